From an optimization exercise on the open Yosys and OpenROAD flow, aimed at small area; shortcuts taken in it are not production practice.
Function was checked by simulation only, so behaviour that the tests miss may differ from the original.
Order is by start time. A run may have started before the one above it ended, and the first run may already hold edits.
Not every run is shown, and edits may drop behaviour that the tests do not exercise.
Power is estimated from default activity; no workload was simulated.

==> flow/design.v <==
package cpu_mc_pkg;
   typedef enum logic [2:0] {
      ST_FETCH  = 3'd0,
      ST_DECODE = 3'd1,
      ST_EXEC   = 3'd2,
      ST_MEM    = 3'd3,
      ST_WB     = 3'd4,
      ST_TRAP   = 3'd5
   } state_t;
   localparam logic [5:0] OP_RTYPE = 6'h00;
   localparam logic [5:0] OP_J     = 6'h02;
   localparam logic [5:0] OP_JAL   = 6'h03;
   localparam logic [5:0] OP_BEQ   = 6'h04;
   localparam logic [5:0] OP_BNE   = 6'h05;
   localparam logic [5:0] OP_ADDI  = 6'h08;
   localparam logic [5:0] OP_ANDI  = 6'h0C;
   localparam logic [5:0] OP_ORI   = 6'h0D;
   localparam logic [5:0] OP_XORI  = 6'h0E;
   localparam logic [5:0] OP_LUI   = 6'h0F;
   localparam logic [5:0] OP_LW    = 6'h23;
   localparam logic [5:0] OP_SW    = 6'h2B;
   localparam logic [5:0] F_SLL = 6'h00;
   localparam logic [5:0] F_SRL = 6'h02;
   localparam logic [5:0] F_SRA = 6'h03;
   localparam logic [5:0] F_JR  = 6'h08;
   localparam logic [5:0] F_ADD = 6'h20;
   localparam logic [5:0] F_SUB = 6'h22;
   localparam logic [5:0] F_AND = 6'h24;
   localparam logic [5:0] F_OR  = 6'h25;
   localparam logic [5:0] F_XOR = 6'h26;
   typedef enum logic [3:0] {
      ALU_ADD, ALU_SUB, ALU_AND, ALU_OR, ALU_XOR,
      ALU_SLL, ALU_SRL, ALU_SRA, ALU_PASS_B
   } alu_ctrl_t;
   typedef enum logic [1:0] {IMM_SIGN, IMM_ZERO, IMM_LUI} imm_kind_t;
   typedef enum logic [2:0] {PC_HOLD, PC_INC, PC_JUMP, PC_JR, PC_BRANCH, PC_TRAP} pc_sel_t;
   typedef enum logic [1:0] {DEST_RT, DEST_RD, DEST_RA} dest_sel_t;
   typedef enum logic [1:0] {WB_ALU, WB_MDR, WB_PC} wb_sel_t;
   typedef struct packed {
      alu_ctrl_t alu_ctrl;
      logic      alu_src_imm;
      imm_kind_t imm_kind;
      logic      ir_load;
      logic      ab_load;
      logic      alu_out_load;
      logic      mdr_load;
      logic      rf_we;
      dest_sel_t dest_sel;
      wb_sel_t   wb_sel;
      pc_sel_t   pc_sel;
      logic      mem_write;
   } ctrl_t;
   function automatic logic inst_legal(input logic [5:0] op, input logic [5:0] funct);
      logic ok;
      case (op)
         cpu_mc_pkg::OP_RTYPE: begin
            case (funct)
               cpu_mc_pkg::F_ADD, cpu_mc_pkg::F_SUB, cpu_mc_pkg::F_AND, cpu_mc_pkg::F_OR, cpu_mc_pkg::F_XOR, cpu_mc_pkg::F_SLL, cpu_mc_pkg::F_SRL, cpu_mc_pkg::F_SRA, cpu_mc_pkg::F_JR: ok = 1'b1;
               default: ok = 1'b0;
            endcase
         end
         cpu_mc_pkg::OP_J, cpu_mc_pkg::OP_JAL, cpu_mc_pkg::OP_BEQ, cpu_mc_pkg::OP_BNE, cpu_mc_pkg::OP_ADDI, cpu_mc_pkg::OP_ANDI, cpu_mc_pkg::OP_ORI,
         cpu_mc_pkg::OP_XORI, cpu_mc_pkg::OP_LUI, cpu_mc_pkg::OP_LW, cpu_mc_pkg::OP_SW: ok = 1'b1;
         default: ok = 1'b0;
      endcase
      inst_legal = ok;
   endfunction
   function automatic logic [31:0] alu_calc(input cpu_mc_pkg::alu_ctrl_t ctrl, input logic [31:0] a,
                                            input logic [31:0] b, input logic [4:0] shamt);
      logic [31:0] y;
      case (ctrl)
         cpu_mc_pkg::ALU_ADD:    y = a + b;
         cpu_mc_pkg::ALU_SUB:    y = a - b;
         cpu_mc_pkg::ALU_AND:    y = a & b;
         cpu_mc_pkg::ALU_OR:     y = a | b;
         cpu_mc_pkg::ALU_XOR:    y = a ^ b;
         cpu_mc_pkg::ALU_SLL:    y = b << shamt;
         cpu_mc_pkg::ALU_SRL:    y = b >> shamt;
         cpu_mc_pkg::ALU_SRA:    y = $signed(b) >>> shamt;
         cpu_mc_pkg::ALU_PASS_B: y = b;
         default:    y = a + b;
      endcase
      alu_calc = y;
   endfunction
endpackage
module cpu_mc_control
(
   input  logic        clock,
   input  logic        reset,
   input  logic [31:0] ir,
   input  logic        mem_done,
   input  logic        ab_equal,
   output cpu_mc_pkg::state_t state,
   output cpu_mc_pkg::state_t next_state,
   output cpu_mc_pkg::ctrl_t ctrl
);
   logic [5:0] op_s;
   logic [5:0] funct_s;
   logic       is_rtype_s;
   cpu_mc_pkg::alu_ctrl_t  alu_ctrl_s;
   cpu_mc_pkg::imm_kind_t  imm_kind_s;
   assign op_s       = ir[31:26];
   assign funct_s    = ir[5:0];
   assign is_rtype_s = (op_s == cpu_mc_pkg::OP_RTYPE);
   always_ff @(posedge clock) begin
      if (reset) begin
         state <= cpu_mc_pkg::ST_FETCH;
      end else begin
         state <= next_state;
      end
   end
   always_comb begin
      alu_ctrl_s = cpu_mc_pkg::ALU_ADD;
      imm_kind_s = cpu_mc_pkg::IMM_SIGN;
      case (op_s)
         cpu_mc_pkg::OP_RTYPE: begin
            case (funct_s)
               cpu_mc_pkg::F_SUB:   alu_ctrl_s = cpu_mc_pkg::ALU_SUB;
               cpu_mc_pkg::F_AND:   alu_ctrl_s = cpu_mc_pkg::ALU_AND;
               cpu_mc_pkg::F_OR:    alu_ctrl_s = cpu_mc_pkg::ALU_OR;
               cpu_mc_pkg::F_XOR:   alu_ctrl_s = cpu_mc_pkg::ALU_XOR;
               cpu_mc_pkg::F_SLL:   alu_ctrl_s = cpu_mc_pkg::ALU_SLL;
               cpu_mc_pkg::F_SRL:   alu_ctrl_s = cpu_mc_pkg::ALU_SRL;
               cpu_mc_pkg::F_SRA:   alu_ctrl_s = cpu_mc_pkg::ALU_SRA;
               default: alu_ctrl_s = cpu_mc_pkg::ALU_ADD;
            endcase
         end
         cpu_mc_pkg::OP_ANDI: begin alu_ctrl_s = cpu_mc_pkg::ALU_AND;    imm_kind_s = cpu_mc_pkg::IMM_ZERO; end
         cpu_mc_pkg::OP_ORI:  begin alu_ctrl_s = cpu_mc_pkg::ALU_OR;     imm_kind_s = cpu_mc_pkg::IMM_ZERO; end
         cpu_mc_pkg::OP_XORI: begin alu_ctrl_s = cpu_mc_pkg::ALU_XOR;    imm_kind_s = cpu_mc_pkg::IMM_ZERO; end
         cpu_mc_pkg::OP_LUI:  begin alu_ctrl_s = cpu_mc_pkg::ALU_PASS_B; imm_kind_s = cpu_mc_pkg::IMM_LUI;  end
         cpu_mc_pkg::OP_BEQ, cpu_mc_pkg::OP_BNE: alu_ctrl_s = cpu_mc_pkg::ALU_SUB;
         default: alu_ctrl_s = cpu_mc_pkg::ALU_ADD;
      endcase
   end
   always_comb begin
      next_state     = state;
      ctrl           = '0;
      ctrl.alu_ctrl  = alu_ctrl_s;
      ctrl.imm_kind  = imm_kind_s;
      ctrl.mem_write = (op_s == cpu_mc_pkg::OP_SW);
      case (state)
         cpu_mc_pkg::ST_FETCH: begin
            if (mem_done) begin
               ctrl.ir_load = 1'b1;
               ctrl.pc_sel  = cpu_mc_pkg::PC_INC;
               next_state   = cpu_mc_pkg::ST_DECODE;
            end else begin
               ctrl.pc_sel  = cpu_mc_pkg::PC_HOLD;
            end
         end
         cpu_mc_pkg::ST_DECODE: begin
            ctrl.ab_load = 1'b1;
            if (!cpu_mc_pkg::inst_legal(op_s, funct_s)) begin
               next_state = cpu_mc_pkg::ST_TRAP;
            end else if (op_s == cpu_mc_pkg::OP_J) begin
               ctrl.pc_sel = cpu_mc_pkg::PC_JUMP;
               next_state  = cpu_mc_pkg::ST_FETCH;
            end else if (op_s == cpu_mc_pkg::OP_JAL) begin
               ctrl.rf_we    = 1'b1;
               ctrl.dest_sel = cpu_mc_pkg::DEST_RA;
               ctrl.wb_sel   = cpu_mc_pkg::WB_PC;
               ctrl.pc_sel   = cpu_mc_pkg::PC_JUMP;
               next_state    = cpu_mc_pkg::ST_FETCH;
            end else if (is_rtype_s && (funct_s == cpu_mc_pkg::F_JR)) begin
               ctrl.pc_sel = cpu_mc_pkg::PC_JR;
               next_state  = cpu_mc_pkg::ST_FETCH;
            end else begin
               next_state  = cpu_mc_pkg::ST_EXEC;
            end
         end
         cpu_mc_pkg::ST_EXEC: begin
            ctrl.alu_out_load = 1'b1;
            ctrl.alu_src_imm  = !is_rtype_s;
            if ((op_s == cpu_mc_pkg::OP_BEQ) || (op_s == cpu_mc_pkg::OP_BNE)) begin
               if (ab_equal ^ (op_s == cpu_mc_pkg::OP_BNE)) begin
                  ctrl.pc_sel = cpu_mc_pkg::PC_BRANCH;
               end else begin
                  ctrl.pc_sel = cpu_mc_pkg::PC_HOLD;
               end
               next_state = cpu_mc_pkg::ST_FETCH;
            end else if ((op_s == cpu_mc_pkg::OP_LW) || (op_s == cpu_mc_pkg::OP_SW)) begin
               next_state = cpu_mc_pkg::ST_MEM;
            end else begin
               next_state = cpu_mc_pkg::ST_WB;
            end
         end
         cpu_mc_pkg::ST_MEM: begin
            if (mem_done) begin
               if (op_s == cpu_mc_pkg::OP_SW) begin
                  next_state = cpu_mc_pkg::ST_FETCH;
               end else begin
                  ctrl.mdr_load = 1'b1;
                  next_state    = cpu_mc_pkg::ST_WB;
               end
            end else begin
               next_state = cpu_mc_pkg::ST_MEM;
            end
         end
         cpu_mc_pkg::ST_WB: begin
            ctrl.rf_we    = 1'b1;
            ctrl.dest_sel = is_rtype_s ? cpu_mc_pkg::DEST_RD : cpu_mc_pkg::DEST_RT;
            ctrl.wb_sel   = (op_s == cpu_mc_pkg::OP_LW) ? cpu_mc_pkg::WB_MDR : cpu_mc_pkg::WB_ALU;
            next_state    = cpu_mc_pkg::ST_FETCH;
         end
         cpu_mc_pkg::ST_TRAP: begin
            ctrl.pc_sel = cpu_mc_pkg::PC_TRAP;
            next_state  = cpu_mc_pkg::ST_FETCH;
         end
         default: next_state = cpu_mc_pkg::ST_FETCH;
      endcase
   end
endmodule
module cpu_multicycle
#(
   parameter logic [31:0] RESET_PC    = 32'h0000_0000,
   parameter int          PC_STEP     = 4,
   parameter logic [31:0] TRAP_VECTOR = 32'h0000_0080
) (
   input  logic        clock,
   input  logic        reset,
   output logic        mem_req,
   output logic        mem_we,
   output logic [31:0] mem_addr,
   output logic [31:0] mem_wdata,
   input  logic [31:0] mem_rdata,
   input  logic        mem_ready,
   output logic [31:0] pc,
   output logic [2:0]  state,
   output logic        trap
);
   localparam logic [31:0] PC_STEP_W = 32'(PC_STEP);
   logic [31:0] ir_r, a_r, b_r, alu_out_r, mdr_r;
   logic [31:0] rf_r [32];
   cpu_mc_pkg::state_t      state_s, next_state_s;
   cpu_mc_pkg::ctrl_t       ctrl_s;
   logic        mem_done_s;
   logic [4:0]  rs_s, rt_s, dest_s;
   logic [31:0] rs_val_s, rt_val_s, imm_sext_s, imm_ext_s, alu_b_s, alu_res_s;
   logic [31:0] pc_next_s, wb_data_s;
   assign mem_done_s = mem_req & mem_ready;
   assign rs_s       = ir_r[25:21];
   assign rt_s       = ir_r[20:16];
   assign rs_val_s   = (rs_s == 5'd0) ? 32'h0 : rf_r[rs_s];
   assign rt_val_s   = (rt_s == 5'd0) ? 32'h0 : rf_r[rt_s];
   assign imm_sext_s = {{16{ir_r[15]}}, ir_r[15:0]};
   assign alu_b_s    = ctrl_s.alu_src_imm ? imm_ext_s : b_r;
   assign alu_res_s  = cpu_mc_pkg::alu_calc(ctrl_s.alu_ctrl, a_r, alu_b_s, ir_r[10:6]);
   assign state      = state_s;
   cpu_mc_control u_control (
      .clock      (clock),
      .reset      (reset),
      .ir         (ir_r),
      .mem_done   (mem_done_s),
      .ab_equal   (a_r == b_r),
      .state      (state_s),
      .next_state (next_state_s),
      .ctrl       (ctrl_s)
   );
   always_comb begin
      imm_ext_s = imm_sext_s;
      case (ctrl_s.imm_kind)
         cpu_mc_pkg::IMM_SIGN: imm_ext_s = imm_sext_s;
         cpu_mc_pkg::IMM_ZERO: imm_ext_s = {16'h0000, ir_r[15:0]};
         cpu_mc_pkg::IMM_LUI:  imm_ext_s = {ir_r[15:0], 16'h0000};
         default:  imm_ext_s = imm_sext_s;
      endcase
   end
   always_comb begin
      pc_next_s = pc;
      case (ctrl_s.pc_sel)
         cpu_mc_pkg::PC_HOLD:   pc_next_s = pc;
         cpu_mc_pkg::PC_INC:    pc_next_s = pc + PC_STEP_W;
         cpu_mc_pkg::PC_JUMP:   pc_next_s = {pc[31:28], ir_r[25:0], 2'b00};
         cpu_mc_pkg::PC_JR:     pc_next_s = rs_val_s;
         cpu_mc_pkg::PC_BRANCH: pc_next_s = pc + (imm_sext_s * PC_STEP_W);
         cpu_mc_pkg::PC_TRAP:   pc_next_s = TRAP_VECTOR;
         default:   pc_next_s = pc;
      endcase
   end
   always_comb begin
      dest_s    = rt_s;
      wb_data_s = alu_out_r;
      case (ctrl_s.dest_sel)
         cpu_mc_pkg::DEST_RT: dest_s = rt_s;
         cpu_mc_pkg::DEST_RD: dest_s = ir_r[15:11];
         cpu_mc_pkg::DEST_RA: dest_s = 5'd31;
         default: dest_s = rt_s;
      endcase
      case (ctrl_s.wb_sel)
         cpu_mc_pkg::WB_ALU:  wb_data_s = alu_out_r;
         cpu_mc_pkg::WB_MDR:  wb_data_s = mdr_r;
         cpu_mc_pkg::WB_PC:   wb_data_s = pc;
         default: wb_data_s = alu_out_r;
      endcase
   end
   always_ff @(posedge clock) begin
      if (reset) begin
         ir_r      <= 32'h0;
         a_r       <= 32'h0;
         b_r       <= 32'h0;
         alu_out_r <= 32'h0;
         mdr_r     <= 32'h0;
         pc        <= RESET_PC;
         for (int i = 0; i < 32; i++) begin
            rf_r[i] <= 32'h0;
         end
      end else begin
         if (ctrl_s.ir_load)      ir_r      <= mem_rdata;
         if (ctrl_s.ab_load)      a_r       <= rs_val_s;
         if (ctrl_s.ab_load)      b_r       <= rt_val_s;
         if (ctrl_s.alu_out_load) alu_out_r <= alu_res_s;
         if (ctrl_s.mdr_load)     mdr_r     <= mem_rdata;
         pc <= pc_next_s;
         if (ctrl_s.rf_we && (dest_s != 5'd0)) begin
            rf_r[dest_s] <= wb_data_s;
         end
      end
   end
   always_ff @(posedge clock) begin
      if (reset) begin
         mem_req   <= 1'b0;
         mem_we    <= 1'b0;
         mem_addr  <= 32'h0;
         mem_wdata <= 32'h0;
         trap      <= 1'b0;
      end else begin
         trap <= (next_state_s == cpu_mc_pkg::ST_TRAP);
         if (next_state_s == cpu_mc_pkg::ST_FETCH) begin
            mem_req  <= 1'b1;
            mem_we   <= 1'b0;
            mem_addr <= pc_next_s;
         end else if (next_state_s == cpu_mc_pkg::ST_MEM) begin
            mem_req   <= 1'b1;
            mem_we    <= ctrl_s.mem_write;
            mem_addr  <= (state_s == cpu_mc_pkg::ST_EXEC) ? alu_res_s : alu_out_r;
            mem_wdata <= b_r;
         end else begin
            mem_req <= 1'b0;
            mem_we  <= 1'b0;
         end
      end
   end
endmodule
==> flow/run.sh <==
#!/bin/bash
# synth_recipe.tcl (not shown) runs the flow's synth.tcl, then flattens the netlist and writes it again
# the make line also repeats each setting of config.mk as NAME=value (left out here)
make -C /OpenROAD-flow-scripts/flow DESIGN_CONFIG=/design/flow/config.mk WORK_HOME=/design/flow/orfs CLKGATE_MAP_FILE= SYNTH_SCRIPT=/design/flow/synth_recipe.tcl finish
==> flow/config.mk <==
export PLATFORM = sky130hd
export DESIGN_NAME = cpu_multicycle
export DESIGN_NICKNAME = cpu_multicycle
export VERILOG_FILES = /design/flow/design.v
export SDC_FILE = /design/flow/constraint.sdc
export NUM_CORES = 4
export LEC_CHECK = 0
export CAP_MARGIN = 20
export CORE_MARGIN = 2
export CORE_UTILIZATION = 40
export SLEW_MARGIN = 20
==> flow/constraint.sdc <==
create_clock -name core_clock -period 9.0 [get_ports {clock}]
set_input_delay 1.8000 -clock core_clock [delete_from_list [all_inputs] [get_ports {clock}]]
set_output_delay 1.8000 -clock core_clock [all_outputs]
set_load 0.01 [all_outputs]
==> results of run 1 <==
==> where the power goes <==
part	total [W]	switching [W]	leakage, nW	internal, W
combinational	0.00498	0.00327	12.3	0.00172
sequential	0.00695	0.000269	12.8	0.00668
clock	0.00609	0.00270	2.33	0.00339
total	0.0180	0.00624	27.4	0.0118
==> worst max-delay path, delay by kind of cell (launching register included) <==
kind	cells	cell delay (ns)
compound gates	10	2.32
xor+xnor	2	0.39
fa+ha+maj	3	1.02
buf+inv	2	0.41
flops	1	0.63
simple gates	10	3.33
==> state kept, by name (all words and copies together) (netlist names), named ones only <==
name             cells
alu_out_r           32
trap                 1
ir_r                32
mem_req              1
mem_wdata           32
mem_we               1
mem_addr            32
rf_r              1024
a_r                 32
mdr_r               32
pc                  32
b_r                 32
u_control.state      3
==> path summary, 6_finish.rpt <==
kind | cells after the start | start | slack (ns) | end
min reg2reg | 2 | mem_wdata[27] | 0.45 | mem_wdata[27]
min | 2 | mem_wdata[27] | 0.45 | mem_wdata[27]
max | 27 | ir_r[29] | 0.74 | mem_addr[28]
max reg2reg | 27 | ir_r[29] | 0.74 | mem_addr[28]
==> cell type report <==
cell class | count | area [µm²] | share of cell area [%]
diodes | 4 | 10.0 | 0.0120
clock buffers | 210 | 4130 | 4.94
clock inverters | 67 | 677 | 0.809
inverters | 102 | 383 | 0.458
multi-input cells | 4285 | 35800 | 42.8
flip-flops and latches | 1296 | 36200 | 43.3
well taps | 2480 | 3100 | 3.71
repair buffers | 377 | 3330 | 3.98
==> cells in the mapped netlist (all sizes together) (8+ instances only) <==
library cell  instances  area, µm²
a211o                13        114
a211oi               27        213
a21boi               11       82.6
a21o                 37        278
a21oi               340       1710
a221o                12        120
a221oi               36        315
a22o                  8       70.1
a22oi                85        638
a2bb2oi              14        123
a311oi               15        131
a31oi                36        225
and2                 46        288
and3                 22        138
buf                 136        622
clkbuf              466       1750
dfxtp               272       5450
edfxtp             1024      30700
ha                  131       1640
inv                 102        383
mux2                 32        360
mux2i               134       1350
mux4                688      15500
nand2               484       1820
nand2b               28        175
nand3                40        200
nand4                16        100
nor2               1346       5050
nor2b                16        100
nor3                 60        305
nor3b                 9       82.6
nor4                 20        153
o2111ai               8       70.1
o211ai               35        268
o21a                 23        180
o21ai               177        890
o221ai               26        228
o22ai                30        188
o31ai                14        105
or3                  13       81.3
xnor2                60        526
xor2                 46        403
==> cell usage in the layout (no fill, tap or decap), drive strengths merged, types with 28 or more instances in the layout <==
master	count
clkinv	54
conb	32
nand2	484
clkdlybuf4s50	135
a31oi	36
buf	242
o211ai	35
xor2	46
mux2i	134
nor2	1346
nor3	60
and2	46
edfxtp	1024
a221oi	36
clkbuf	210
xnor2	60
mux2	32
dfxtp	272
inv	108
a21o	37
a21oi	340
o22ai	30
o21ai	177
ha	131
a22oi	85
nand3	40
mux4	688
nand2b	28
==> cell families (layout without fill, tap and decap cells) <==
| group | after synthesis | count (layout) | share of synthesized area (%) |
|---|---|---|---|
| XOR/XNOR | 106 | 106 | 1.25 |
| AO/OA/AOI/OAI | 1030 | 1030 | 9.07 |
| adder cells (fa/ha/maj) | 133 | 133 | 2.26 |
| AND/OR/NAND/NOR | 2130 | 2130 | 11.8 |
| other | 1 | 36 | 0.00505 |
| flip-flops | 1296 | 1296 | 48.8 |
| multiplexers | 854 | 854 | 23.2 |
| buffers and inverters | 704 | 756 | 3.71 |
==> metal layers <==
metal  track usage, %  share of wire, %  vias up
li1                 -                 -    23500
met1             42.4                35    29700
met2             52.3                45     4416
met3             9.46                12     1037
met4             22.1               7.8        6
met5                0             0.011        -
==> stage by stage <==
step / cell area, µm² / std cells
2_1_floorplan: 74300 / 6285
3_3_place_gp: 78800 / 8538
3_5_place_dp: 78800 / 8540
4_1_cts: 83600 / 8817
5_1_grt: 83700 / 8818
6_report: 83700 / 8821
==> results.toml, run 1 <==
[pwr]
powerDensity_nw_per_um2 = 215
ir_worst_vdd_v = 0.000189
power.leakage_nw = 27.4
power_w = 0.0180

[synth]
async_flop_share_pct = 0
synth_ff_type = "edfxtp_1"
syn_area_um2 = 74200
synthCells = 6254
yosysSeqAreaShare_pct = 48.8
ys_ff_latch = 1296
ys_types = 96
synth_warnings = 2
syn_area_per_cell_um2 = 11.9
synth-edff-count = 1024

[layout]
drive_gt1_share_pct = 21.0
nNetsFinal = 6380
final_util_pct = 45.3
area_growth_pct = 12.7
fill_cells = 16800

[global_route]
grt_pass1_wl_mm = 453
first_global_vias = 56900
grt_util_all_layers_pct = 34.1
grt_overflow = 0
antenna_found_initial = 7
grt_max_degree = 102

[clock_tree]
root_buffer = "clkbuf_16"
numCtsBuffers = 150
cts_tree = "done"
hold_buffers = 0
clk_pin_slew_ns = 0.07
cts_sinks = 1296
cts_resized = 0
insertion_delay_ns = 0.85
postCtsSetupBuffers = 0
clk_path_buf_depth = 3
htree_levels = 4

[timing]
rsz0062_at_grt = "false"
relSlewSlack_pct = 14.3
fin_crit_sh_pct = 91.8
fin_skew_ns = 0.0757
whs_ns = 0.452
drv_slew = 0
worst_slew_pin_slew_ns = 1.28
setup_tns_ns = 0
max_freq_mhz = 121
setup_ws_ns = 0.742
fin_crit_ns = 8.26
hold_viol_final = 0
finalSetupViolations = 0

[floorplan]
die_x_um = 435
dieArea_um2 = 189000
core_region_area_um2 = 185000
die_h_um = 435
ioPinCount = 137
fp-row-count = 158
initial_utilization_pct = 40.2

[setup_path]
cp.arrival_ns = 8.94
worstPathRequired_ns = 9.68
end_kind = "flop"
path_max_fanout = 15
slowest_delay_ns = 0.73
startpoint_type = "flop"
cp_slowest_cell = "a2111oi_0"
worstSetupPathType = "reg -> reg"

[detailed_routing]
drc_errors = 0
ant_nets = 0
drt-initial-drc-count = 9651
firstDrtPassIters = 7
vias = 58700
wire_per_inst_um = 37.4
via_per_inst = 6.65
wirelength_mm = 330

[placement]
post-dp-hpwl_mm = 217
io_buffers = 136
place_ws_ns = 1.00
gp_congestion = 1.05

[hold_path]
holdCritPathClass = "reg -> reg"

[flow_run]
cap_violations = 0

[status]
status = "timing/DRC/antenna clean"
==> run 2, diff against run 1 <==
==> flow/design.v (replaced) <==
package cpu_mc_pkg;
   localparam logic [2:0] ST_FETCH  = 3'd0;
   localparam logic [2:0] ST_DECODE = 3'd1;
   localparam logic [2:0] ST_EXEC   = 3'd2;
   localparam logic [2:0] ST_MEM    = 3'd3;
   localparam logic [2:0] ST_WB     = 3'd4;
   localparam logic [2:0] ST_TRAP   = 3'd5;
   localparam logic [5:0] OP_RTYPE = 6'h00;
   localparam logic [5:0] OP_J     = 6'h02;
   localparam logic [5:0] OP_JAL   = 6'h03;
   localparam logic [5:0] OP_BEQ   = 6'h04;
   localparam logic [5:0] OP_BNE   = 6'h05;
   localparam logic [5:0] OP_ADDI  = 6'h08;
   localparam logic [5:0] OP_ANDI  = 6'h0C;
   localparam logic [5:0] OP_ORI   = 6'h0D;
   localparam logic [5:0] OP_XORI  = 6'h0E;
   localparam logic [5:0] OP_LUI   = 6'h0F;
   localparam logic [5:0] OP_LW    = 6'h23;
   localparam logic [5:0] OP_SW    = 6'h2B;
   localparam logic [5:0] F_SLL = 6'h00;
   localparam logic [5:0] F_SRL = 6'h02;
   localparam logic [5:0] F_SRA = 6'h03;
   localparam logic [5:0] F_JR  = 6'h08;
   localparam logic [5:0] F_ADD = 6'h20;
   localparam logic [5:0] F_SUB = 6'h22;
   localparam logic [5:0] F_AND = 6'h24;
   localparam logic [5:0] F_OR  = 6'h25;
   localparam logic [5:0] F_XOR = 6'h26;
endpackage
module cpu_multicycle
#(
   parameter logic [31:0] RESET_PC    = 32'h0000_0000,
   parameter int          PC_STEP     = 4,
   parameter logic [31:0] TRAP_VECTOR = 32'h0000_0080
) (
   input  logic        clock,
   input  logic        reset,
   output logic        mem_req,
   output logic        mem_we,
   output logic [31:0] mem_addr,
   output logic [31:0] mem_wdata,
   input  logic [31:0] mem_rdata,
   input  logic        mem_ready,
   output logic [31:0] pc,
   output logic [2:0]  state,
   output logic        trap
);
   localparam logic [31:0] PC_STEP_W = 32'(PC_STEP);
   logic [2:0]  st_r;
   logic        req_r;
   logic [31:0] pc_r, ir_r, x_r;
   logic [31:1] valid_r;
   logic [31:0] rf_r [1:31];
   logic [2:0]  ns;
   logic        done;
   logic        s_fetch, s_dec, s_exec, s_mem, s_wb, s_trap;
   logic [5:0]  op, funct;
   logic        is_r, is_j, is_jal, is_jr, is_br, is_bne, is_ls, is_sw, legal;
   assign done    = req_r & mem_ready;
   assign s_fetch = (st_r == cpu_mc_pkg::ST_FETCH);
   assign s_dec   = (st_r == cpu_mc_pkg::ST_DECODE);
   assign s_exec  = (st_r == cpu_mc_pkg::ST_EXEC);
   assign s_mem   = (st_r == cpu_mc_pkg::ST_MEM);
   assign s_wb    = (st_r == cpu_mc_pkg::ST_WB);
   assign s_trap  = (st_r == cpu_mc_pkg::ST_TRAP);
   assign op     = ir_r[31:26];
   assign funct  = ir_r[5:0];
   assign is_r   = (op == cpu_mc_pkg::OP_RTYPE);
   assign is_j   = (op == cpu_mc_pkg::OP_J);
   assign is_jal = (op == cpu_mc_pkg::OP_JAL);
   assign is_jr  = is_r && (funct == cpu_mc_pkg::F_JR);
   assign is_br  = (op == cpu_mc_pkg::OP_BEQ) || (op == cpu_mc_pkg::OP_BNE);
   assign is_bne = (op == cpu_mc_pkg::OP_BNE);
   assign is_ls  = (op == cpu_mc_pkg::OP_LW) || (op == cpu_mc_pkg::OP_SW);
   assign is_sw  = (op == cpu_mc_pkg::OP_SW);
   always_comb begin
      case (op)
         cpu_mc_pkg::OP_RTYPE: begin
            case (funct)
               cpu_mc_pkg::F_ADD, cpu_mc_pkg::F_SUB, cpu_mc_pkg::F_AND, cpu_mc_pkg::F_OR,
               cpu_mc_pkg::F_XOR, cpu_mc_pkg::F_SLL, cpu_mc_pkg::F_SRL, cpu_mc_pkg::F_SRA,
               cpu_mc_pkg::F_JR: legal = 1'b1;
               default: legal = 1'b0;
            endcase
         end
         cpu_mc_pkg::OP_J, cpu_mc_pkg::OP_JAL, cpu_mc_pkg::OP_BEQ, cpu_mc_pkg::OP_BNE,
         cpu_mc_pkg::OP_ADDI, cpu_mc_pkg::OP_ANDI, cpu_mc_pkg::OP_ORI, cpu_mc_pkg::OP_XORI,
         cpu_mc_pkg::OP_LUI, cpu_mc_pkg::OP_LW, cpu_mc_pkg::OP_SW: legal = 1'b1;
         default: legal = 1'b0;
      endcase
   end
   logic [4:0]  raddr;
   logic [31:0] rf_rd;
   always_ff @(posedge clock) begin
      raddr <= s_fetch ? mem_rdata[25:21] : ir_r[20:16];
   end
   always_comb begin
      rf_rd = 32'h0;
      for (int i = 1; i < 32; i++) begin
         if (valid_r[i] && (raddr == 5'(i))) rf_rd = rf_rd | rf_r[i];
      end
   end
   logic [31:0] imm_ext;
   always_comb begin
      case (op)
         cpu_mc_pkg::OP_ANDI, cpu_mc_pkg::OP_ORI, cpu_mc_pkg::OP_XORI: imm_ext = {16'h0000, ir_r[15:0]};
         cpu_mc_pkg::OP_LUI: imm_ext = {ir_r[15:0], 16'h0000};
         default: imm_ext = {{16{ir_r[15]}}, ir_r[15:0]};
      endcase
   end
   typedef enum logic [3:0] {
      ALU_ADD, ALU_SUB, ALU_AND, ALU_OR, ALU_XOR,
      ALU_SLL, ALU_SRL, ALU_SRA, ALU_PASS_B
   } alu_t;
   alu_t        alu_op;
   logic [31:0] alu_b, alu_y;
   always_comb begin
      alu_op = ALU_ADD;
      if (s_dec) alu_op = ALU_PASS_B;
            else begin
         case (op)
            cpu_mc_pkg::OP_RTYPE: begin
               case (funct)
                  cpu_mc_pkg::F_SUB: alu_op = ALU_SUB;
                  cpu_mc_pkg::F_AND: alu_op = ALU_AND;
                  cpu_mc_pkg::F_OR:  alu_op = ALU_OR;
                  cpu_mc_pkg::F_XOR: alu_op = ALU_XOR;
                  cpu_mc_pkg::F_SLL: alu_op = ALU_SLL;
                  cpu_mc_pkg::F_SRL: alu_op = ALU_SRL;
                  cpu_mc_pkg::F_SRA: alu_op = ALU_SRA;
                  default: alu_op = ALU_ADD;
               endcase
            end
            cpu_mc_pkg::OP_ANDI: alu_op = ALU_AND;
            cpu_mc_pkg::OP_ORI:  alu_op = ALU_OR;
            cpu_mc_pkg::OP_XORI: alu_op = ALU_XOR;
            cpu_mc_pkg::OP_LUI:  alu_op = ALU_PASS_B;
            default: alu_op = ALU_ADD;
         endcase
      end
   end
   assign alu_b = (s_dec || is_r) ? rf_rd : imm_ext;
   logic [4:0]  sh_amt, rot_amt;
   logic        sh_left;
   logic [31:0] rot, sh_keep, sh_y;
   assign sh_amt  = ir_r[10:6];
   assign sh_left = (alu_op == ALU_SLL);
   assign rot_amt = sh_left ? (5'd0 - sh_amt) : sh_amt;
   logic [63:0] rot_d;
   assign rot_d = {alu_b, alu_b} >> rot_amt;
   assign rot   = rot_d[31:0];
   always_comb begin
      for (int i = 0; i < 32; i++) begin
         sh_keep[i] = sh_left ? (5'(i) >= sh_amt) : (5'(31 - i) >= sh_amt);
      end
   end
   assign sh_y = (rot & sh_keep) | (~sh_keep & {32{(alu_op == ALU_SRA) & alu_b[31]}});
   always_comb begin
      case (alu_op)
         ALU_ADD:    alu_y = x_r + alu_b;
         ALU_SUB:    alu_y = x_r - alu_b;
         ALU_AND:    alu_y = x_r & alu_b;
         ALU_OR:     alu_y = x_r | alu_b;
         ALU_XOR:    alu_y = x_r ^ alu_b;
         ALU_SLL, ALU_SRL, ALU_SRA: alu_y = sh_y;
         default:    alu_y = alu_b;
      endcase
   end
   logic taken;
   assign taken = is_bne ^ (x_r == rf_rd);
   always_comb begin
      ns = cpu_mc_pkg::ST_FETCH;
      case (st_r)
         cpu_mc_pkg::ST_FETCH:  ns = done ? cpu_mc_pkg::ST_DECODE : cpu_mc_pkg::ST_FETCH;
         cpu_mc_pkg::ST_DECODE: begin
            if (!legal) ns = cpu_mc_pkg::ST_TRAP;
            else if (is_j || is_jal || is_jr) ns = cpu_mc_pkg::ST_FETCH;
            else ns = cpu_mc_pkg::ST_EXEC;
         end
         cpu_mc_pkg::ST_EXEC: begin
            if (is_br) ns = cpu_mc_pkg::ST_FETCH;
            else if (is_ls) ns = cpu_mc_pkg::ST_MEM;
            else ns = cpu_mc_pkg::ST_WB;
         end
         cpu_mc_pkg::ST_MEM: begin
            if (!done) ns = cpu_mc_pkg::ST_MEM;
            else if (is_sw) ns = cpu_mc_pkg::ST_FETCH;
            else ns = cpu_mc_pkg::ST_WB;
         end
         default: ns = cpu_mc_pkg::ST_FETCH;
      endcase
   end
   logic [31:0] pc_add, pc_nx;
   assign pc_add = pc_r + (s_fetch ? PC_STEP_W : {{14{ir_r[15]}}, ir_r[15:0], 2'b00});
   always_comb begin
      pc_nx = pc_r;
      if (s_fetch && done) pc_nx = pc_add;
      else if (s_dec && (is_j || is_jal)) pc_nx = {pc_r[31:28], ir_r[25:0], 2'b00};
      else if (s_dec && is_jr) pc_nx = rf_rd;
      else if (s_exec && is_br && taken) pc_nx = pc_add;
      else if (s_trap) pc_nx = TRAP_VECTOR;
   end
   logic        rf_we;
   logic [4:0]  waddr;
   logic [31:0] wdata;
   assign rf_we = (s_dec && is_jal) || s_wb;
   assign waddr = s_dec ? 5'd31 : (is_r ? ir_r[15:11] : ir_r[20:16]);
   assign wdata = s_dec ? pc_r : x_r;
   always_ff @(posedge clock) begin
      if (reset) begin
         st_r    <= cpu_mc_pkg::ST_FETCH;
         req_r   <= 1'b0;
         pc_r    <= RESET_PC;
         valid_r <= '0;
      end else begin
         st_r  <= ns;
         req_r <= (ns == cpu_mc_pkg::ST_FETCH) || (ns == cpu_mc_pkg::ST_MEM);
         pc_r  <= pc_nx;
         for (int i = 1; i < 32; i++) begin
            if (rf_we && (waddr == 5'(i))) valid_r[i] <= 1'b1;
         end
      end
   end
   always_ff @(posedge clock) begin
      if (s_fetch && done) ir_r <= mem_rdata;
      if (s_mem) begin
         if (done) x_r <= mem_rdata;
      end else if (s_dec || s_exec) begin
         x_r <= alu_y;
      end
   end
   for (genvar g = 1; g < 32; g++) begin : g_rf
      always_ff @(posedge clock) begin
         if (rf_we && (waddr == 5'(g))) rf_r[g] <= wdata;
      end
   end
   assign mem_req   = req_r;
   assign mem_we    = st_r[1] & ir_r[29];
   assign mem_addr  = st_r[1] ? x_r : pc_r;
   assign mem_wdata = rf_rd;
   assign pc        = pc_r;
   assign state     = st_r;
   assign trap      = st_r[2] & st_r[0];
endmodule
==> flow/config.mk (replaced) <==
export PLATFORM = sky130hd
export DESIGN_NAME = cpu_multicycle
export DESIGN_NICKNAME = cpu_multicycle
export VERILOG_FILES = /design/flow/design.v
export SDC_FILE = /design/flow/constraint.sdc
export NUM_CORES = 4
export LEC_CHECK = 0
export ABC_AREA = 1
export CAP_MARGIN = 0
export CORE_MARGIN = 2
export CORE_UTILIZATION = 65
export CTS_BUF_LIST = sky130_fd_sc_hd__clkbuf_4
export GPL_TIMING_DRIVEN = 0
export SLEW_MARGIN = 0
==> run 2 against run 1 <==
- the flow now stops in 5_1_grt
- synthesized area shrank 24%
- synthesized cell count fell by 2.4%
==> results.toml, run 2 <==
[status]
status = "did not finish"
toolErrorMsg = "[ERROR GRT-0116] Global routing finished with congestion. Check the congestion regions in the DRC Viewer."
failing_step = "5_1_grt"

[synth]
yosys.area.top_type_share_pct = 56.4
yosys-top-cells-area = "edfxtp_1 (56%), nand2_1 (12%), nand3_1 (8.0%)"
ys_ff_latch = 1128
synth_fa_ha_area_share_pct = 2.97
async_flop_share_pct = 0
yosysSeqAreaShare_pct = 59.0
synth-xor-area-share_pct = 1.22
synth_ff_type = "edfxtp_1"
syn_area_um2 = 56200
synth-edff-count = 1056
synth_warnings = 2
ys_types = 56
synthCells = 6103
synth_comb_area_leader = "simple AND/OR/NAND/NOR gates"
synth_compound_area_share_pct = 6.03
synth_common_cells = "nand2_1 (1,807), edfxtp_1 (1,056), nand3_1 (898)"
synthSimpleGateAreaFrac_pct = 26.2
synth_top_cell_by_area = "edfxtp_1"
synth_most_common_cell = "nand2_1"
syn_area_per_cell_um2 = 9.20
muxShareOfSynthArea_pct = 0

[floorplan]
die_x_um = 298
die_h_um = 298
initial_utilization_pct = 65.8
ioPinCount = 137
fp-row-count = 107

[global_route]
first_global_vias = 62400
grt_max_degree = 32
grt_util_all_layers_pct = 73.5
grt_overflow = 83
grt_pass1_wl_mm = 457

[clock_tree]
postCtsSetupBuffers = 0
clk_path_buf_depth = 4
numCtsBuffers = 292
root_buffer = "clkbuf_4"
hold_buffers = 0
cts_resized = 0
htree_levels = 5
cts_sinks = 1128

[placement]
dpl-instance-area_um2 = 60700
gp_congestion = 1.18
io_buffers = 135
place_ws_ns = 1.80
post-dp-hpwl_mm = 196
-- run 2: cell count changes after synthesis, sizes merged, moves of 134 or more --
| cell | previous run | this run |
|---|---|---|
| mux2i | 134 | 0 |
| nand2 | 484 | 1812 |
| mux4 | 688 | 0 |
| inv | 102 | 379 |
| nor2 | 1346 | 673 |
| clkbuf | 466 | 173 |
| dfxtp | 272 | 72 |
| nand3 | 40 | 901 |
-- run 2: logic make-up after synthesis --
family,Yosys count
AOI/OAI and AO/OA,601
xor gates and xnor gates,78
adders and majority gates,132
buffers and inverters,650
DFF,1128
and+or+nand+nor,3514
-- run 2: power groups by stage --
stage / Sequential, W / Clock (W) / Combinational, W
floorplan: 0.00620 / 0 / 0.00126
global placement: 0.00633 / 0 / 0.00209
detailed placement: 0.00627 / 0 / 0.00224
CTS: 0.00616 / 0.00448 / 0.00229
-- run 2: routing by layer --
| layer | global-route usage (%) | GRT overflow |
|---|---|---|
| met2 | 84.1 | 39 |
| met4 | 60.4 | 36 |
| met5 | 45.9 | 1 |
| met3 | 64.3 | 2 |
| met1 | 78.4 | 5 |
-- run 2: worst max-delay path by stage --
stage | start | to | depth (start not counted) | slack, ns
4_1_cts | raddr[4] | x_r[20] | 31 | 1.52
3_5_place_dp | raddr[4] | x_r[20] | 31 | 1.80
3_3_place_gp | raddr[3] | x_r[30] | 36 | 1.81
2_1_floorplan | ir_r[31] | x_r[16] | 27 | 4.34
-- run 2: through the flow --
| stage | util [%] | std cells |
|---|---|---|
| 2_1_floorplan | - | 6103 |
| 3_3_place_gp | 69.0 | 7382 |
| 3_5_place_dp | 71.1 | 7452 |
| 4_1_cts | 75.1 | 7925 |
==> run 3, diff against run 2 <==
--- a/flow/design.v
+++ b/flow/design.v
@@ -48,9 +48,12 @@
    localparam logic [31:0] PC_STEP_W = 32'(PC_STEP);
    logic [2:0]  st_r;
    logic        req_r;
-   logic [31:0] pc_r, ir_r, x_r;
-   logic [31:1] valid_r;
-   logic [31:0] rf_r [1:31];
+   logic [31:0] pc_r, x_r;
+   logic [31:26] ir_hi;
+   logic [20:0]  ir_lo;
+   logic [4:0]   raddr;
+   logic [31:1]  valid_r;
+   logic [31:0]  rf_r [1:31];
    logic [2:0]  ns;
    logic        done;
    logic        s_fetch, s_dec, s_exec, s_mem, s_wb, s_trap;
@@ -63,8 +66,8 @@
    assign s_mem   = (st_r == cpu_mc_pkg::ST_MEM);
    assign s_wb    = (st_r == cpu_mc_pkg::ST_WB);
    assign s_trap  = (st_r == cpu_mc_pkg::ST_TRAP);
-   assign op     = ir_r[31:26];
-   assign funct  = ir_r[5:0];
+   assign op     = ir_hi;
+   assign funct  = ir_lo[5:0];
    assign is_r   = (op == cpu_mc_pkg::OP_RTYPE);
    assign is_j   = (op == cpu_mc_pkg::OP_J);
    assign is_jal = (op == cpu_mc_pkg::OP_JAL);
@@ -89,10 +92,9 @@
          default: legal = 1'b0;
       endcase
    end
-   logic [4:0]  raddr;
    logic [31:0] rf_rd;
    always_ff @(posedge clock) begin
-      raddr <= s_fetch ? mem_rdata[25:21] : ir_r[20:16];
+      raddr <= s_fetch ? mem_rdata[25:21] : ir_lo[20:16];
    end
    always_comb begin
       rf_rd = 32'h0;
@@ -100,24 +102,28 @@
          if (valid_r[i] && (raddr == 5'(i))) rf_rd = rf_rd | rf_r[i];
       end
    end
-   logic [31:0] imm_ext;
+   typedef enum logic [2:0] {ALU_ADD, ALU_SUB, ALU_AND, ALU_OR, ALU_XOR, ALU_SH} alu_t;
+   alu_t        alu_op;
+   logic [31:0] alu_a, alu_b, alu_y, imm_ext, br_off;
+   logic        a_x, a_off, b_rf, b_imm, b_pc;
    always_comb begin
       case (op)
-         cpu_mc_pkg::OP_ANDI, cpu_mc_pkg::OP_ORI, cpu_mc_pkg::OP_XORI: imm_ext = {16'h0000, ir_r[15:0]};
-         cpu_mc_pkg::OP_LUI: imm_ext = {ir_r[15:0], 16'h0000};
-         default: imm_ext = {{16{ir_r[15]}}, ir_r[15:0]};
-      endcase
-   end
-   typedef enum logic [3:0] {
-      ALU_ADD, ALU_SUB, ALU_AND, ALU_OR, ALU_XOR,
-      ALU_SLL, ALU_SRL, ALU_SRA, ALU_PASS_B
-   } alu_t;
-   alu_t        alu_op;
-   logic [31:0] alu_b, alu_y;
+         cpu_mc_pkg::OP_ANDI, cpu_mc_pkg::OP_ORI, cpu_mc_pkg::OP_XORI: imm_ext = {16'h0000, ir_lo[15:0]};
+         cpu_mc_pkg::OP_LUI: imm_ext = {ir_lo[15:0], 16'h0000};
+         default: imm_ext = {{16{ir_lo[15]}}, ir_lo[15:0]};
+      endcase
+   end
+   assign br_off = {{14{ir_lo[15]}}, ir_lo[15:0], 2'b00};
+   assign a_x   = s_exec && !is_br && (op != cpu_mc_pkg::OP_LUI);
+   assign a_off = s_exec && is_br;
+   assign b_rf  = (s_dec && !is_jal) || (s_exec && is_r);
+   assign b_imm = s_exec && !is_r && !is_br;
+   assign b_pc  = s_fetch || (s_dec && is_jal) || (s_exec && is_br);
+   assign alu_a = ({32{a_x}} & x_r) | ({32{a_off}} & br_off) | (s_fetch ? PC_STEP_W : 32'h0);
+   assign alu_b = ({32{b_rf}} & rf_rd) | ({32{b_imm}} & imm_ext) | ({32{b_pc}} & pc_r);
    always_comb begin
       alu_op = ALU_ADD;
-      if (s_dec) alu_op = ALU_PASS_B;
-            else begin
+      if (s_exec) begin
          case (op)
             cpu_mc_pkg::OP_RTYPE: begin
                case (funct)
@@ -125,45 +131,41 @@
                   cpu_mc_pkg::F_AND: alu_op = ALU_AND;
                   cpu_mc_pkg::F_OR:  alu_op = ALU_OR;
                   cpu_mc_pkg::F_XOR: alu_op = ALU_XOR;
-                  cpu_mc_pkg::F_SLL: alu_op = ALU_SLL;
-                  cpu_mc_pkg::F_SRL: alu_op = ALU_SRL;
-                  cpu_mc_pkg::F_SRA: alu_op = ALU_SRA;
+                  cpu_mc_pkg::F_SLL, cpu_mc_pkg::F_SRL, cpu_mc_pkg::F_SRA: alu_op = ALU_SH;
                   default: alu_op = ALU_ADD;
                endcase
             end
             cpu_mc_pkg::OP_ANDI: alu_op = ALU_AND;
             cpu_mc_pkg::OP_ORI:  alu_op = ALU_OR;
             cpu_mc_pkg::OP_XORI: alu_op = ALU_XOR;
-            cpu_mc_pkg::OP_LUI:  alu_op = ALU_PASS_B;
             default: alu_op = ALU_ADD;
          endcase
       end
    end
-   assign alu_b = (s_dec || is_r) ? rf_rd : imm_ext;
    logic [4:0]  sh_amt, rot_amt;
-   logic        sh_left;
+   logic        sh_left, sh_arith;
    logic [31:0] rot, sh_keep, sh_y;
-   assign sh_amt  = ir_r[10:6];
-   assign sh_left = (alu_op == ALU_SLL);
-   assign rot_amt = sh_left ? (5'd0 - sh_amt) : sh_amt;
    logic [63:0] rot_d;
-   assign rot_d = {alu_b, alu_b} >> rot_amt;
-   assign rot   = rot_d[31:0];
+   assign sh_amt   = ir_lo[10:6];
+   assign sh_left  = (funct[1:0] == 2'b00);
+   assign sh_arith = (funct[1:0] == 2'b11);
+   assign rot_amt  = sh_left ? (5'd0 - sh_amt) : sh_amt;
+   assign rot_d    = {alu_b, alu_b} >> rot_amt;
+   assign rot      = rot_d[31:0];
    always_comb begin
       for (int i = 0; i < 32; i++) begin
          sh_keep[i] = sh_left ? (5'(i) >= sh_amt) : (5'(31 - i) >= sh_amt);
       end
    end
-   assign sh_y = (rot & sh_keep) | (~sh_keep & {32{(alu_op == ALU_SRA) & alu_b[31]}});
+   assign sh_y = (rot & sh_keep) | (~sh_keep & {32{sh_arith & alu_b[31]}});
    always_comb begin
       case (alu_op)
-         ALU_ADD:    alu_y = x_r + alu_b;
-         ALU_SUB:    alu_y = x_r - alu_b;
-         ALU_AND:    alu_y = x_r & alu_b;
-         ALU_OR:     alu_y = x_r | alu_b;
-         ALU_XOR:    alu_y = x_r ^ alu_b;
-         ALU_SLL, ALU_SRL, ALU_SRA: alu_y = sh_y;
-         default:    alu_y = alu_b;
+         ALU_SUB: alu_y = alu_a - alu_b;
+         ALU_AND: alu_y = alu_a & alu_b;
+         ALU_OR:  alu_y = alu_a | alu_b;
+         ALU_XOR: alu_y = alu_a ^ alu_b;
+         ALU_SH:  alu_y = sh_y;
+         default: alu_y = alu_a + alu_b;
       endcase
    end
    logic taken;
@@ -190,22 +192,23 @@
          default: ns = cpu_mc_pkg::ST_FETCH;
       endcase
    end
-   logic [31:0] pc_add, pc_nx;
-   assign pc_add = pc_r + (s_fetch ? PC_STEP_W : {{14{ir_r[15]}}, ir_r[15:0], 2'b00});
+   logic [31:0] pc_nx;
    always_comb begin
       pc_nx = pc_r;
-      if (s_fetch && done) pc_nx = pc_add;
-      else if (s_dec && (is_j || is_jal)) pc_nx = {pc_r[31:28], ir_r[25:0], 2'b00};
+      if (s_fetch && done) pc_nx = alu_y;
+      else if (s_dec && (is_j || is_jal)) pc_nx = {pc_r[31:28], raddr, ir_lo[20:0], 2'b00};
       else if (s_dec && is_jr) pc_nx = rf_rd;
-      else if (s_exec && is_br && taken) pc_nx = pc_add;
+      else if (s_exec && is_br && taken) pc_nx = alu_y;
       else if (s_trap) pc_nx = TRAP_VECTOR;
    end
+   logic        jal_pend;
    logic        rf_we;
    logic [4:0]  waddr;
-   logic [31:0] wdata;
-   assign rf_we = (s_dec && is_jal) || s_wb;
-   assign waddr = s_dec ? 5'd31 : (is_r ? ir_r[15:11] : ir_r[20:16]);
-   assign wdata = s_dec ? pc_r : x_r;
+   assign rf_we = jal_pend || s_wb;
+   assign waddr = jal_pend ? 5'd31 : (is_r ? ir_lo[15:11] : ir_lo[20:16]);
+   always_ff @(posedge clock) begin
+      jal_pend <= !reset && s_dec && is_jal;
+   end
    always_ff @(posedge clock) begin
       if (reset) begin
          st_r    <= cpu_mc_pkg::ST_FETCH;
@@ -222,7 +225,10 @@
       end
    end
    always_ff @(posedge clock) begin
-      if (s_fetch && done) ir_r <= mem_rdata;
+      if (s_fetch && done) begin
+         ir_hi <= mem_rdata[31:26];
+         ir_lo <= mem_rdata[20:0];
+      end
       if (s_mem) begin
          if (done) x_r <= mem_rdata;
       end else if (s_dec || s_exec) begin
@@ -231,11 +237,11 @@
    end
    for (genvar g = 1; g < 32; g++) begin : g_rf
       always_ff @(posedge clock) begin
-         if (rf_we && (waddr == 5'(g))) rf_r[g] <= wdata;
+         if (rf_we && (waddr == 5'(g))) rf_r[g] <= x_r;
       end
    end
    assign mem_req   = req_r;
-   assign mem_we    = st_r[1] & ir_r[29];
+   assign mem_we    = st_r[1] & ir_hi[29];
    assign mem_addr  = st_r[1] ? x_r : pc_r;
    assign mem_wdata = rf_rd;
    assign pc        = pc_r;
==> flow/flow/run.sh (new file) <==
#!/bin/bash
# Own layout flow: the standard ORFS flow, except that
#  * synthesis maps logic with an area-oriented ABC script (flow/synth.tcl,
#    flow/area.abc) and without ORFS's half/full-adder cell mapping;
#  * ports are buffered with sky130_fd_sc_hd__buf_1 instead of the default.
# Every other step is ORFS's own, with the standard flow's config.mk.
set -euo pipefail
W=$(pwd)
export OWN_ABC_SCRIPT=$W/flow/area.abc
make -C "$FLOW_HOME" DESIGN_CONFIG="$W/config.mk" WORK_HOME="$W/orfs" CLKGATE_MAP_FILE= \
  SYNTH_SCRIPT="$W/flow/synth.tcl" ADDER_MAP_FILE= \
  BUFFER_PORTS_ARGS="-buffer_cell sky130_fd_sc_hd__buf_1" \
  finish > "$W/make.log" 2>&1
R=$W/orfs/results/$FLOW_PLATFORM/cpu_multicycle/base
: # left out here: write the final layout as DEF
==> flow/flow/area.abc (new file) <==
strash
&get -n
&fraig -x
&put
scorr
dc2
dretime
strash
&get -n
&dch -f
&nf -R 1000 -D 9000
&put
buffer
upsize -D 9000
dnsize -D 9000
==> flow/flow/synth.tcl (new file) <==
# synth_recipe.tcl with one change: ABC maps with flow/area.abc (an area-oriented
# script) instead of the ORFS speed/area script. Registers are untouched: ABC
# runs after dfflibmap and only sees the combinational logic.
proc synth {args} { yosys synth -nofsm -noshare {*}$args }
proc abc {args} {
  set keep {}
  set skip 0
  foreach a $args {
    if {$skip} { set skip 0; continue }
    if {$a eq "-script" || $a eq "-D"} { set skip 1; continue }
    lappend keep $a
  }
  yosys abc {*}$keep -script $::env(OWN_ABC_SCRIPT)
}
source $::env(SCRIPTS_DIR)/synth.tcl
# left out here: clear keep_hierarchy, flatten, clean up, hide names made inside functions, write 1_2_yosys.v
==> flow/standard.sh (new file) <==
#!/bin/bash
# synth_recipe.tcl (not shown) runs the flow's synth.tcl, then flattens the netlist and writes it again
# the make line also repeats each setting of config.mk as NAME=value (left out here)
make -C /OpenROAD-flow-scripts/flow DESIGN_CONFIG=/design/flow/config.mk WORK_HOME=/design/flow/orfs CLKGATE_MAP_FILE= SYNTH_SCRIPT=/design/flow/synth_recipe.tcl "${@:-finish}"
==> flow/config.mk (replaced) <==
export PLATFORM = sky130hd
export DESIGN_NAME = cpu_multicycle
export DESIGN_NICKNAME = cpu_multicycle
export VERILOG_FILES = /design/flow/design.v
export SDC_FILE = /design/flow/constraint.sdc
export NUM_CORES = 4
export LEC_CHECK = 0
export CAP_MARGIN = 15
export CORE_MARGIN = 2
export CORE_UTILIZATION = 60
export CTS_BUF_LIST = sky130_fd_sc_hd__clkbuf_16
export CTS_CLUSTER_DIAMETER = 100
export CTS_CLUSTER_SIZE = 20
export GPL_TIMING_DRIVEN = 0
export SLEW_MARGIN = 15
removed: flow/run.sh
==> run 3 against run 2 <==
- now fails the layout checks on negative setup slack
- synthesized area shrank 16%
- synthesized cell count shrank 44%
==> results.toml, run 3 <==
[status]
status = "finished with violations"
check.faults = "negative setup slack"

[timing]
hold_viol_final = 0
worst_slew_pin_slew_ns = 1.24
whs_ns = 0.482
fin_crit_sh_pct = 105
setup_ws_ns = -0.482
finalSetupViolations = 22
fin_crit_ns = 9.48
relSlewSlack_pct = 17.2
drv_slew = 0
setup_tns_ns = -4.95
max_freq_mhz = 105
fin_skew_ns = 0.0577

[clock_tree]
clk_pin_slew_ns = 0.09
hold_buffers = 0
numCtsBuffers = 66
insertion_delay_ns = 0.68
cts_tree = "done"
clk_path_buf_depth = 3
cts_sinks = 1124
htree_levels = 3
root_buffer = "clkbuf_16"

[flow_run]
cap_violations = 0

[layout]
final_common_cell = "edfxtp_1"
reg_top3 = "rf_r x992, pc_r x32, x_r x32"
fill_cells = 5037
final_util_pct = 69.7
largest_register = "rf_r"
largest_reg_flops = 992
nNetsFinal = 3798
final_cell_mix = "edfxtp_1 (1,051), nand2_1 (280), nor2_1 (240)"
drive_gt1_share_pct = 12.5
area_growth_pct = 15.1

[synth]
synth-edff-count = 1051
yosys-top-cells-area = "edfxtp_1 (67%), a222oi_1 (4.5%), dfxtp_1 (3.1%)"
synthCells = 3399
synth_warnings = 2
synth_ff_type = "edfxtp_1"
async_flop_share_pct = 0
ys_ff_latch = 1124
synth_common_cells = "edfxtp_1 (1,051), nand2_1 (290), nor2_1 (281)"
yosys.area.top_type_share_pct = 67.3
synth_most_common_cell = "edfxtp_1"
syn_area_um2 = 46900
ys_types = 57
synth_top_cell_by_area = "edfxtp_1"
syn_area_per_cell_um2 = 13.8
yosysSeqAreaShare_pct = 70.4

[pwr]
p_clk_share_pct = 25.6
combinationalPowerShare_pct = 21.6
p_sw_share_pct = 30.5
seq_power_share_pct = 52.8
power_w = 0.0120
power.leakage_nw = 17.9
p_switching_w = 0.00367
p_int_w = 0.00834
ir_worst_vdd_v = 0.000202
powerDensity_nw_per_um2 = 222

[floorplan]
core_region_area_um2 = 77500
initial_utilization_pct = 60.6
die_h_um = 284
ioPinCount = 137
fp-row-count = 102
dieArea_um2 = 80400
die_x_um = 284

[global_route]
grt_max_degree = 36
first_global_vias = 34500
grt_util_all_layers_pct = 45.4
grt_pass1_wl_mm = 256
grt_overflow = 0
antenna_found_initial = 11

[setup_path]
worstPathCellList = "nand2_1 -> nor2_1 -> and3_4 -> clkbuf_1 -> clkbuf_1 -> clkbuf_1 -> a222oi_1 -> nand3_1 -> or3_1 -> clkbuf_1 -> xnor2_1 -> nand3_1 -> nor4_2 -> nand4_1 -> nor3_1 -> xor2_1 -> nand2_1 -> nand2b_1 -> clkbuf_1 -> nor3_2 -> buf_4 -> clkbuf_1 -> a222oi_1 -> a21oi_1"
worstSetupPathType = "reg -> reg"
end_kind = "flop"
cp.arrival_ns = 10.03
worstPathRequired_ns = 9.54
slowest_delay_ns = 0.93
path_max_fanout = 10
startpoint_type = "flop"
reg2reg_slack_ns = -0.48
cp_slowest_cell = "clkbuf_1"
cp_common_cell = "clkbuf_1"

[placement]
post-dp-hpwl_mm = 127
io_buffers = 135
gp_congestion = 1.02
place_ws_ns = -2.11

[detailed_routing]
firstDrtPassIters = 9
drc_errors = 0
via_per_inst = 7.65
ant_nets = 0
wire_per_inst_um = 38.8
vias = 37000
wirelength_mm = 188
drt-initial-drc-count = 8887

[hold_path]
holdCritPathClass = "reg -> reg"
run 3: changes by cell type after synthesis, sizes merged, moves of 107 or more:
cell,before,now
o21ai,258,151
a22oi,0,163
nand3,901,62
nand2,1812,290
a222oi,0,211
inv,379,29
ha,130,0
nor2,673,281
run 3: routing by layer:
layer / share of wire [%] / vias up / GRT usage (%)
li1: - / 14300 / -
met1: 33 / 17800 / 60.1
met2: 43 / 4104 / 66.1
met3: 17 / 787 / 16.8
met4: 6.5 / 12 / 23.2
met5: 0.15 / - / 1.13
run 3: power by group through the flow:
| stage | logic [W] | clock network (W) | registers [W] |
|---|---|---|---|
| after floorplan | 0.00138 | 0 | 0.00640 |
| after global placement | 0.00196 | 0 | 0.00660 |
| after detailed placement | 0.00208 | 0 | 0.00659 |
| after CTS | 0.00216 | 0.00302 | 0.00647 |
| after global routing | 0.00274 | 0.00320 | 0.00632 |
| final | 0.00260 | 0.00308 | 0.00634 |
run 3: cell families (layout without fill, tap and decap cells):
| group | count (synthesis) | count (layout) | share of synthesized area, % |
|---|---|---|---|
| flip-flops | 1124 | 1124 | 70.4 |
| AO/OA/AOI/OAI | 940 | 940 | 14.7 |
| AND/OR/NAND/NOR | 873 | 873 | 8.42 |
| buffers and inverters | 247 | 637 | 1.98 |
| multiplexers | 120 | 120 | 2.69 |
| XOR/XNOR | 93 | 93 | 1.74 |
| adder cells (fa/ha/maj) | 2 | 2 | 0.0427 |
| other | 0 | 7 | 0 |
run 3: worst paths after layout:
kind,from,to,cells past startpoint
worst min register to register,valid_r[16],valid_r[16],2
worst max-delay path,raddr[3],pc_r[22],24
worst min-delay path,valid_r[16],valid_r[16],2
worst max register to register,raddr[3],pc_r[22],24
run 3: timing repair:
action / in CTS / in global routing
endpoints found under the setup margin: 35 / 37
resized for setup: 88 / 135
pin swaps: 36 / 32
setup buffers: 56 / 17
run 3: area by class of cell:
class	instances	area [µm²]	area share, %
tap	1040	1300	2.41
timing repair buffer	301	3020	5.60
clock inverter	28	246	0.456
antenna	7	17.5	0.0324
multi-input combinational	2028	13800	25.5
clock buffer	66	1650	3.06
buffer	213	866	1.60
inverter	29	109	0.202
sequential	1124	33000	61.2
run 3: worst max-delay path: cells and delay by family (launching register included):
| family | cells | cell delay [ns] |
|---|---|---|
| buf+inv | 7 | 3.88 |
| simple gates | 12 | 3.53 |
| compound gates | 3 | 0.81 |
| xor+xnor | 2 | 0.62 |
| flops | 1 | 0.47 |
run 3: stage by stage:
stage                     instances  instance area, µm²
after global routing           4831               54000
final                          4836               54000
after CTS                      4786               53000
after floorplan                3399               46900
after detailed placement       4639               50400
after global placement         4574               48700
==> run 4, diff against run 3 <==
--- a/flow/design.v
+++ b/flow/design.v
@@ -52,7 +52,6 @@
    logic [31:26] ir_hi;
    logic [20:0]  ir_lo;
    logic [4:0]   raddr;
-   logic [31:1]  valid_r;
    logic [31:0]  rf_r [1:31];
    logic [2:0]  ns;
    logic        done;
@@ -99,7 +98,7 @@
    always_comb begin
       rf_rd = 32'h0;
       for (int i = 1; i < 32; i++) begin
-         if (valid_r[i] && (raddr == 5'(i))) rf_rd = rf_rd | rf_r[i];
+         if (raddr == 5'(i)) rf_rd = rf_rd | rf_r[i];
       end
    end
    typedef enum logic [2:0] {ALU_ADD, ALU_SUB, ALU_AND, ALU_OR, ALU_XOR, ALU_SH} alu_t;
@@ -214,14 +213,10 @@
          st_r    <= cpu_mc_pkg::ST_FETCH;
          req_r   <= 1'b0;
          pc_r    <= RESET_PC;
-         valid_r <= '0;
       end else begin
          st_r  <= ns;
          req_r <= (ns == cpu_mc_pkg::ST_FETCH) || (ns == cpu_mc_pkg::ST_MEM);
          pc_r  <= pc_nx;
-         for (int i = 1; i < 32; i++) begin
-            if (rf_we && (waddr == 5'(i))) valid_r[i] <= 1'b1;
-         end
       end
    end
    always_ff @(posedge clock) begin
@@ -235,9 +230,11 @@
          x_r <= alu_y;
       end
    end
+   logic [31:0] rf_wd;
+   assign rf_wd = reset ? 32'h0 : x_r;
    for (genvar g = 1; g < 32; g++) begin : g_rf
       always_ff @(posedge clock) begin
-         if (rf_we && (waddr == 5'(g))) rf_r[g] <= x_r;
+         if (reset || (rf_we && (waddr == 5'(g)))) rf_r[g] <= rf_wd;
       end
    end
    assign mem_req   = req_r;
==> run 4 against run 3 <==
- still fails the layout checks on negative setup slack
- clock power shrank 7.5%
- core utilization up 0.059 points
- largest power group unchanged
- highest routed layer unchanged
- critical endpoint is now pc_r[30]
- flip-flop and latch count decreased by 31
- via count decreased by 0.51%
==> results.toml, run 4 <==
[floorplan]
ioPinCount = 137
dieArea_um2 = 79500
die_h_um = 282
initial_utilization_pct = 60.8
core_region_area_um2 = 76200
fp-row-count = 101
die_x_um = 282

[pwr]
ir_worst_vdd_v = 0.000245
seq_power_share_pct = 49.7
p_sw_share_pct = 34.2
p_int_w = 0.00885
powerDensity_nw_per_um2 = 253
power_w = 0.0135
p_switching_w = 0.00460
power.leakage_nw = 18.8
combinationalPowerShare_pct = 29.2
p_clk_share_pct = 21.2

[timing]
hold_viol_final = 0
finalSetupViolations = 2
fin_crit_ns = 9.02
fin_skew_ns = 0.0337
worst_slew_pin_slew_ns = 1.27
fin_crit_sh_pct = 100
drv_slew = 0
whs_ns = 0.503
max_freq_mhz = 111
setup_ws_ns = -0.0202
relSlewSlack_pct = 15.4
rsz0062_at_grt = "true"

[synth]
synth_most_common_cell = "edfxtp_1"
ys_ff_latch = 1093
synth_top_cell_by_area = "edfxtp_1"
syn_area_um2 = 46300
synth_ff_type = "edfxtp_1"
async_flop_share_pct = 0
synth_warnings = 2
synth_common_cells = "edfxtp_1 (1,051), nand2_1 (276), a222oi_1 (226)"
ys_types = 59
yosys-top-cells-area = "edfxtp_1 (68%), a222oi_1 (4.9%), a22oi_1 (2.5%)"
syn_area_per_cell_um2 = 14.0
yosysSeqAreaShare_pct = 69.9
yosys.area.top_type_share_pct = 68.1
synth-edff-count = 1051
synthCells = 3304

[setup_path]
end_kind = "flop"
path_max_fanout = 10
worst-path-buf-inv = 4
cp_common_cell = "nand3_1"
startpoint_type = "flop"
startpoint = "raddr[4]"
cp_slowest_cell = "clkbuf_1"
cp.arrival_ns = 9.56
critPathTopFamily = "simple AND/OR/NAND/NOR gates"
worstSetupPathType = "reg -> reg"
slowest_delay_ns = 0.88
reg2reg_from = "raddr[4]"
worstPathRequired_ns = 9.54

[layout]
fill_cells = 4919
final_util_pct = 69.8
reg_top3 = "rf_r x992, pc_r x32, x_r x32"
drive_gt1_share_pct = 13.0
nNetsFinal = 3680
area_growth_pct = 14.8
largest_register = "rf_r"
largest_reg_flops = 992
final_common_cell = "edfxtp_1"
final_cell_mix = "edfxtp_1 (1,051), nand2_1 (270), a222oi_1 (226)"

[clock_tree]
cts_tree = "done"
root_buffer = "clkbuf_16"
insertion_delay_ns = 0.70
htree_levels = 2
numCtsBuffers = 61
clk_pin_slew_ns = 0.10
clk_path_buf_depth = 3
cts_sinks = 1093
hold_buffers = 0

[detailed_routing]
wire_per_inst_um = 40.2
drt-initial-drc-count = 8939
wirelength_mm = 189
via_per_inst = 7.82
firstDrtPassIters = 13
vias = 36800
ant_nets = 0
drc_errors = 0

[global_route]
first_global_vias = 34400
grt_util_all_layers_pct = 47.0
grt_pass1_wl_mm = 257
antenna_found_initial = 9
grt_max_degree = 32
grt_overflow = 0

[flow_run]
cap_violations = 0

[placement]
io_buffers = 135
post-dp-hpwl_mm = 129
gp_congestion = 1.10

[hold_path]
holdCritPathClass = "reg -> reg"
min_from = "pc_r[5]"

[status]
check.faults = "negative setup slack"
status = "finished with violations"
## run 4: changes by cell type in the layout (fill, tap and decap cells not counted), sizes merged, moves of 15 or more
cell,delta
dfxtp,-31
nor2b,+37
o21ai,-36
mux2i,+17
o21bai,+32
nand3,+33
a32oi,+15
nand2b,-17
a221oi,-15
a21oi,-21
and3,-19
nor2,-85
a222oi,+15
## run 4: layout make-up
class | instances | area [µm²] | share of cell area, %
clock buffer | 61 | 1530 | 2.87
antenna | 9 | 22.5 | 0.0424
multi-input combinational | 1958 | 14000 | 26.3
inverter | 28 | 105 | 0.198
clock inverter | 26 | 178 | 0.334
sequential | 1093 | 32400 | 61.0
buffer | 212 | 837 | 1.57
tap | 1030 | 1290 | 2.42
timing repair buffer | 291 | 2830 | 5.31
## run 4: worst register-to-register path, delay by kind of cell (launching register included)
kind	cells	cell delay [ns]
simple gates	18	3.22
buf+inv	4	2.72
compound gates	11	2.23
flops	1	0.44
xor+xnor	2	0.28
## run 4: power groups by stage
stage	Combinational [W]	Clock (W)	Sequential, W
floorplan	0.00206	0	0.00660
global placement	0.00322	0	0.00674
detailed placement	0.00345	0	0.00674
CTS	0.00359	0.00279	0.00664
global route	0.00404	0.00295	0.00669
finish	0.00392	0.00285	0.00668
## run 4: worst paths after layout
path | to | slack [ns] | cells past startpoint
worst min register to register | pc_r[5] | 0.50 | 2
worst min-delay path | pc_r[5] | 0.50 | 2
worst max-delay path | pc_r[30] | -0.02 | 35
worst max register to register | pc_r[30] | -0.02 | 35
## run 4: routing by layer
| layer | global-route usage [%] | vias to the layer above | wire length [µm] |
|---|---|---|---|
| met1 | 62.2 | 17500 | 63000 |
| met2 | 65.8 | 4276 | 77600 |
| met4 | 30.4 | 6 | 15800 |
| met5 | 0 | - | 97 |
| li1 | - | 14000 | - |
| met3 | 16.8 | 1014 | 32700 |
## run 4: cells by family after synthesis
group / after synthesis / share of synthesized area, %
simple gates: 815 / 8.24
xor+xnor: 91 / 1.72
buf+inv: 253 / 2.05
compound gates: 911 / 14.9
fa+ha+maj: 2 / 0.0432
mux: 139 / 3.14
flops: 1093 / 69.9
## run 4: through the flow
stage	area, µm²	setup WS [ns]	setup TNS [ns]	instances
6_report	53200	-0.0202	-0.0319	4708
3_5_place_dp	50500	-2.71	-41.00	4565
3_3_place_gp	48100	-2.43	-34.96	4469
2_1_floorplan	46300	0.0132	0	3304
5_1_grt	53100	-0.317	-1.03	4699
4_1_cts	52700	-0.0580	-0.0709	4676
## run 4: what timing repair did
item | CTS | global route
setup buffers | 36 | 25
gates cloned | 0 | 0
resized for setup | 106 | 45
endpoints found under the setup margin | 31 | 15
pin swaps | 50 | 40
==> run 5, diff against run 4 <==
--- a/flow/design.v
+++ b/flow/design.v
@@ -49,9 +49,8 @@
    logic [2:0]  st_r;
    logic        req_r;
    logic [31:0] pc_r, x_r;
-   logic [31:26] ir_hi;
-   logic [20:0]  ir_lo;
-   logic [4:0]   raddr;
+   logic [31:0]  ir_r;
+   logic [31:1]  rsel;
    logic [31:0]  rf_r [1:31];
    logic [2:0]  ns;
    logic        done;
@@ -65,8 +64,8 @@
    assign s_mem   = (st_r == cpu_mc_pkg::ST_MEM);
    assign s_wb    = (st_r == cpu_mc_pkg::ST_WB);
    assign s_trap  = (st_r == cpu_mc_pkg::ST_TRAP);
-   assign op     = ir_hi;
-   assign funct  = ir_lo[5:0];
+   assign op     = ir_r[31:26];
+   assign funct  = ir_r[5:0];
    assign is_r   = (op == cpu_mc_pkg::OP_RTYPE);
    assign is_j   = (op == cpu_mc_pkg::OP_J);
    assign is_jal = (op == cpu_mc_pkg::OP_JAL);
@@ -92,13 +91,15 @@
       endcase
    end
    logic [31:0] rf_rd;
-   always_ff @(posedge clock) begin
-      raddr <= s_fetch ? mem_rdata[25:21] : ir_lo[20:16];
+   logic [4:0]  raddr_nx;
+   assign raddr_nx = s_fetch ? mem_rdata[25:21] : ir_r[20:16];
+   always_ff @(posedge clock) begin
+      for (int i = 1; i < 32; i++) rsel[i] <= (raddr_nx == 5'(i));
    end
    always_comb begin
       rf_rd = 32'h0;
       for (int i = 1; i < 32; i++) begin
-         if (raddr == 5'(i)) rf_rd = rf_rd | rf_r[i];
+         if (rsel[i]) rf_rd = rf_rd | rf_r[i];
       end
    end
    typedef enum logic [2:0] {ALU_ADD, ALU_SUB, ALU_AND, ALU_OR, ALU_XOR, ALU_SH} alu_t;
@@ -107,12 +108,12 @@
    logic        a_x, a_off, b_rf, b_imm, b_pc;
    always_comb begin
       case (op)
-         cpu_mc_pkg::OP_ANDI, cpu_mc_pkg::OP_ORI, cpu_mc_pkg::OP_XORI: imm_ext = {16'h0000, ir_lo[15:0]};
-         cpu_mc_pkg::OP_LUI: imm_ext = {ir_lo[15:0], 16'h0000};
-         default: imm_ext = {{16{ir_lo[15]}}, ir_lo[15:0]};
-      endcase
-   end
-   assign br_off = {{14{ir_lo[15]}}, ir_lo[15:0], 2'b00};
+         cpu_mc_pkg::OP_ANDI, cpu_mc_pkg::OP_ORI, cpu_mc_pkg::OP_XORI: imm_ext = {16'h0000, ir_r[15:0]};
+         cpu_mc_pkg::OP_LUI: imm_ext = {ir_r[15:0], 16'h0000};
+         default: imm_ext = {{16{ir_r[15]}}, ir_r[15:0]};
+      endcase
+   end
+   assign br_off = {{14{ir_r[15]}}, ir_r[15:0], 2'b00};
    assign a_x   = s_exec && !is_br && (op != cpu_mc_pkg::OP_LUI);
    assign a_off = s_exec && is_br;
    assign b_rf  = (s_dec && !is_jal) || (s_exec && is_r);
@@ -145,7 +146,7 @@
    logic        sh_left, sh_arith;
    logic [31:0] rot, sh_keep, sh_y;
    logic [63:0] rot_d;
-   assign sh_amt   = ir_lo[10:6];
+   assign sh_amt   = ir_r[10:6];
    assign sh_left  = (funct[1:0] == 2'b00);
    assign sh_arith = (funct[1:0] == 2'b11);
    assign rot_amt  = sh_left ? (5'd0 - sh_amt) : sh_amt;
@@ -157,14 +158,23 @@
       end
    end
    assign sh_y = (rot & sh_keep) | (~sh_keep & {32{sh_arith & alu_b[31]}});
+   logic        add_sub, add_c16;
+   logic [31:0] add_b, add_y;
+   logic [15:0] add_lo, add_hi0, add_hi1;
+   assign add_sub = (alu_op == ALU_SUB);
+   assign add_b   = add_sub ? ~alu_b : alu_b;
+   assign {add_c16, add_lo} = {1'b0, alu_a[15:0]} + {1'b0, add_b[15:0]} + {16'h0, add_sub};
+   assign add_hi0 = alu_a[31:16] + add_b[31:16];
+   assign add_hi1 = alu_a[31:16] + add_b[31:16] + 16'd1;
+   assign add_y   = {add_c16 ? add_hi1 : add_hi0, add_lo};
    always_comb begin
       case (alu_op)
-         ALU_SUB: alu_y = alu_a - alu_b;
+         ALU_SUB: alu_y = add_y;
          ALU_AND: alu_y = alu_a & alu_b;
          ALU_OR:  alu_y = alu_a | alu_b;
          ALU_XOR: alu_y = alu_a ^ alu_b;
          ALU_SH:  alu_y = sh_y;
-         default: alu_y = alu_a + alu_b;
+         default: alu_y = add_y;
       endcase
    end
    logic taken;
@@ -195,7 +205,7 @@
    always_comb begin
       pc_nx = pc_r;
       if (s_fetch && done) pc_nx = alu_y;
-      else if (s_dec && (is_j || is_jal)) pc_nx = {pc_r[31:28], raddr, ir_lo[20:0], 2'b00};
+      else if (s_dec && (is_j || is_jal)) pc_nx = {pc_r[31:28], ir_r[25:0], 2'b00};
       else if (s_dec && is_jr) pc_nx = rf_rd;
       else if (s_exec && is_br && taken) pc_nx = alu_y;
       else if (s_trap) pc_nx = TRAP_VECTOR;
@@ -204,7 +214,7 @@
    logic        rf_we;
    logic [4:0]  waddr;
    assign rf_we = jal_pend || s_wb;
-   assign waddr = jal_pend ? 5'd31 : (is_r ? ir_lo[15:11] : ir_lo[20:16]);
+   assign waddr = jal_pend ? 5'd31 : (is_r ? ir_r[15:11] : ir_r[20:16]);
    always_ff @(posedge clock) begin
       jal_pend <= !reset && s_dec && is_jal;
    end
@@ -221,8 +231,7 @@
    end
    always_ff @(posedge clock) begin
       if (s_fetch && done) begin
-         ir_hi <= mem_rdata[31:26];
-         ir_lo <= mem_rdata[20:0];
+         ir_r <= mem_rdata;
       end
       if (s_mem) begin
          if (done) x_r <= mem_rdata;
@@ -238,7 +247,7 @@
       end
    end
    assign mem_req   = req_r;
-   assign mem_we    = st_r[1] & ir_hi[29];
+   assign mem_we    = st_r[1] & ir_r[29];
    assign mem_addr  = st_r[1] ? x_r : pc_r;
    assign mem_wdata = rf_rd;
    assign pc        = pc_r;
--- a/flow/config.mk
+++ b/flow/config.mk
@@ -12,4 +12,5 @@
 export CTS_CLUSTER_DIAMETER = 100
 export CTS_CLUSTER_SIZE = 20
 export GPL_TIMING_DRIVEN = 0
+export SETUP_SLACK_MARGIN = 0.4
 export SLEW_MARGIN = 15
==> run 5 against run 4 <==
- largest power group unchanged
- total power down 14%
- critical path type unchanged
- wire length increased by 3.6%
- clock power up 11%
- synthesized cell count increased by 0.33%
- clock skew is 0.052 ns higher
- flip-flop and latch count up 31
- sequential share of layout area up 0.90 points
- the run now finishes clean
- sequential power shrank 5.2%
- count of clock-buffer cells in the layout is 6 higher
==> results.toml, run 5 <==
[layout]
multi_input_area_um2 = 13600
fill_cells = 4854
largest_reg_flops = 992
final_cell_mix = "edfxtp_1 (1,056), nand2_1 (246), a222oi_1 (238)"
layout.area.seq_um2 = 33100
drive_gt1_share_pct = 11.2
final_util_pct = 69.1
largest_register = "rf_r"
area_growth_pct = 14.3
nNetsFinal = 3673
final_common_cell = "edfxtp_1"

[timing]
finalSetupViolations = 0
setup_tns_ns = 0
fin_crit_sh_pct = 93.8
relSlewSlack_pct = 8.47
drv_slew = 0
worst_slew_pin_slew_ns = 1.37
rsz0062_at_grt = "false"
max_freq_mhz = 118
fin_skew_ns = 0.0861
fin_crit_ns = 8.44
hold_viol_final = 0
whs_ns = 0.496

[pwr]
powerDensity_nw_per_um2 = 216
ir_worst_vdd_v = 0.000240
power.leakage_nw = 18.4
power_w = 0.0115

[synth]
ys_ff_latch = 1124
synth_warnings = 2
synth_ff_type = "edfxtp_1"
synth_most_common_cell = "edfxtp_1"
yosys.area.top_type_share_pct = 67.8
yosysSeqAreaShare_pct = 70.7
async_flop_share_pct = 0
yosys-top-cells-area = "edfxtp_1 (68%), a222oi_1 (5.1%), dfxtp_1 (2.9%)"
synthCells = 3315
synth_common_cells = "edfxtp_1 (1,056), nand2_1 (251), a222oi_1 (238)"
ys_types = 58
synth-edff-count = 1056
syn_area_um2 = 46800
syn_area_per_cell_um2 = 14.1
synth_top_cell_by_area = "edfxtp_1"

[clock_tree]
root_buffer = "clkbuf_16"
clk_pin_slew_ns = 0.10
cts_sinks = 1124
insertion_delay_ns = 0.70
htree_levels = 3
hold_buffers = 0
clk_path_buf_depth = 3
cts_tree = "done"
numCtsBuffers = 67

[floorplan]
core_region_area_um2 = 77300
die_x_um = 283
dieArea_um2 = 80200
ioPinCount = 137
initial_utilization_pct = 60.5
fp-row-count = 102
die_h_um = 283

[detailed_routing]
firstDrtPassIters = 14
wire_per_inst_um = 41.6
wirelength_mm = 196
drc_errors = 0
ant_nets = 0
drt-initial-drc-count = 9408
via_per_inst = 7.91
vias = 37300

[hold_path]
holdCritPathClass = "reg -> reg"
hold_end = "pc_r[23]"
hold_depth = 2
min_from = "ir_r[21]"

[setup_path]
startpoint_type = "flop"
cp_slowest_cell = "clkbuf_1"
reg2reg_depth = 39
worstSetupPathType = "reg -> reg"
worstPathRequired_ns = 9.53
cp_common_cell = "nand2_1"
reg2reg_from = "rsel[3]"
path_max_fanout = 11
cp.arrival_ns = 8.97
slowest_delay_ns = 1.03
end_kind = "flop"
reg2reg_slack_ns = 0.56
rr_endpoint = "pc_r[31]"

[placement]
io_buffers = 135
gp_congestion = 1.05
post-dp-hpwl_mm = 131

[global_route]
grt_overflow = 0
grt_util_all_layers_pct = 47.7
first_global_vias = 34600
antenna_found_initial = 10
grt_pass1_wl_mm = 269
grt_max_degree = 32

[flow_run]
cap_violations = 0

[status]
status = "timing/DRC/antenna clean"
run 5: changes by cell type after synthesis, moves of 15 or more:
cell     previous run  this run
xor2_1             35        53
nand2_1           276       251
xnor2_1            56        71
a21oi_1           149       203
and2_1             25         9
dfxtp_1            42        68
o21ai_0           114       152
mux2i_1            88        57
nand3_1            95        68
run 5: routing by layer:
| layer | GRT usage (%) | share of wire (%) | up-vias |
|---|---|---|---|
| li1 | - | - | 14000 |
| met1 | 62.1 | 32 | 17600 |
| met2 | 68.5 | 42 | 4678 |
| met3 | 18.5 | 18 | 1033 |
| met4 | 27.8 | 7.8 | 6 |
| met5 | 0 | 0.015 | - |
run 5: cell type report:
cell class | instances | share of cell area, %
clock inverter | 27 | 0.555
timing repair buffer | 254 | 4.71
tap | 1040 | 2.43
buffer | 224 | 1.73
multi-input combinational | 1951 | 25.4
clock buffer | 67 | 3.14
inverter | 16 | 0.112
antenna | 11 | 0.0515
sequential | 1124 | 61.9
run 5: how the worst max path moves through the flow:
stage / to / from / slack [ns]
6_report: pc_r[31] / rsel[3] / 0.56
5_1_grt: pc_r[31] / rsel[28] / 0.36
4_1_cts: pc_r[31] / rf_r[5][4] / 0.42
3_5_place_dp: pc_r[31] / ir_r[26] / -1.51
3_3_place_gp: pc_r[31] / ir_r[26] / -1.96
2_1_floorplan: x_r[31] / ir_r[30] / 0.67
run 5: report_power, final:
group	internal [W]	switching (W)
Sequential	0.00612	0.000207
Combinational	0.000534	0.00149
Clock	0.00139	0.00178
run 5: critical path, delay by kind of cell (launching register included):
family	cells	cell delay, ns
flip-flops	1	0.45
XOR/XNOR	2	0.51
AND/OR/NAND/NOR	25	4.05
AO/OA/AOI/OAI	7	1.25
buffers and inverters	5	2.03
run 5: per-stage QoR:
step | worst slack, ns | area [µm²] | std cells
final | 0.557 | 53500 | 4714
after floorplan | 0.669 | 46800 | 3315
after global routing | 0.363 | 53400 | 4703
after detailed placement | -1.51 | 50800 | 4580
after global placement | -1.96 | 48600 | 4490
after CTS | 0.422 | 53200 | 4693
run 5: cells by family (layout without fill, tap and decap cells):
kind of cell,after synthesis,after routing,synth area share (%)
xor gates and xnor gates,124,124,2.32
buffers and inverters,240,588,1.93
AOI/OAI and AO/OA,966,966,15.1
DFF,1124,1124,70.7
and+or+nand+nor,743,743,7.30
other,0,11,0
muxes,104,104,2.35
adders and majority gates,14,14,0.299
run 5: what timing repair did:
action,CTS,global route
endpoints found under the setup margin,26,12
gates resized for setup,66,91
setup buffers,19,9
pin swaps,19,17
==> run 6, diff against run 5 <==
--- a/flow/design.v
+++ b/flow/design.v
@@ -142,22 +142,23 @@
          endcase
       end
    end
-   logic [4:0]  sh_amt, rot_amt;
-   logic        sh_left, sh_arith;
-   logic [31:0] rot, sh_keep, sh_y;
-   logic [63:0] rot_d;
-   assign sh_amt   = ir_r[10:6];
-   assign sh_left  = (funct[1:0] == 2'b00);
-   assign sh_arith = (funct[1:0] == 2'b11);
-   assign rot_amt  = sh_left ? (5'd0 - sh_amt) : sh_amt;
-   assign rot_d    = {alu_b, alu_b} >> rot_amt;
-   assign rot      = rot_d[31:0];
-   always_comb begin
-      for (int i = 0; i < 32; i++) begin
-         sh_keep[i] = sh_left ? (5'(i) >= sh_amt) : (5'(31 - i) >= sh_amt);
-      end
-   end
-   assign sh_y = (rot & sh_keep) | (~sh_keep & {32{sh_arith & alu_b[31]}});
+   logic [4:0]  sh_amt;
+   logic        sh_left, sh_fill;
+   logic [31:0] sh_in, sh0, sh1, sh2, sh3, sh4, sh_y;
+   assign sh_amt  = ir_r[10:6];
+   assign sh_left = (funct[1:0] == 2'b00);
+   assign sh_fill = (funct[1:0] == 2'b11) & alu_b[31];
+   always_comb begin
+      for (int i = 0; i < 32; i++) sh_in[i] = sh_left ? alu_b[31 - i] : alu_b[i];
+   end
+   assign sh0 = sh_amt[0] ? {{1{sh_fill}},  sh_in[31:1]} : sh_in;
+   assign sh1 = sh_amt[1] ? {{2{sh_fill}},  sh0[31:2]}   : sh0;
+   assign sh2 = sh_amt[2] ? {{4{sh_fill}},  sh1[31:4]}   : sh1;
+   assign sh3 = sh_amt[3] ? {{8{sh_fill}},  sh2[31:8]}   : sh2;
+   assign sh4 = sh_amt[4] ? {{16{sh_fill}}, sh3[31:16]}  : sh3;
+   always_comb begin
+      for (int i = 0; i < 32; i++) sh_y[i] = sh_left ? sh4[31 - i] : sh4[i];
+   end
    logic        add_sub, add_c16;
    logic [31:0] add_b, add_y;
    logic [15:0] add_lo, add_hi0, add_hi1;
@@ -170,9 +171,9 @@
    always_comb begin
       case (alu_op)
          ALU_SUB: alu_y = add_y;
-         ALU_AND: alu_y = alu_a & alu_b;
-         ALU_OR:  alu_y = alu_a | alu_b;
-         ALU_XOR: alu_y = alu_a ^ alu_b;
+         ALU_AND: alu_y = alu_a & add_b;
+         ALU_OR:  alu_y = alu_a | add_b;
+         ALU_XOR: alu_y = alu_a ^ add_b;
          ALU_SH:  alu_y = sh_y;
          default: alu_y = add_y;
       endcase
--- a/flow/config.mk
+++ b/flow/config.mk
@@ -7,10 +7,10 @@
 export LEC_CHECK = 0
 export CAP_MARGIN = 15
 export CORE_MARGIN = 2
-export CORE_UTILIZATION = 60
+export CORE_UTILIZATION = 57
 export CTS_BUF_LIST = sky130_fd_sc_hd__clkbuf_16
 export CTS_CLUSTER_DIAMETER = 100
 export CTS_CLUSTER_SIZE = 20
 export GPL_TIMING_DRIVEN = 0
-export SETUP_SLACK_MARGIN = 0.4
+export SETUP_SLACK_MARGIN = 0.6
 export SLEW_MARGIN = 15
==> run 6 against run 5 <==
- critical path depth fell by 7
- setup slack got worse by 0.22 ns
- first-iteration DRC count shrank 13%
- count of clock-buffer cells in the layout rose by 1
- flip-flop and latch count unchanged
- wire length fell by 2.0%
- cell count up 0.40%
- clock power hardly changed
- synthesized area decreased by 0.95%
- largest cell class unchanged
==> results.toml, run 6 <==
[pwr]
power.leakage_nw = 18.5
ir_worst_vdd_v = 0.000234
p_clk_share_pct = 27.7
p_int_w = 0.00805
power_w = 0.0113
combinationalPowerShare_pct = 16.6
p_sw_share_pct = 29.0
seq_power_share_pct = 55.7
powerDensity_nw_per_um2 = 212
p_switching_w = 0.00329

[timing]
finalSetupViolations = 0
relSlewSlack_pct = 5.06
drv_slew = 0
fin_crit_ns = 8.66
rsz0062_at_grt = "true"
fin_crit_sh_pct = 96.2
fin_skew_ns = 0.0660
worst_slew_pin_slew_ns = 1.42
hold_viol_final = 0
max_freq_mhz = 115
setup_ws_ns = 0.340

[floorplan]
core_region_area_um2 = 80500
initial_utilization_pct = 57.5
dieArea_um2 = 83600
fp-row-count = 104
die_x_um = 289
die_h_um = 289
ioPinCount = 137

[synth]
synth_warnings = 2
syn_area_um2 = 46300
yosysSeqAreaShare_pct = 71.4
syn_area_per_cell_um2 = 14.0
synth_common_cells = "edfxtp_1 (1,056), nand2_1 (294), a222oi_1 (239)"
yosys.area.top_type_share_pct = 68.4
ys_ff_latch = 1124
synth_most_common_cell = "edfxtp_1"
yosys-top-cells-area = "edfxtp_1 (68%), a222oi_1 (5.2%), dfxtp_1 (2.9%)"
synth-edff-count = 1056
synth_ff_type = "edfxtp_1"
synthCells = 3303
ys_types = 60
synth_top_cell_by_area = "edfxtp_1"
async_flop_share_pct = 0

[placement]
post-dp-hpwl_mm = 132
gp_congestion = 1.08
io_buffers = 135
place_ws_ns = -1.30
dp.cells = 4602

[hold_path]
hold_end = "pc_r[25]"
min_from = "pc_r[25]"
hold_depth = 2
holdCritPathClass = "reg -> reg"

[setup_path]
path_max_fanout = 10
slowest_delay_ns = 0.98
rr_endpoint = "pc_r[31]"
worstSetupPathType = "reg -> reg"
startpoint_type = "flop"
cp_common_cell = "o31ai_4"
cp.arrival_ns = 9.15
worstPathRequired_ns = 9.49
reg2reg_from = "rsel[4]"
end_kind = "flop"
reg2reg_slack_ns = 0.34
reg2reg_depth = 32
cp_slowest_cell = "clkbuf_1"

[detailed_routing]
wirelength_mm = 192
drt-initial-drc-count = 8145
firstDrtPassIters = 9
drc_errors = 0
vias = 36000
wire_per_inst_um = 40.6
via_per_inst = 7.60
ant_nets = 0

[global_route]
grt_util_all_layers_pct = 45.4
grt_overflow = 0
grt_max_degree = 32
grt_pass1_wl_mm = 259
first_global_vias = 33400
antenna_found_initial = 16

[layout]
final_util_pct = 66.3
final_common_cell = "edfxtp_1"
fin_cells = 4733
drive_gt1_share_pct = 11.4
largest_register = "rf_r"
largest_reg_flops = 992
nNetsFinal = 3684
final_cell_mix = "edfxtp_1 (1,056), nand2_1 (288), a222oi_1 (239)"
area_growth_pct = 15.3

[clock_tree]
root_buffer = "clkbuf_16"
insertion_delay_ns = 0.69
clk_pin_slew_ns = 0.09
clk_path_buf_depth = 3
htree_levels = 3
numCtsBuffers = 68
cts_tree = "done"
cts_sinks = 1124

[status]
status = "timing/DRC/antenna clean"

[flow_run]
cap_violations = 0
[run 6: changes by cell type in the layout (fill, tap and decap cells not counted), moves of 15 or more]
cell and delta:
nand2_1 +42, xor2_1 -20, buf_16 +15, o21ai_0 -20, nor2_1 +27, a21o_1 -15
[run 6: repair_timing]
action / 4_1_cts / 5_1_grt
resized for setup: 56 / 42
pin swaps: 12 / 32
hold buffers: 0 / 0
setup buffers: 16 / 18
endpoints found under the setup margin: 27 / 21
[run 6: power groups by stage]
stage,Clock (W),Combinational (W),Sequential [W]
floorplan,0,0.000825,0.00634
global placement,0,0.00152,0.00643
detailed placement,0,0.00170,0.00641
CTS,0.00310,0.00175,0.00630
global route,0.00327,0.00190,0.00633
finish,0.00314,0.00188,0.00632
[run 6: worst max-delay path by stage]
stage	slack (ns)	from	to
3_5_place_dp	-1.30	ir_r[26]	pc_r[31]
3_3_place_gp	-1.77	st_r[2]	pc_r[31]
6_report	0.34	rsel[4]	pc_r[31]
4_1_cts	0.62	rsel[20]	pc_r[31]
5_1_grt	0.30	rf_r[20][1]	pc_r[31]
2_1_floorplan	1.62	ir_r[4]	x_r[31]
[run 6: layout make-up]
| type | count | area (µm²) |
|---|---|---|
| clock buffer | 68 | 1700 |
| timing repair buffer | 276 | 2930 |
| tap | 1060 | 1330 |
| fill | 5647 | 27100 |
| inverter | 24 | 90.1 |
| clock inverter | 22 | 249 |
| multi-input combinational | 1930 | 13200 |
| sequential | 1124 | 33100 |
| buffer | 225 | 873 |
| antenna | 4 | 10.0 |
[run 6: metal layers]
metal	track usage [%]	part of all wire [%]	up-vias
met5	0	0.059	-
met4	25.5	6.9	18
met3	14.8	16	799
met2	66.7	43	3694
met1	60.1	33	17600
li1	-	-	13900
[run 6: kinds of logic after synthesis]
| kind of cell | synth area share [%] |
|---|---|
| buf+inv | 2.02 |
| simple gates | 8.23 |
| fa+ha+maj | 0.108 |
| flops | 71.4 |
| compound gates | 14.6 |
| xor+xnor | 1.74 |
| mux | 1.95 |
[run 6: stage by stage]
stage          instance area, µm²  hold slack, ns  TNS (ns)
6_report                    53400           0.522         0
5_1_grt                     53400           0.555         0
4_1_cts                     53100           0.519         0
3_5_place_dp                50800           0.500    -10.93
3_3_place_gp                48200           0.469    -23.28
2_1_floorplan               46300           0.462         0
[run 6: worst max-delay path, delay by kind of cell (launching register included)]
kind	cells	cell delay, ns
xor gates and xnor gates	2	0.43
buffers and inverters	2	1.93
AOI/OAI and AO/OA	9	1.83
DFF	1	0.46
and+or+nand+nor	19	3.79
==> run 7, diff against run 6 <==
==> flow/config.mk (replaced) <==
export PLATFORM = sky130hd
export DESIGN_NAME = cpu_multicycle
export DESIGN_NICKNAME = cpu_multicycle
export VERILOG_FILES = /design/flow/design.v
export SDC_FILE = /design/flow/constraint.sdc
export NUM_CORES = 4
export LEC_CHECK = 0
export CAP_MARGIN = 10
export CORE_MARGIN = 2
export CORE_UTILIZATION = 66
export CTS_BUF_LIST = sky130_fd_sc_hd__clkbuf_16
export CTS_CLUSTER_DIAMETER = 100
export CTS_CLUSTER_SIZE = 20
export GPL_TIMING_DRIVEN = 0
export SETUP_SLACK_MARGIN = 0.5
export SLEW_MARGIN = 10
==> run 7 against run 6 <==
- first-iteration DRC count increased by 21%
- wire length decreased by 1.1%
- critical path depth decreased by 10
- still clean
==> results.toml, run 7 <==
[status]
status = "timing/DRC/antenna clean"

[timing]
max_freq_mhz = 115
hold_viol_final = 0
fin_skew_ns = 0.0539
drv_slew = 0
finalSetupViolations = 0
worst_slew_pin_slew_ns = 1.42
rsz0062_at_grt = "false"
fin_crit_sh_pct = 96.4
relSlewSlack_pct = 4.65
fin_crit_ns = 8.68

[synth]
yosys-top-cells-area = "edfxtp_1 (68%), a222oi_1 (5.2%), dfxtp_1 (2.9%)"
ys_types = 60
synth_warnings = 2
syn_area_per_cell_um2 = 14.0
synth_common_cells = "edfxtp_1 (1,056), nand2_1 (294), a222oi_1 (239)"
syn_area_um2 = 46300
synth_most_common_cell = "edfxtp_1"
yosys.area.top_type_share_pct = 68.4
synth-edff-count = 1056
async_flop_share_pct = 0
synth_top_cell_by_area = "edfxtp_1"
synthCells = 3303
ys_ff_latch = 1124
synth_ff_type = "edfxtp_1"
yosysSeqAreaShare_pct = 71.4

[floorplan]
fp-row-count = 97
initial_utilization_pct = 66.4
ioPinCount = 137
die_h_um = 269
dieArea_um2 = 72400
core_region_area_um2 = 69800
die_x_um = 269

[detailed_routing]
via_per_inst = 8.11
ant_nets = 0
drc_errors = 0
vias = 37100
drt-initial-drc-count = 9835
wire_per_inst_um = 41.5
wirelength_mm = 190
firstDrtPassIters = 17

[placement]
gp_congestion = 1.14
post-dp-hpwl_mm = 123
io_buffers = 135
dp.cells = 4462

[layout]
fin_cells = 4581
nNetsFinal = 3647
final_cell_mix = "edfxtp_1 (1,056), nand2_1 (287), a222oi_1 (239)"
final_util_pct = 75.5
fill_cells = 4027
area_growth_pct = 13.7
largest_reg_flops = 992
multi_input_area_um2 = 13100
largest_register = "rf_r"
layout.area.seq_um2 = 33100
drive_gt1_share_pct = 10.5
final_common_cell = "edfxtp_1"

[clock_tree]
insertion_delay_ns = 0.68
root_buffer = "clkbuf_16"
htree_levels = 3
numCtsBuffers = 67
cts_tree = "done"
clk_path_buf_depth = 3
cts_sinks = 1124
clk_pin_slew_ns = 0.09

[setup_path]
end_kind = "flop"
startpoint_type = "flop"
cp.arrival_ns = 9.22
path_max_fanout = 10
worstPathRequired_ns = 9.54
worstSetupPathType = "reg -> reg"

[flow_run]
cap_violations = 0

[pwr]
ir_worst_vdd_v = 0.000215
powerDensity_nw_per_um2 = 216
power.leakage_nw = 18.2

[global_route]
antenna_found_initial = 12
grt_pass1_wl_mm = 257
top_usage_layer = "met2"
use_met1_pct = 64.1
grt.met3_usage_pct = 22.7
gr-usage-met2_pct = 73.0
grt_util_all_layers_pct = 52.0
grt_max_degree = 32
first_global_vias = 34500
grt_overflow = 0

[hold_path]
holdCritPathClass = "reg -> reg"
run 7: cell counts after synthesis:
No cell type changed its count.
run 7: what timing repair did:
action                     CTS  global route
hold buffers                 0             0
setup endpoints to repair   20            18
gates resized for setup     40            81
setup buffers                7            14
pin swaps                   13            25
run 7: kinds of logic after synthesis:
family | count (synthesis) | synth area share, %
flops | 1124 | 71.4
compound gates | 913 | 14.6
simple gates | 836 | 8.23
buf+inv | 249 | 2.02
xor+xnor | 92 | 1.74
mux | 84 | 1.95
fa+ha+maj | 5 | 0.108
run 7: critical path, cell delays in order, from the launching register on:
cell and delay [ns]:
dfxtp_1 0.58, clkbuf_1 0.93, clkbuf_1 0.69, clkbuf_1 0.92
a222oi_1 0.31, nand3_1 0.19, a21oi_1 0.08, nand4_1 0.42
xor2_1 0.14, nor3_1 1.09, nand3_1 0.15, nor4_1 0.25
nand4_1 0.16, nor4_1 0.30, nand2_1 0.09, nand3_1 0.16
nand2b_1 0.08, clkbuf_1 0.18, nor3_2 0.47, buf_6 0.23
clkbuf_1 0.66, a221oi_1 0.21, a21oi_1 0.21
run 7: final timing paths:
path	start	slack, ns	cells after the start	end
max	rsel[6]	0.32	22	pc_r[21]
min	ir_r[22]	0.51	2	pc_r[24]
max reg2reg	rsel[6]	0.32	22	pc_r[21]
min reg2reg	ir_r[22]	0.51	2	pc_r[24]
run 7: power breakdown:
| group | total (W) | switching, W | internal [W] |
|---|---|---|---|
| combinational | 0.00188 | 0.00137 | 0.000504 |
| clock | 0.00317 | 0.00175 | 0.00142 |
| sequential | 0.00634 | 0.000208 | 0.00613 |
run 7: cell type report:
type                       count  area share (%)
clock inverter                21           0.406
sequential                  1124            62.8
inverter                      24           0.171
multi-input combinational   1930            24.9
tap                          940            2.23
buffer                       225            1.66
timing repair buffer         240            4.59
antenna                        9          0.0428
clock buffer                  68            3.23
run 7: routing by layer:
layer / part of all wire, % / up-vias
met4: 9.9 / 11
met3: 19 / 1317
met2: 41 / 4770
met1: 30 / 17200
li1: - / 13800
met5: 0.086 / -
run 7: metrics by stage:
step	area (µm²)	total power, W	setup slack [ns]	setup TNS (ns)	hold WS (ns)
finish	52700	0.0114	0.322	0	0.510
detailed placement	50200	0.00806	-0.983	-7.60	0.487
floorplan	46300	0.00717	1.62	0	0.462
global route	52700	0.0114	0.376	0	0.518
CTS	52400	0.0111	0.501	0	0.508
global placement	48000	0.00790	-1.18	-12.07	0.468

[what the ideal ports hide]
The results above use ideal ports. As a check the final layouts listed here were re-extracted and re-timed, cells and wires unchanged. Step 1 sets driving cells, clkbuf_16 on the clock port and buf_2 on the other inputs (assumed; they add their load-dependent delay and slew). Step 2 also shifts input and output timing later by t, the mid clock arrival at the registers, as if the neighbouring blocks saw the same clock. Slacks: no drivers / after step 1 / after step 2; pairs: no drivers / after step 1.
run | t (ns) | setup slack, ns | worst setup path at the end | slew at the worst register clock pin (ns)
run 1 | 0.903 | 0.742 / 0.742 / 0.742 | register to register | 0.07 / 0.07
run 3 | 0.722 | -0.482 / -0.482 / -0.482 | register to register | 0.10 / 0.10
run 4 | 0.749 | -0.020 / -0.020 / -0.020 | register to register | 0.10 / 0.10
run 5 | 0.729 | 0.557 / 0.557 / 0.557 | register to register | 0.11 / 0.11
run 6 | 0.730 | 0.340 / 0.340 / 0.340 | register to register | 0.09 / 0.09
run 7 | 0.723 | 0.322 / 0.322 / 0.322 | register to register | 0.10 / 0.10
